This design comes from an exercise in tuning for small area on the open sky130 flow, not from production work. At most, simulation tests tie the RTL to the original design; equivalence was not proved. Order is by start time. A run may have started before the one above it ended, and the first run may already hold edits. Not every run is shown, and edits may drop behaviour that the tests do not exercise. Function not checked in run 1: the RTL went through the layout flow alone. Power is estimated from default activity; no workload was simulated.

$ cat flow/design.v
module reg_read_bank #(
    parameter int WIDTH = 32,
    parameter int SIZE  = 5
) (
    input  logic             clk,
    input  logic             reset,
    input  logic             we,
    input  logic [SIZE-1:0]  wr_addr,
    input  logic [WIDTH-1:0] wr_data,
    input  logic             rd_req,
    input  logic [SIZE-1:0]  rd_addr_a,
    input  logic [SIZE-1:0]  rd_addr_b,
    output logic [WIDTH-1:0] rd_data_a,
    output logic [WIDTH-1:0] rd_data_b,
    output logic             rd_valid
);
    localparam int DEPTH = 2 ** SIZE;
    localparam bit BYPASS = 1'b0;
    logic [WIDTH-1:0] mem [DEPTH];
    logic             wr_live;
    logic [WIDTH-1:0] word_a;
    logic [WIDTH-1:0] word_b;
    assign wr_live = we && (wr_addr != '0);
    always_ff @(posedge clk or negedge reset) begin
        if (!reset) begin
            for (int i = 0; i < DEPTH; i++) begin
                mem[i] <= '0;
            end
        end else if (wr_live) begin
            mem[wr_addr] <= wr_data;
        end
    end
    always_comb begin
        word_a = mem[rd_addr_a];
        word_b = mem[rd_addr_b];
        if (BYPASS && wr_live && (wr_addr == rd_addr_a)) begin
            word_a = wr_data;
        end
        if (BYPASS && wr_live && (wr_addr == rd_addr_b)) begin
            word_b = wr_data;
        end
    end
    always_ff @(posedge clk or negedge reset) begin
        if (!reset) begin
            rd_data_a <= '0;
            rd_data_b <= '0;
            rd_valid  <= 1'b0;
        end else begin
            rd_valid <= rd_req;
            if (rd_req) begin
                rd_data_a <= word_a;
                rd_data_b <= word_b;
            end
        end
    end
endmodule
$ cat flow/run.sh
#!/bin/bash
# synth_recipe.tcl (not shown) runs the flow's synth.tcl, then flattens the netlist and writes it again
# the make line also repeats each setting of config.mk as NAME=value (left out here)
make -C /OpenROAD-flow-scripts/flow DESIGN_CONFIG=/design/flow/config.mk WORK_HOME=/design/flow/orfs CLKGATE_MAP_FILE= SYNTH_SCRIPT=/design/flow/synth_recipe.tcl finish
$ cat flow/constraint.sdc
create_clock -name core_clock -period 5.0 [get_ports {clk}]
set_input_delay 1.0000 -clock core_clock [delete_from_list [all_inputs] [get_ports {clk}]]
set_output_delay 1.0000 -clock core_clock [all_outputs]
set_load 0.01 [all_outputs]
$ cat flow/config.mk
export PLATFORM = sky130hd
export DESIGN_NAME = reg_read_bank
export DESIGN_NICKNAME = reg_read_bank
export VERILOG_FILES = /design/flow/design.v
export SDC_FILE = /design/flow/constraint.sdc
export NUM_CORES = 4
export LEC_CHECK = 0
export CAP_MARGIN = 20
export CORE_MARGIN = 2
export CORE_UTILIZATION = 40
export SLEW_MARGIN = 20
==> impl_metrics.py, run 1 <==
metrics = {
    "timing": {
        "tightest_slew_ps": 1280,
        "finalCritPeriodShare": 0.770,
        "fin_tns_setup_ps": 0,
        "setup_ws_ps": 1150,
        "finalCriticalPeriod_ps": 3850,
        "rsz0062_at_grt": "false",
        "finClkSkew_ps": 51.4,
        "fmax_mhz": 260,
        "setup_viol": 0,
        "slew_viol_final": 0,
        "relSlewSlack": 0.145,
        "timing.final.hold_violations": 0,
    },
    "place": {
        "place_inst": 6308,
        "port_buffers": 115,
        "dp_worst_setup_slack_ps": 571,
        "hpwl_um": 178000,
        "place_area_um2": 58800,
        "gp_congestion": 1.02,
    },
    "grt": {
        "grtUsageTotal": 0.410,
        "grt_max_degree": 158,
        "grt_pass1_vias": 46900,
        "grt_first_pass_wirelength_um": 397000,
        "grt_overflow": 0,
        "antenna_found_initial": 30,
    },
    "cts": {
        "ctsLongestPathBuffers": 3,
        "clock_latency_ps": 800,
        "cts_tree": "done",
        "clock_sinks": 1089,
        "htreeDepth": 3,
        "root_buffer": "clkbuf_16",
        "cts.clk_slew.worst_paths_ps": 70,
        "cts_buffers": 119,
        "cts_resized": 0,
        "postCtsHoldBufs": 0,
        "post-cts-setup-buffers": 0,
    },
    "floorplanning": {
        "rows": 135,
        "dieWidth_um": 373,
        "die_y_um": 373,
        "io_pins": 116,
        "core-area_um2": 135000,
        "start_util": 0.402,
        "die_area_um2": 139000,
    },
    "pwr": {
        "vdd_drop_max_uv": 287,
        "power_density_nw_per_um2": 401,
        "p_leak_nw": 27.9,
    },
    "layout": {
        "fin_nets": 4704,
        "drive_above_1_share": 0.339,
        "area.growth.synth_to_final_pct": 15.9,
        "final_core_util": 0.466,
        "n_fill_cell": 12200,
        "fin_area_um2": 63000,
        "instances_no_fill": 6564,
    },
    "yosys": {
        "ys_types": 73,
        "synth_cells": 4650,
        "synthesis.nets": 4701,
        "synth_flop_cell": "dfrtp_1",
        "avgSynthCellArea_um2": 11.7,
        "yosys_warnings": 2,
        "synth_edf_count": 0,
        "netlist_area_um2": 54400,
        "async_flop_share": 1.00,
        "synth_seq_cells": 1089,
        "seq_area_frac_synth": 0.501,
    },
    "worst_setup_path": {
        "cp.required_ps": 5700,
        "r2r_end": "rd_data_b[12]$_DFFE_PN0P_",
        "start_kind": "primary input",
        "reg2reg_slack_ps": 2630,
        "critical_path.startpoint": "rd_addr_a[3]",
        "end_kind": "flip-flop",
        "rr_worst_depth": 6,
        "worstPathMaxFanout": 13,
        "crit_type": "in -> reg",
        "cp.arrival_ps": 4550,
        "r2r-start": "mem[24][12]$_DFFE_PN0P_",
    },
    "outcome": {
        "status": "no timing/DRC/antenna violations",
    },
    "route": {
        "drt_iter0_markers": 9117,
        "wl_um": 293000,
        "vias_per_cell": 7.49,
        "drc": 0,
        "vias": 49100,
        "drt_first_pass_iters": 8,
        "ant_nets": 0,
        "wl_per_cell_um": 44.6,
    },
    "hold_path": {
        "hold_class": "in -> async",
    },
    "flow_run": {
        "cap_violations": 0,
    },
}
## sequential cells by signal, summed over array words and instances, names as in the netlist
name and count:
rd_data_a 32, rd_valid 1, rd_data_b 32, mem 1024
## Yosys cell counts, drive strengths merged (15+ instances only)
| cell | count | area [um^2] |
|---|---|---|
| a2111oi | 101 | 930 |
| a21oi | 68 | 340 |
| a221oi | 43 | 377 |
| a22oi | 626 | 4700 |
| and3 | 309 | 1940 |
| buf | 236 | 1220 |
| clkbuf | 266 | 1000 |
| dfrtp | 1089 | 27300 |
| inv | 15 | 56.3 |
| mux2 | 1003 | 11300 |
| mux2i | 20 | 200 |
| nand2 | 138 | 521 |
| nand2b | 20 | 133 |
| nand3 | 103 | 526 |
| nand3b | 19 | 165 |
| nand4 | 122 | 763 |
| nor2 | 129 | 582 |
| nor3 | 50 | 255 |
| nor4 | 49 | 325 |
| o21ai | 54 | 270 |
| o22ai | 25 | 156 |
| o2bb2ai | 22 | 193 |
| or3 | 23 | 144 |
## report_power, final
part           internal, W  switching (W)  total, W
combinational      0.00177        0.00181   0.00358
clock              0.00542        0.00400   0.00943
sequential          0.0105        0.00179    0.0123
total               0.0177        0.00760    0.0253
## cells in the final DEF (no fill, tap or decap), drive strengths merged, types with 4 or more instances in the layout
cell	Yosys	routed
nor3	50	50
nor2b	11	11
diode	0	32
nand4	122	122
a2111oi	101	101
mux2	1003	1003
bufinv	0	12
a22oi	626	626
o2bb2ai	22	22
nor3b	10	10
nand2b	20	20
a21oi	68	68
nand3b	19	19
inv	15	20
buf	236	290
o22ai	25	25
clkinv	0	21
a22o	14	14
nor4	49	49
o21ai	54	54
nand2	138	138
nor2	129	129
clkinvlp	0	9
and3b	6	6
nand3	103	103
a31oi	8	8
and3	309	309
clkbuf	266	172
a221oi	43	43
a222oi	10	10
mux2i	20	20
or3b	14	14
clkdlybuf4s50	0	94
o221ai	8	8
or2	4	4
or3	23	23
dfrtp	1089	1089
## metal layers
metal | global-route usage | vias to the layer above | routed length [um]
met5 | 0 | - | 71
met1 | 0.524 | 24700 | 108000
li1 | - | 17900 | -
met2 | 0.555 | 4912 | 115000
met4 | 0.284 | 10 | 25800
met3 | 0.176 | 1629 | 44500
## stage by stage
step	hold slack (ps)	total power (W)
final	232	0.0253
after CTS	218	0.0250
after floorplan	421	0.0137
after detailed placement	360	0.0158
after global routing	264	0.0259
after global placement	363	0.0157
## kinds of logic after synthesis
family / after synthesis / share of synthesized area
compound gates: 1001 / 0.138
buf+inv: 517 / 0.0420
simple gates: 1019 / 0.107
flops: 1089 / 0.501
mux: 1024 / 0.212
## area by class of cell
type | count | area, um^2 | share of cell area
clock inverters | 47 | 621 | 0.00985
flip-flops and latches | 1089 | 27300 | 0.432
well taps | 1781 | 2230 | 0.0354
inverters | 15 | 57.6 | 0.000913
clock buffers | 172 | 3470 | 0.0550
diodes | 32 | 80.1 | 0.00127
repair buffers | 384 | 3860 | 0.0613
multi-input cells | 3044 | 25500 | 0.404
## worst max-delay path: stages
cell             delay, ps
clkdlybuf4s50_1        840
buf_4                  330
or3b_1                 620
nor2_4                 770
buf_4                  380
a22oi_1                130
nand3_1                110
nor4_1                  70
buf_4                  140
o2bb2ai_1              140
## worst max path at each step
stage	depth (start not counted)	endpoint
2_1_floorplan	9	rd_data_a[29]$_DFFE_PN0P_
3_5_place_dp	11	rd_data_a[13]$_DFFE_PN0P_
6_report	10	rd_data_a[13]$_DFFE_PN0P_
4_1_cts	11	rd_data_a[13]$_DFFE_PN0P_
5_1_grt	10	rd_data_a[13]$_DFFE_PN0P_
3_3_place_gp	8	rd_data_a[3]$_DFFE_PN0P_
==> inputs of run 2 (changes only) <==
==> flow/design.v (replaced) <==
module reg_read_bank #(
    parameter int WIDTH = 32,
    parameter int SIZE  = 5
) (
    input  logic             clk,
    input  logic             reset,
    input  logic             we,
    input  logic [SIZE-1:0]  wr_addr,
    input  logic [WIDTH-1:0] wr_data,
    input  logic             rd_req,
    input  logic [SIZE-1:0]  rd_addr_a,
    input  logic [SIZE-1:0]  rd_addr_b,
    output logic [WIDTH-1:0] rd_data_a,
    output logic [WIDTH-1:0] rd_data_b,
    output logic             rd_valid
);
    localparam int DEPTH = 2 ** SIZE;
    localparam int NTERM = DEPTH;
    localparam int NG3   = NTERM / 3;                
    localparam int NREM  = NTERM - 3 * NG3;          
    localparam int NGRP  = NG3 + (NREM > 0 ? 1 : 0);
    logic [DEPTH-1:1] wsel;      
    logic [DEPTH-1:1] wsel_n;
    logic [DEPTH-1:1] valid;     
    logic [NTERM-1:0] sel_a;     
    logic [NTERM-1:0] sel_b;
    logic [DEPTH*WIDTH-1:WIDTH] qv;    
    always_comb begin
        for (int i = 1; i < DEPTH; i++) begin
            wsel[i]   = we && (wr_addr == SIZE'(i));
            wsel_n[i] = !wsel[i];
            sel_a[i]  = rd_req && valid[i] && (rd_addr_a == SIZE'(i));
            sel_b[i]  = rd_req && valid[i] && (rd_addr_b == SIZE'(i));
        end
        sel_a[0] = !rd_req;
        sel_b[0] = !rd_req;
    end
    always_ff @(posedge clk or negedge reset) begin
        if (!reset) begin
            valid <= '0;
        end else begin
            valid <= valid | wsel;
        end
    end
    for (genvar i = 1; i < DEPTH; i++) begin : g_ent
        logic [WIDTH-1:0] word;
        logic [WIDTH-1:0] word_d;
        for (genvar b = 0; b < WIDTH; b++) begin : g_bit
            rb_ao22 u_wr (
                .a0(word[b]), .s0(wsel_n[i]), .a1(wr_data[b]), .s1(wsel[i]), .y(word_d[b])
            );
        end
        always_ff @(posedge clk) begin
            word <= word_d;
        end
        assign qv[i*WIDTH +: WIDTH] = word;
    end
    logic [WIDTH-1:0] next_a;
    logic [WIDTH-1:0] next_b;
    rb_read_port #(.WIDTH(WIDTH), .NTERM(NTERM), .NG3(NG3), .NREM(NREM), .NGRP(NGRP)) u_port_a (
        .d({qv, rd_data_a}), .sel(sel_a), .y(next_a)
    );
    rb_read_port #(.WIDTH(WIDTH), .NTERM(NTERM), .NG3(NG3), .NREM(NREM), .NGRP(NGRP)) u_port_b (
        .d({qv, rd_data_b}), .sel(sel_b), .y(next_b)
    );
    always_ff @(posedge clk or negedge reset) begin
        if (!reset) begin
            rd_data_a <= '0;
            rd_data_b <= '0;
            rd_valid  <= 1'b0;
        end else begin
            rd_data_a <= next_a;
            rd_data_b <= next_b;
            rd_valid  <= rd_req;
        end
    end
endmodule
module rb_read_port #(
    parameter int WIDTH = 32,
    parameter int NTERM = 32,
    parameter int NG3   = 10,
    parameter int NREM  = 2,
    parameter int NGRP  = 11
) (
    input  logic [NTERM*WIDTH-1:0] d,
    input  logic [NTERM-1:0] sel,
    output logic [WIDTH-1:0] y
);
    for (genvar b = 0; b < WIDTH; b++) begin : g_bit
        logic [NGRP-1:0] g_n;    
        for (genvar g = 0; g < NG3; g++) begin : g_grp
            rb_aoi222 u_aoi (
                .a0(d[(3*g)*WIDTH+b]),   .s0(sel[3*g]),
                .a1(d[(3*g+1)*WIDTH+b]), .s1(sel[3*g+1]),
                .a2(d[(3*g+2)*WIDTH+b]), .s2(sel[3*g+2]),
                .y(g_n[g])
            );
        end
        if (NREM == 2) begin : g_rem2
            rb_aoi22 u_aoi (
                .a0(d[(3*NG3)*WIDTH+b]), .s0(sel[3*NG3]),
                .a1(d[(3*NG3+1)*WIDTH+b]), .s1(sel[3*NG3+1]),
                .y(g_n[NG3])
            );
        end else if (NREM == 1) begin : g_rem1
            rb_nand2 u_nand (.a(d[(3*NG3)*WIDTH+b]), .b(sel[3*NG3]), .y(g_n[NG3]));
        end
        rb_or_n #(.N(NGRP)) u_or (.x_n(g_n), .y(y[b]));
    end
endmodule
module rb_or_n #(
    parameter int N = 11
) (
    input  logic [N-1:0] x_n,
    output logic         y
);
    localparam int NP = (N + 3) / 4;
    logic [NP-1:0] p;
    for (genvar k = 0; k < NP; k++) begin : g_p
        localparam int LO = 4 * k;
        localparam int HI = (4 * k + 3 < N) ? 4 * k + 3 : N - 1;
        assign p[k] = !(&x_n[HI:LO]);
    end
    assign y = |p;
endmodule
module rb_ao22 (
    input  logic a0, s0, a1, s1,
    output logic y
);
    assign y = (a0 & s0) | (a1 & s1);
endmodule
module rb_aoi222 (
    input  logic a0, s0, a1, s1, a2, s2,
    output logic y
);
    assign y = !((a0 & s0) | (a1 & s1) | (a2 & s2));
endmodule
module rb_aoi22 (
    input  logic a0, s0, a1, s1,
    output logic y
);
    assign y = !((a0 & s0) | (a1 & s1));
endmodule
module rb_nand2 (
    input  logic a, b,
    output logic y
);
    assign y = !(a & b);
endmodule
--- a/flow/config.mk
+++ b/flow/config.mk
@@ -11 +11,2 @@
 export SLEW_MARGIN = 20
+export SYNTH_HIERARCHICAL = 1
==> impl_metrics.py, run 2 <==
metrics = {
    "grt": {
        "grt_first_pass_wirelength_um": 272000,
        "grtUsageTotal": 0.346,
        "grt_util_met2": 0.486,
        "antenna_found_initial": 2,
        "gr-usage-met1": 0.453,
        "busiest_layer": "met2",
        "grt_overflow": 0,
        "grt_pass1_vias": 37800,
        "use_met3": 0.125,
        "grt_max_degree": 97,
    },
    "yosys": {
        "netlist.area_leader.share": 0.483,
        "synth_seq_cells": 1088,
        "ys_top_cells_by_count": "a22o_1 (992), dfxtp_1 (992), a222oi_1 (640)",
        "yosys_warnings": 7,
        "yosysTopAreaCell": "dfxtp_1",
        "synth_cells": 3276,
        "synth_flop_cell": "dfxtp_1",
        "synth_comb_area_leader": "compound AO/OA/AOI/OAI gates",
        "synthSimpleGateAreaFrac": 0.0639,
        "yosys-top-cells-area": "dfxtp_1 (48%), a22o_1 (21%), a222oi_1 (16%)",
        "netlist_area_um2": 41100,
        "seq_area_frac_synth": 0.541,
        "synthAdderAreaFrac": 0,
        "ys_types": 36,
        "muxShareOfSynthArea": 0,
        "synth_edf_count": 0,
        "avgSynthCellArea_um2": 12.6,
        "async_flop_share": 0.0882,
        "synth_xor_area_frac": 0,
        "synthesis.nets": 3327,
        "synth_compound_area_frac": 0.392,
    },
    "worst_setup_path": {
        "r2r_end": "rd_data_a[6]$_DFF_PN0_",
        "worstPathMaxFanout": 24,
        "cp.arrival_ps": 4430,
        "cp_top_family": "simple AND/OR/NAND/NOR gates",
        "start_kind": "primary input",
        "crit_type": "in -> reg",
        "crit_chain": "clkdlybuf4s50_1, and4bb_2, and3_2, buf_4, a222oi_1, nand4_1, or3_1",
        "rr_worst_depth": 5,
        "cp.required_ps": 5590,
        "end_kind": "flip-flop",
        "crit_path_top_delay_cell": "clkdlybuf4s50_1",
        "cpPeakStageDelay_ps": 720,
        "crit_buf_inv": 2,
        "reg2reg_slack_ps": 2270,
        "r2r-start": "valid[27]$_DFF_PN0_",
    },
    "layout": {
        "instances_no_fill": 5106,
        "top_regs": "g_ent.word: 992 flops, rd_data_a: 32 flops, rd_data_b: 32 flops",
        "final_core_util": 0.484,
        "fin_nets": 3685,
        "largest_register_ffs": 992,
        "area.growth.synth_to_final_pct": 19.8,
        "n_fill_cell": 9162,
        "top_register": "g_ent.word",
        "layout_common_cells": "a22o_1 (992), dfxtp_1 (992), a222oi_1 (640)",
        "drive_above_1_share": 0.141,
    },
    "floorplanning": {
        "rows": 117,
        "die_y_um": 325,
        "dieWidth_um": 325,
        "die_area_um2": 105000,
        "io_pins": 116,
        "core-area_um2": 102000,
        "start_util": 0.404,
    },
    "timing": {
        "rsz0062_at_grt": "false",
        "relSlewSlack": 0.145,
        "finClkSkew_ps": 29.3,
        "tightest_slew_ps": 1280,
        "setup_viol": 0,
        "finalCriticalPeriod_ps": 3840,
        "timing.final.hold_violations": 0,
        "finalCritPeriodShare": 0.768,
        "setup_ws_ps": 1160,
        "fin_tns_setup_ps": 0,
        "slew_viol_final": 0,
        "fmax_mhz": 260,
    },
    "route": {
        "drt_first_pass_iters": 21,
        "ant_nets": 0,
        "vias": 39700,
        "vias_per_cell": 7.77,
        "wl_per_cell_um": 37.8,
        "wl_um": 193000,
        "drt_iter0_markers": 10100,
        "drc": 0,
    },
    "cts": {
        "root_buffer": "clkbuf_16",
        "postCtsHoldBufs": 0,
        "cts.clk_slew.worst_paths_ps": 60,
        "htreeDepth": 3,
        "ctsLongestPathBuffers": 3,
        "clock_latency_ps": 710,
        "cts_tree": "done",
        "post-cts-setup-buffers": 0,
        "cts_resized": 0,
        "clock_sinks": 1088,
        "cts_buffers": 113,
    },
    "pwr": {
        "power_density_nw_per_um2": 470,
        "vdd_drop_max_uv": 289,
        "p_leak_nw": 18.9,
    },
    "outcome": {
        "status": "no timing/DRC/antenna violations",
    },
    "hold_path": {
        "hold_class": "in -> async",
    },
    "place": {
        "port_buffers": 115,
        "hpwl_um": 112000,
        "dp_worst_setup_slack_ps": 605,
        "gp_congestion": 0.949,
        "place_inst": 4887,
    },
    "flow_run": {
        "cap_violations": 0,
    },
}
run 2: cell types whose count changed in the layout (fill, tap and decap cells not counted), moves of 68 or more:
cell / change
dfrtp_1: -993
a22o_1: +978
a21oi_1: -68
mux2_2: -983
a22oi_1: -626
a2111oi_0: -89
and3_1: -306
dfxtp_1: +992
a222oi_1: +630
nand2_1: -116
run 2: where the power goes:
group | internal, W | total (W) | switching (W) | leakage [nW]
clock | 0.00492 | 0.00856 | 0.00364 | 1.86
sequential | 0.0104 | 0.0119 | 0.00151 | 9.48
combinational | 0.00166 | 0.00266 | 0.000998 | 7.56
total | 0.0170 | 0.0232 | 0.00615 | 18.9
run 2: layer usage:
layer | vias to the layer above | share of wire
met4 | 2 | 0.070
met2 | 3571 | 0.40
met1 | 19400 | 0.38
met5 | - | 0.000041
met3 | 766 | 0.15
li1 | 15900 | -
run 2: kinds of logic (layout without fill, tap and decap cells):
logic type	count (synthesis)	in the layout
AOI/OAI and AO/OA	1727	1727
DFF	1088	1088
and+or+nand+nor	435	435
buffers and inverters	26	481
other	0	7
run 2: worst max-delay path by stage:
| stage | startpoint | depth (start not counted) | to | slack [ps] |
|---|---|---|---|---|
| 6_report | rd_req | 7 | rd_data_b[9]$_DFF_PN0_ | 1160 |
| 5_1_grt | rd_req | 7 | rd_data_a[8]$_DFF_PN0_ | 1170 |
| 4_1_cts | rd_req | 7 | rd_data_b[16]$_DFF_PN0_ | 1330 |
| 3_5_place_dp | rd_req | 7 | rd_data_b[16]$_DFF_PN0_ | 610 |
| 3_3_place_gp | rd_req | 7 | rd_data_b[16]$_DFF_PN0_ | 620 |
| 2_1_floorplan | rd_addr_b[0] | 5 | rd_data_b[0]$_DFF_PN0_ | 700 |
run 2: cell type report:
type | count | area, um^2 | area share
sequential | 1088 | 22300 | 0.451
multi-input combinational | 2162 | 19200 | 0.389
clock buffer | 174 | 3390 | 0.0687
timing repair buffer | 266 | 2360 | 0.0480
tap | 1368 | 1710 | 0.0347
clock inverter | 38 | 382 | 0.00774
antenna | 7 | 17.5 | 0.000355
inverter | 3 | 11.3 | 0.000228
run 2: Yosys stat by module (local to each module, per instance), excerpt:
module	cell area (um^2)	copies in the design	cells
reg_read_bank	23700	1	1324
rb_aoi22	12.5	64	1
rb_aoi222	10.0	640	1
rb_ao22	8.76	992	1
run 2: per-stage QoR:
| stage | instance area [um^2] | total power, W | hold slack, ps |
|---|---|---|---|
| final | 49300 | 0.0232 | 331 |
| after global routing | 49300 | 0.0239 | 408 |
| after CTS | 49300 | 0.0231 | 393 |
| after detailed placement | 45500 | 0.0146 | 459 |
| after global placement | 45500 | 0.0145 | 449 |
| after floorplan | 41100 | 0.0134 | 433 |
run 2: worst reg2reg max path, cell delays in order, from the launching register on:
cell and delay [ps]:
dfrtp_1 400, and3_2 410, buf_4 380, a222oi_1 420, nand4_1 500, or3_1 510
==> inputs of run 3 (changes only) <==
--- a/flow/design.v
+++ b/flow/design.v
@@ -18,5 +18,2 @@
     localparam int NTERM = DEPTH;
-    localparam int NG3   = NTERM / 3;                
-    localparam int NREM  = NTERM - 3 * NG3;          
-    localparam int NGRP  = NG3 + (NREM > 0 ? 1 : 0);
     logic [DEPTH-1:1] wsel;      
@@ -59,6 +56,6 @@
     logic [WIDTH-1:0] next_b;
-    rb_read_port #(.WIDTH(WIDTH), .NTERM(NTERM), .NG3(NG3), .NREM(NREM), .NGRP(NGRP)) u_port_a (
+    rb_read_port #(.WIDTH(WIDTH), .NTERM(NTERM)) u_port_a (
         .d({qv, rd_data_a}), .sel(sel_a), .y(next_a)
     );
-    rb_read_port #(.WIDTH(WIDTH), .NTERM(NTERM), .NG3(NG3), .NREM(NREM), .NGRP(NGRP)) u_port_b (
+    rb_read_port #(.WIDTH(WIDTH), .NTERM(NTERM)) u_port_b (
         .d({qv, rd_data_b}), .sel(sel_b), .y(next_b)
@@ -79,13 +76,16 @@
     parameter int WIDTH = 32,
-    parameter int NTERM = 32,
-    parameter int NG3   = 10,
-    parameter int NREM  = 2,
-    parameter int NGRP  = 11
+    parameter int NTERM = 32
 ) (
     input  logic [NTERM*WIDTH-1:0] d,
-    input  logic [NTERM-1:0] sel,
-    output logic [WIDTH-1:0] y
+    input  logic [NTERM-1:0]       sel,
+    output logic [WIDTH-1:0]       y
 );
+    localparam int NG3  = (NTERM - 2) / 3;           
+    localparam int NREM = NTERM - 3 * NG3;           
+    localparam int NQ   = NG3 / 4;                   
+    localparam int NLEFT = NG3 - 4 * NQ;             
     for (genvar b = 0; b < WIDTH; b++) begin : g_bit
-        logic [NGRP-1:0] g_n;    
+        logic [NG3-1:0] g_n;     
+        logic [NQ:0]    p;       
+        logic           z;       
         for (genvar g = 0; g < NG3; g++) begin : g_grp
@@ -98,28 +98,34 @@
         end
+        for (genvar k = 0; k < NQ; k++) begin : g_nand4
+            rb_nand4 u_nand (.a(g_n[4*k]), .b(g_n[4*k+1]), .c(g_n[4*k+2]), .d(g_n[4*k+3]), .y(p[k]));
+        end
+        if (NLEFT == 0) begin : g_left0
+            assign p[NQ] = 1'b0;
+        end else if (NLEFT == 1) begin : g_left1
+            assign p[NQ] = !g_n[4*NQ];
+        end else if (NLEFT == 2) begin : g_left2
+            rb_nand2 u_nand (.a(g_n[4*NQ]), .b(g_n[4*NQ+1]), .y(p[NQ]));
+        end else begin : g_left3
+            assign p[NQ] = !(&g_n[NG3-1:4*NQ]);
+        end
         if (NREM == 2) begin : g_rem2
-            rb_aoi22 u_aoi (
-                .a0(d[(3*NG3)*WIDTH+b]), .s0(sel[3*NG3]),
+            rb_ao22 u_ao (
+                .a0(d[(3*NG3)*WIDTH+b]),   .s0(sel[3*NG3]),
                 .a1(d[(3*NG3+1)*WIDTH+b]), .s1(sel[3*NG3+1]),
-                .y(g_n[NG3])
+                .y(z)
             );
-        end else if (NREM == 1) begin : g_rem1
-            rb_nand2 u_nand (.a(d[(3*NG3)*WIDTH+b]), .b(sel[3*NG3]), .y(g_n[NG3]));
+        end else begin : g_remn
+            always_comb begin
+                z = 1'b0;
+                for (int t = 3 * NG3; t < NTERM; t++) begin
+                    z = z | (d[t*WIDTH+b] & sel[t]);
+                end
+            end
         end
-        rb_or_n #(.N(NGRP)) u_or (.x_n(g_n), .y(y[b]));
+        if (NQ == 2) begin : g_or4
+            rb_or4 u_or (.a(p[0]), .b(p[1]), .c(p[2]), .d(z), .y(y[b]));
+        end else begin : g_orn
+            assign y[b] = (|p) | z;
+        end
     end
-endmodule
-module rb_or_n #(
-    parameter int N = 11
-) (
-    input  logic [N-1:0] x_n,
-    output logic         y
-);
-    localparam int NP = (N + 3) / 4;
-    logic [NP-1:0] p;
-    for (genvar k = 0; k < NP; k++) begin : g_p
-        localparam int LO = 4 * k;
-        localparam int HI = (4 * k + 3 < N) ? 4 * k + 3 : N - 1;
-        assign p[k] = !(&x_n[HI:LO]);
-    end
-    assign y = |p;
 endmodule
@@ -137,7 +143,13 @@
 endmodule
-module rb_aoi22 (
-    input  logic a0, s0, a1, s1,
+module rb_nand4 (
+    input  logic a, b, c, d,
     output logic y
 );
-    assign y = !((a0 & s0) | (a1 & s1));
+    assign y = !(a & b & c & d);
+endmodule
+module rb_or4 (
+    input  logic a, b, c, d,
+    output logic y
+);
+    assign y = a | b | c | d;
 endmodule
==> flow/flow/run.sh (new file) <==
#!/bin/bash
# Own layout flow: the standard layout (standard.sh, standard synthesis unchanged) with two
# changes to how the layout is built:
# - clock tree synthesis without dummy loads, with larger sink clusters on clkbuf_16 leaf buffers
#   (fewer clock buffers; flip-flop clock slew stays near 110 ps in estimates);
# - each port still gets its own buffer, but of the smallest buffer cell.
# Each tool's full output goes to its own log under orfs/logs/; make's output to std_flow.log.
set -euo pipefail
CTS="-sink_clustering_enable -repair_clock_nets -dont_use_dummy_load"
CTS="$CTS -buf_list {sky130_fd_sc_hd__clkbuf_8 sky130_fd_sc_hd__clkbuf_16}"
CTS="$CTS -root_buf sky130_fd_sc_hd__clkbuf_16 -sink_clustering_buffer sky130_fd_sc_hd__clkbuf_16"
CTS="$CTS -sink_clustering_size 28 -sink_clustering_max_diameter 80"
bash standard.sh \
    "CTS_ARGS=$CTS" \
    "BUFFER_PORTS_ARGS=-buffer_cell sky130_fd_sc_hd__buf_1" \
    finish > std_flow.log 2>&1
==> flow/standard.sh (new file) <==
#!/bin/bash
# synth_recipe.tcl (not shown) runs the flow's synth.tcl, then flattens the netlist and writes it again
# the make line also repeats each setting of config.mk as NAME=value (left out here)
make -C /OpenROAD-flow-scripts/flow DESIGN_CONFIG=/design/flow/config.mk WORK_HOME=/design/flow/orfs CLKGATE_MAP_FILE= SYNTH_SCRIPT=/design/flow/synth_recipe.tcl "${@:-finish}"
--- a/flow/config.mk
+++ b/flow/config.mk
@@ -7,6 +7,7 @@
 export LEC_CHECK = 0
-export CAP_MARGIN = 20
+export CAP_MARGIN = 10
 export CORE_MARGIN = 2
-export CORE_UTILIZATION = 40
-export SLEW_MARGIN = 20
+export CORE_UTILIZATION = 50
+export PLACE_DENSITY = 0.65
+export SLEW_MARGIN = 10
 export SYNTH_HIERARCHICAL = 1
removed: flow/run.sh
==> impl_metrics.py, run 3 <==
metrics = {
    "place": {
        "gp_congestion": 1.04,
        "place_inst": 4592,
        "dp_worst_setup_slack_ps": 999,
        "port_buffers": 115,
        "hpwl_um": 109000,
        "place_area_um2": 44000,
    },
    "yosys": {
        "yosysTopAreaCell": "dfxtp_1",
        "synth_edf_count": 0,
        "synthAdderAreaFrac": 0,
        "netlist_area_um2": 40900,
        "synth_compound_area_frac": 0.388,
        "synth_flop_cell": "dfxtp_1",
        "synthesis.nets": 3327,
        "netlist.area_leader.share": 0.485,
        "muxShareOfSynthArea": 0,
        "synth_comb_area_leader": "compound AO/OA/AOI/OAI gates",
        "yosys-top-cells-area": "dfxtp_1 (49%), a22o_1 (23%), a222oi_1 (16%)",
        "synthSimpleGateAreaFrac": 0.0643,
        "synth_seq_cells": 1088,
        "yosys_warnings": 7,
        "synth_cells": 3276,
        "ys_top_cells_by_count": "a22o_1 (1,056), dfxtp_1 (992), a222oi_1 (640)",
        "async_flop_share": 0.0882,
        "seq_area_frac_synth": 0.544,
        "avgSynthCellArea_um2": 12.5,
        "ys_types": 34,
        "synth_xor_area_frac": 0,
        "synth.most_common_cell": "a22o_1",
    },
    "cts": {
        "cts_resized": 0,
        "cts_tree": "done",
        "postCtsHoldBufs": 0,
        "post-cts-setup-buffers": 0,
        "clock_sinks": 1088,
        "root_buffer": "clkbuf_16",
        "clock_latency_ps": 660,
        "htreeDepth": 2,
        "cts.clk_slew.worst_paths_ps": 110,
        "ctsLongestPathBuffers": 3,
        "cts_buffers": 48,
    },
    "worst_setup_path": {
        "crit_chain": "buf_1, and4b_1, and3_1, buf_4, a222oi_1, nand4_1, or4_1",
        "worstPathMaxFanout": 19,
        "cpPeakStageDelay_ps": 720,
        "crit_buf_inv": 2,
        "cp.arrival_ps": 4130,
        "end_kind": "flip-flop",
        "cp_top_family": "simple AND/OR/NAND/NOR gates",
        "crit_path_top_delay_cell": "and3_1",
        "cp.required_ps": 5530,
        "start_kind": "primary input",
        "crit_type": "in -> reg",
    },
    "timing": {
        "relSlewSlack": -0.0496,
        "finClkSkew_ps": 54.9,
        "timing.final.hold_violations": 0,
        "tightest_slew_ps": 1570,
        "fmax_mhz": 278,
        "finalCritPeriodShare": 0.720,
        "slew_viol_final": 17,
        "setup_viol": 0,
        "fin_tns_setup_ps": 0,
        "setup_ws_ps": 1400,
        "rsz0062_at_grt": "false",
        "finalCriticalPeriod_ps": 3600,
    },
    "route": {
        "drt_iter0_markers": 10400,
        "ant_nets": 0,
        "wl_per_cell_um": 42.4,
        "vias": 41100,
        "wl_um": 197000,
        "drc": 0,
        "drt_first_pass_iters": 15,
        "vias_per_cell": 8.84,
    },
    "layout": {
        "top_regs": "g_ent.word: 992 flops, rd_data_a: 32 flops, rd_data_b: 32 flops",
        "fin_area_um2": 45300,
        "instances_no_fill": 4655,
        "largest_register_ffs": 992,
        "top_register": "g_ent.word",
        "area.growth.synth_to_final_pct": 10.8,
        "layout_common_cells": "a22o_1 (1,056), dfxtp_1 (992), a222oi_1 (640)",
        "drive_above_1_share": 0.0748,
        "final_common_cell": "a22o_1",
        "fin_nets": 3634,
    },
    "floorplanning": {
        "die_area_um2": 84100,
        "io_pins": 116,
        "start_util": 0.506,
        "die_y_um": 290,
        "core-area_um2": 80800,
        "rows": 104,
        "dieWidth_um": 290,
    },
    "pwr": {
        "p_leak_nw": 17.6,
        "p_total_w": 0.0189,
        "power_density_nw_per_um2": 418,
        "vdd_drop_max_uv": 249,
    },
    "grt": {
        "grt_pass1_vias": 39800,
        "grt_overflow": 0,
        "antenna_found_initial": 12,
        "grt_first_pass_wirelength_um": 277000,
        "grt_max_degree": 65,
        "grtUsageTotal": 0.443,
    },
    "hold_path": {
        "hold_class": "in -> async",
    },
    "outcome": {
        "status": "complete, but fails checks",
        "violatedChecks": "max-capacitance violations, max-slew violations",
    },
    "flow_run": {
        "cap_violations": 1,
    },
}
run 3: cell count changes in the layout (fill, tap and decap cells not counted), sizes merged, moves of 4 or more:
cell,before,now
or3,64,0
or4,0,64
nand2,34,98
clkinvlp,4,0
clkbuf,174,51
a22oi,64,0
diode,7,14
a22o,992,1056
clkdlybuf4s50,113,0
bufinv,5,0
buf,153,277
clkinv,27,0
nand3,64,0
run 3: logic make-up after synthesis:
logic type,count (synthesis)
DFF,1088
AOI/OAI and AO/OA,1727
buffers and inverters,26
and+or+nand+nor,435
run 3: final timing paths:
check                                    start                 endpoint  slack (ps)  depth (start not counted)
max reg2reg                valid[12]$_DFF_PN0_  rd_data_b[10]$_DFF_PN0_        2050                          5
max                                     rd_req  rd_data_a[31]$_DFF_PN0_        1400                          7
min in group core_clock     valid[9]$_DFF_PN0_       valid[9]$_DFF_PN0_         480                          1
min                                      reset  rd_data_a[12]$_DFF_PN0_         260                          1
max in group asynchronous                reset       valid[9]$_DFF_PN0_        3650                          2
min reg2reg                 valid[9]$_DFF_PN0_       valid[9]$_DFF_PN0_         480                          1
run 3: per-layer routing:
metal | vias up | track usage | part of all wire
met2 | 4406 | 0.621 | 0.40
li1 | 15700 | - | -
met4 | 2 | 0.328 | 0.089
met5 | - | 0.00681 | 0.00043
met1 | 19900 | 0.551 | 0.34
met3 | 1055 | 0.171 | 0.17
run 3: area by class of cell:
cell class                      instances  area [um^2]
Tap cell                             1060         1330
Fill cell                            6833        35500
Sequential cell                      1088        22300
Inverter                                3         11.3
Timing Repair Buffer                  280         1690
Clock buffer                           48         1200
Antenna cell                           14         35.0
Multi-Input combinational cell       2162        18800
run 3: worst register-to-register path, cell delays in order, from the launching register on:
cell and delay [ps]:
dfrtp_1 420, and3_1 160, buf_4 330, a222oi_1 450
nand4_1 730, or4_1 740
run 3: modules after synthesis, one instance, submodules excluded, excerpt:
module | cell area (um^2) | cells inside | flops+latches | times used
reg_read_bank | 23700 | 1324 | 1088 | 1
rb_aoi222 | 10.0 | 1 | 0 | 640
rb_ao22 | 8.76 | 1 | 0 | 1056
rb_or4 | 7.51 | 1 | 0 | 64
rb_nand4 | 6.26 | 1 | 0 | 128
rb_nand2 | 3.75 | 1 | 0 | 64
run 3: power by group:
group	internal [W]	switching, W	leakage (nW)
logic	0.00151	0.00103	7.51
registers	0.0104	0.00149	9.48
clock network	0.00173	0.00278	0.592
total	0.0136	0.00529	17.6
run 3: stage by stage:
step,utilization,hold WS (ps)
3_3_place_gp,0.545,447
2_1_floorplan,-,433
6_report,0.561,262
5_1_grt,0.560,262
3_5_place_dp,0.545,457
4_1_cts,0.560,252
==> inputs of run 4 (changes only) <==
--- a/flow/design.v
+++ b/flow/design.v
@@ -18,17 +18,41 @@
     localparam int NTERM = DEPTH;
-    logic [DEPTH-1:1] wsel;      
-    logic [DEPTH-1:1] wsel_n;
-    logic [DEPTH-1:1] valid;     
-    logic [NTERM-1:0] sel_a;     
-    logic [NTERM-1:0] sel_b;
-    logic [DEPTH*WIDTH-1:WIDTH] qv;    
+    localparam int NH    = 2;                        
+    localparam int HW    = WIDTH / NH;               
+    localparam int LOB   = SIZE - SIZE / 2;          
+    localparam int HIB   = SIZE / 2;                 
+    logic [DEPTH-1:1]       valid;       
+    logic [2**LOB-1:0]      w_lo;        
+    logic [2**HIB-1:0]      w_hi;        
+    logic [2**LOB-1:0]      a_lo;        
+    logic [2**HIB-1:0]      a_hi;        
+    logic [2**LOB-1:0]      b_lo;
+    logic [2**HIB-1:0]      b_hi;
+    logic [DEPTH-1:1]       wsel   [NH];     
+    logic [DEPTH-1:1]       wsel_n [NH];
+    logic [NTERM-1:0]       sel_a  [NH];     
+    logic [NTERM-1:0]       sel_b  [NH];
+    logic [DEPTH*WIDTH-1:WIDTH] qv;          
     always_comb begin
-        for (int i = 1; i < DEPTH; i++) begin
-            wsel[i]   = we && (wr_addr == SIZE'(i));
-            wsel_n[i] = !wsel[i];
-            sel_a[i]  = rd_req && valid[i] && (rd_addr_a == SIZE'(i));
-            sel_b[i]  = rd_req && valid[i] && (rd_addr_b == SIZE'(i));
-        end
-        sel_a[0] = !rd_req;
-        sel_b[0] = !rd_req;
+        for (int k = 0; k < 2 ** LOB; k++) begin
+            w_lo[k] = (wr_addr[LOB-1:0] == LOB'(k));
+            a_lo[k] = (rd_addr_a[LOB-1:0] == LOB'(k));
+            b_lo[k] = (rd_addr_b[LOB-1:0] == LOB'(k));
+        end
+        for (int m = 0; m < 2 ** HIB; m++) begin
+            w_hi[m] = we && (wr_addr[SIZE-1:LOB] == HIB'(m));
+            a_hi[m] = rd_req && (rd_addr_a[SIZE-1:LOB] == HIB'(m));
+            b_hi[m] = rd_req && (rd_addr_b[SIZE-1:LOB] == HIB'(m));
+        end
+    end
+    for (genvar h = 0; h < NH; h++) begin : g_half
+        for (genvar i = 1; i < DEPTH; i++) begin : g_dec
+            localparam int LO = i % (2 ** LOB);
+            localparam int HI = i / (2 ** LOB);
+            rb_and2  u_w  (.a(w_hi[HI]), .b(w_lo[LO]), .y(wsel[h][i]));
+            rb_nand2 u_wn (.a(w_hi[HI]), .b(w_lo[LO]), .y(wsel_n[h][i]));
+            rb_and3  u_a  (.a(a_hi[HI]), .b(a_lo[LO]), .c(valid[i]), .y(sel_a[h][i]));
+            rb_and3  u_b  (.a(b_hi[HI]), .b(b_lo[LO]), .c(valid[i]), .y(sel_b[h][i]));
+        end
+        assign sel_a[h][0] = !rd_req;
+        assign sel_b[h][0] = !rd_req;
     end
@@ -38,3 +62,3 @@
         end else begin
-            valid <= valid | wsel;
+            valid <= valid | wsel[0];
         end
@@ -46,3 +70,4 @@
             rb_ao22 u_wr (
-                .a0(word[b]), .s0(wsel_n[i]), .a1(wr_data[b]), .s1(wsel[i]), .y(word_d[b])
+                .a0(word[b]), .s0(wsel_n[b / HW][i]), .a1(wr_data[b]), .s1(wsel[b / HW][i]),
+                .y(word_d[b])
             );
@@ -56,8 +81,14 @@
     logic [WIDTH-1:0] next_b;
-    rb_read_port #(.WIDTH(WIDTH), .NTERM(NTERM)) u_port_a (
-        .d({qv, rd_data_a}), .sel(sel_a), .y(next_a)
-    );
-    rb_read_port #(.WIDTH(WIDTH), .NTERM(NTERM)) u_port_b (
-        .d({qv, rd_data_b}), .sel(sel_b), .y(next_b)
-    );
+    for (genvar h = 0; h < NH; h++) begin : g_rd
+        logic [DEPTH*HW-1:HW] qh;    
+        for (genvar i = 1; i < DEPTH; i++) begin : g_q
+            assign qh[i*HW +: HW] = qv[i*WIDTH + h*HW +: HW];
+        end
+        rb_read_port #(.WIDTH(HW), .NTERM(NTERM)) u_port_a (
+            .d({qh, rd_data_a[h*HW +: HW]}), .sel(sel_a[h]), .y(next_a[h*HW +: HW])
+        );
+        rb_read_port #(.WIDTH(HW), .NTERM(NTERM)) u_port_b (
+            .d({qh, rd_data_b[h*HW +: HW]}), .sel(sel_b[h]), .y(next_b[h*HW +: HW])
+        );
+    end
     always_ff @(posedge clk or negedge reset) begin
@@ -155,2 +186,14 @@
 endmodule
+module rb_and3 (
+    input  logic a, b, c,
+    output logic y
+);
+    assign y = a & b & c;
+endmodule
+module rb_and2 (
+    input  logic a, b,
+    output logic y
+);
+    assign y = a & b;
+endmodule
 module rb_nand2 (
--- a/flow/config.mk
+++ b/flow/config.mk
@@ -7,3 +7,3 @@
 export LEC_CHECK = 0
-export CAP_MARGIN = 10
+export CAP_MARGIN = 20
 export CORE_MARGIN = 2
@@ -11,3 +11,3 @@
 export PLACE_DENSITY = 0.65
-export SLEW_MARGIN = 10
+export SLEW_MARGIN = 20
 export SYNTH_HIERARCHICAL = 1
==> impl_metrics.py, run 4 <==
metrics = {
    "outcome": {
        "status": "no timing/DRC/antenna violations",
    },
    "timing": {
        "setup_viol": 0,
        "finalCritPeriodShare": 0.725,
        "finClkSkew_ps": 62.5,
        "tightest_slew_ps": 1120,
        "fmax_mhz": 276,
        "relSlewSlack": 0.253,
        "finalCriticalPeriod_ps": 3620,
        "timing.final.hold_violations": 0,
        "rsz0062_at_grt": "false",
        "slew_viol_final": 0,
        "fin_tns_setup_ps": 0,
    },
    "layout": {
        "drive_above_1_share": 0.0486,
        "multi_input_comb_area_um2": 19100,
        "fin_area_um2": 44700,
        "area.growth.synth_to_final_pct": 8.23,
        "largest_register_ffs": 992,
        "final_common_cell": "a22o_1",
        "fin_nets": 3613,
        "top_regs": "g_ent.word: 992 flops, rd_data_a: 32 flops, rd_data_b: 32 flops",
        "layout_common_cells": "a22o_1 (1,056), dfxtp_1 (992), a222oi_1 (640)",
        "top_register": "g_ent.word",
        "n_fill_cell": 7006,
        "seq_area_um2": 22300,
    },
    "grt": {
        "grtUsageTotal": 0.373,
        "grt_pass1_vias": 35500,
        "grt_overflow": 0,
        "grt_first_pass_wirelength_um": 245000,
        "antenna_found_initial": 14,
        "grt_max_degree": 65,
    },
    "worst_setup_path": {
        "crit_type": "in -> reg",
        "cp.required_ps": 5510,
        "cpPeakStageDelay_ps": 660,
        "start_kind": "primary input",
        "cp.arrival_ps": 4140,
        "rr_worst_depth": 4,
        "r2r_end": "rd_data_a[29]$_DFF_PN0_",
        "cp_top_family": "simple AND/OR/NAND/NOR gates",
        "crit_buf_inv": 2,
        "end_kind": "flip-flop",
        "reg2reg_slack_ps": 2210,
        "worstPathMaxFanout": 16,
        "r2r-start": "valid[12]$_DFF_PN0_",
        "crit_path_top_delay_cell": "a222oi_1",
        "crit_chain": "buf_1, and3b_1, buf_4, and3_1, a222oi_1, nand4_1, or4_1",
    },
    "pwr": {
        "p_leak_nw": 17.5,
        "vdd_drop_max_uv": 247,
        "power_density_nw_per_um2": 428,
    },
    "yosys": {
        "ys_types": 16,
        "avgSynthCellArea_um2": 12.3,
        "ys_top_cells_by_count": "a22o_1 (1,056), dfxtp_1 (992), a222oi_1 (640)",
        "synth_flop_cell": "dfxtp_1",
        "synth.most_common_cell": "a22o_1",
        "synthesis.nets": 3407,
        "synth_cells": 3356,
        "synth_seq_cells": 1088,
        "synth_edf_count": 0,
        "yosys-top-cells-area": "dfxtp_1 (48%), a22o_1 (22%), a222oi_1 (16%)",
        "async_flop_share": 0.0882,
        "seq_area_frac_synth": 0.539,
        "netlist_area_um2": 41300,
        "netlist.area_leader.share": 0.481,
        "yosysTopAreaCell": "dfxtp_1",
        "yosys_warnings": 13,
    },
    "floorplanning": {
        "rows": 105,
        "dieWidth_um": 291,
        "core-area_um2": 82000,
        "start_util": 0.504,
        "die_y_um": 291,
        "io_pins": 116,
        "die_area_um2": 85000,
    },
    "cts": {
        "htreeDepth": 2,
        "cts.clk_slew.worst_paths_ps": 110,
        "post-cts-setup-buffers": 0,
        "clock_sinks": 1088,
        "cts_tree": "done",
        "clock_latency_ps": 680,
        "ctsLongestPathBuffers": 3,
        "cts_buffers": 50,
        "postCtsHoldBufs": 0,
        "cts_resized": 0,
        "root_buffer": "clkbuf_16",
    },
    "place": {
        "hpwl_um": 113000,
        "port_buffers": 115,
        "gp_congestion": 0.986,
        "place_area_um2": 43500,
    },
    "route": {
        "ant_nets": 0,
        "wl_met2_um": 68900,
        "wl_um": 167000,
        "drt-met1-wl_um": 67800,
        "drt_first_pass_iters": 22,
        "vias_per_cell": 8.39,
        "dr_wl_met3_um": 26500,
        "drt_iter0_markers": 9333,
        "vias": 38900,
        "drc": 0,
        "wl_per_cell_um": 36.0,
        "highest_layer": "met5",
    },
    "flow_run": {
        "cap_violations": 0,
    },
    "hold_path": {
        "hold_class": "in -> async",
    },
}
==> run 4: layout make-up <==
type,instances,share of cell area
antenna,4,0.000224
inverter,1,0.0000839
sequential,1088,0.498
multi-input combinational,2267,0.427
timing repair buffer,154,0.0172
clock buffer,50,0.0280
tap,1070,0.0299
==> run 4: logic make-up (layout without fill, tap and decap cells) <==
| group | Yosys count | in the layout | synth area share |
|---|---|---|---|
| AO/OA/AOI/OAI | 1696 | 1696 | 0.379 |
| buffers and inverters | 1 | 205 | 0.0000908 |
| flip-flops | 1088 | 1088 | 0.539 |
| other | 0 | 4 | 0 |
| AND/OR/NAND/NOR | 571 | 571 | 0.0823 |
==> run 4: modules after synthesis (local to each module, per instance), excerpt <==
module / flops+latches / area, um^2
rb_ao22: 0 / 8.76
rb_nand4: 0 / 6.26
rb_and2: 0 / 6.26
rb_or4: 0 / 7.51
rb_aoi222: 0 / 10.0
rb_nand2: 0 / 3.75
reg_read_bank: 1088 / 22700
rb_and3: 0 / 6.26
==> run 4: how the worst max path moves through the flow <==
| stage | endpoint | depth (start not counted) | slack [ps] | from |
|---|---|---|---|---|
| after detailed placement | rd_data_a[29]$_DFF_PN0_ | 7 | 990 | rd_req |
| final | rd_data_a[29]$_DFF_PN0_ | 7 | 1380 | rd_req |
| after floorplan | g_ent[1].word[0]$_DFF_P_ | 3 | 1700 | wr_addr[4] |
| after global routing | rd_data_a[29]$_DFF_PN0_ | 7 | 1460 | rd_req |
| after CTS | rd_data_a[29]$_DFF_PN0_ | 7 | 1660 | rd_req |
| after global placement | rd_data_a[29]$_DFF_PN0_ | 7 | 1000 | rd_req |
==> run 4: layer usage <==
layer  vias to the layer above  GRT usage
li1                      15800          -
met3                       299      0.122
met5                         -          0
met4                         4     0.0742
met1                     19600      0.548
met2                      3204      0.532
==> run 4: worst reg2reg max path: stages, from the launching register on <==
cell	delay, ps
dfrtp_1	450
and3_1	450
a222oi_1	660
nand4_1	420
or4_1	650
==> run 4: per-stage QoR <==
stage / worst slack [ps] / std cells / total power (W) / util / hold WS, ps
2_1_floorplan: 1700 / 3356 / 0.0134 / - / 477
3_3_place_gp: 998 / 4580 / 0.0144 / 0.530 / 487
3_5_place_dp: 985 / 4580 / 0.0146 / 0.530 / 495
4_1_cts: 1660 / 4630 / 0.0190 / 0.545 / 479
5_1_grt: 1460 / 4630 / 0.0198 / 0.545 / 515
6_report: 1380 / 4634 / 0.0191 / 0.546 / 492
==> run 4: report_power, final <==
| part | switching (W) | leakage (nW) | total (W) | internal (W) |
|---|---|---|---|---|
| logic | 0.00106 | 7.37 | 0.00255 | 0.00149 |
| registers | 0.00161 | 9.49 | 0.0120 | 0.0104 |
| clock network | 0.00276 | 0.616 | 0.00455 | 0.00179 |
| total | 0.00543 | 17.5 | 0.0191 | 0.0137 |
==> inputs of run 5 (changes only) <==
==> flow/design.v: back to that of run 3 <==
==> impl_metrics.py, run 5 <==
metrics = {
    "outcome": {
        "status": "no timing/DRC/antenna violations",
    },
    "worst_setup_path": {
        "start_kind": "primary input",
        "crit_buf_inv": 2,
        "cp.required_ps": 5530,
        "end_kind": "flip-flop",
        "crit_type": "in -> reg",
        "worstPathMaxFanout": 18,
        "r2r-start": "valid[12]$_DFF_PN0_",
        "cp.arrival_ps": 4190,
        "reg2reg_slack_ps": 2040,
        "rr_worst_depth": 5,
        "cp_top_family": "simple AND/OR/NAND/NOR gates",
        "crit_chain": "buf_1, and4bb_2, and3_1, buf_4, a222oi_1, nand4_1, or4_1",
        "r2r_end": "rd_data_b[10]$_DFF_PN0_",
        "crit_path_top_delay_cell": "and3_1",
        "cpPeakStageDelay_ps": 600,
    },
    "place": {
        "place_inst": 4594,
        "place_area_um2": 44100,
        "hpwl_um": 109000,
        "port_buffers": 115,
        "gp_congestion": 1.04,
    },
    "route": {
        "drc": 0,
        "drt_iter0_markers": 10200,
        "drt_first_pass_iters": 13,
        "vias": 41200,
        "vias_per_cell": 8.86,
        "wl_per_cell_um": 42.4,
        "ant_nets": 0,
        "wl_um": 197000,
    },
    "yosys": {
        "ys_types": 34,
        "synth_cells": 3276,
        "synth_seq_cells": 1088,
        "synth_flop_cell": "dfxtp_1",
        "netlist_area_um2": 40900,
        "yosys-top-cells-area": "dfxtp_1 (49%), a22o_1 (23%), a222oi_1 (16%)",
        "avgSynthCellArea_um2": 12.5,
        "async_flop_share": 0.0882,
        "seq_area_frac_synth": 0.544,
        "netlist.area_leader.share": 0.485,
        "synth_edf_count": 0,
        "yosysTopAreaCell": "dfxtp_1",
        "synthesis.nets": 3327,
        "yosys_warnings": 7,
        "ys_top_cells_by_count": "a22o_1 (1,056), dfxtp_1 (992), a222oi_1 (640)",
        "synth.most_common_cell": "a22o_1",
    },
    "layout": {
        "largest_register_ffs": 992,
        "layout_common_cells": "a22o_1 (1,056), dfxtp_1 (992), a222oi_1 (640)",
        "final_common_cell": "a22o_1",
        "top_register": "g_ent.word",
        "final_core_util": 0.562,
        "fin_area_um2": 45400,
        "fin_nets": 3638,
        "instances_no_fill": 4650,
        "drive_above_1_share": 0.0764,
        "area.growth.synth_to_final_pct": 11.0,
        "top_regs": "g_ent.word: 992 flops, rd_data_a: 32 flops, rd_data_b: 32 flops",
    },
    "hold_path": {
        "hold_class": "in -> async",
    },
    "cts": {
        "cts_tree": "done",
        "htreeDepth": 2,
        "cts_buffers": 49,
        "cts.clk_slew.worst_paths_ps": 110,
        "cts_resized": 0,
        "clock_sinks": 1088,
        "root_buffer": "clkbuf_16",
        "postCtsHoldBufs": 0,
        "ctsLongestPathBuffers": 3,
        "post-cts-setup-buffers": 0,
        "clock_latency_ps": 670,
    },
    "grt": {
        "grtUsageTotal": 0.444,
        "grt_pass1_vias": 39800,
        "grt_max_degree": 65,
        "antenna_found_initial": 7,
        "grt_overflow": 0,
        "grt_first_pass_wirelength_um": 277000,
    },
    "floorplanning": {
        "die_area_um2": 84100,
        "rows": 104,
        "dieWidth_um": 290,
        "io_pins": 116,
        "start_util": 0.506,
        "die_y_um": 290,
        "core-area_um2": 80800,
    },
    "timing": {
        "finalCritPeriodShare": 0.731,
        "tightest_slew_ps": 1210,
        "setup_viol": 0,
        "finClkSkew_ps": 50.1,
        "timing.final.hold_violations": 0,
        "finalCriticalPeriod_ps": 3660,
        "fmax_mhz": 274,
        "slew_viol_final": 0,
        "relSlewSlack": 0.195,
        "fin_tns_setup_ps": 0,
        "rsz0062_at_grt": "false",
    },
    "flow_run": {
        "cap_violations": 0,
    },
    "pwr": {
        "power_density_nw_per_um2": 418,
        "p_total_w": 0.0190,
        "vdd_drop_max_uv": 238,
        "p_leak_nw": 17.6,
    },
}
## run 5: worst max-delay path by stage
stage | depth (start not counted) | from | endpoint | slack [ps]
2_1_floorplan | 5 | rd_addr_b[0] | rd_data_b[0]$_DFF_PN0_ | 760
3_3_place_gp | 7 | rd_req | rd_data_a[31]$_DFF_PN0_ | 1080
3_5_place_dp | 7 | rd_addr_b[2] | rd_data_b[9]$_DFF_PN0_ | 1020
4_1_cts | 7 | rd_addr_b[2] | rd_data_b[9]$_DFF_PN0_ | 1610
5_1_grt | 7 | rd_req | rd_data_b[9]$_DFF_PN0_ | 1400
6_report | 7 | rd_addr_b[2] | rd_data_b[9]$_DFF_PN0_ | 1340
## run 5: worst reg2reg max path, cell delays in order, from the launching register on
cell and delay, ps:
dfrtp_1 410, and3_1 150, buf_4 330, a222oi_1 480
nand4_1 730, or4_1 770
## run 5: Yosys stat by module, one instance, submodules excluded, a selection
module         flip-flops and latches  cells
reg_read_bank                    1088   1324
rb_aoi222                           0      1
rb_ao22                             0      1
rb_or4                              0      1
rb_nand4                            0      1
rb_nand2                            0      1
## run 5: per-stage QoR
stage,setup WS (ps),hold WS [ps]
3_3_place_gp,1080,447
4_1_cts,1610,251
5_1_grt,1400,242
6_report,1340,245
3_5_place_dp,1020,453
2_1_floorplan,762,433
## run 5: final cells by class
type,count,area (um^2)
Clock buffer,49,1230
Timing Repair Buffer,283,1760
Tap cell,1060,1330
Inverter,3,11.3
Multi-Input combinational cell,2162,18800
Antenna cell,5,12.5
Sequential cell,1088,22300
Fill cell,6882,35400
## run 5: power breakdown
| part | internal (W) | leakage (nW) | switching (W) | total [W] |
|---|---|---|---|---|
| Combinational | 0.00151 | 7.54 | 0.00103 | 0.00254 |
| Sequential | 0.0104 | 9.48 | 0.00149 | 0.0119 |
| Clock | 0.00176 | 0.604 | 0.00279 | 0.00455 |
## run 5: logic make-up after synthesis
logic type,count (synthesis),synth area share
compound gates,1727,0.388
buf+inv,26,0.00315
flops,1088,0.544
simple gates,435,0.0643
## run 5: per-layer routing
metal,vias to the layer above,part of all wire,track usage
li1,15700,-,-
met1,20000,0.35,0.554
met2,4406,0.40,0.621
met3,1000,0.17,0.180
met4,10,0.083,0.312
met5,-,0.00061,0.00681
==> inputs of run 6 (changes only) <==
==> flow/design.v: back to that of run 4 <==
--- a/flow/config.mk
+++ b/flow/config.mk
@@ -9,4 +9,4 @@
 export CORE_MARGIN = 2
-export CORE_UTILIZATION = 50
-export PLACE_DENSITY = 0.65
+export CORE_UTILIZATION = 45
+export PLACE_DENSITY = 0.6
 export SLEW_MARGIN = 20
==> impl_metrics.py, run 6 <==
metrics = {
    "worst_setup_path": {
        "crit_path_top_delay_cell": "a222oi_1",
        "cp.arrival_ps": 4360,
        "cp.required_ps": 5520,
        "crit_buf_inv": 1,
        "crit_chain": "buf_1, and3b_1, and3_1, a222oi_1, nand4_1, or4_1",
        "crit_type": "in -> reg",
        "start_kind": "primary input",
        "worstPathMaxFanout": 16,
        "cpPeakStageDelay_ps": 920,
        "r2r_end": "rd_data_b[16]$_DFF_PN0_",
        "r2r-start": "valid[19]$_DFF_PN0_",
        "end_kind": "flip-flop",
        "reg2reg_slack_ps": 1750,
        "rr_worst_depth": 4,
        "cp_top_family": "simple AND/OR/NAND/NOR gates",
    },
    "grt": {
        "grt_pass1_vias": 35900,
        "grt_max_degree": 65,
        "grtUsageTotal": 0.369,
        "antenna_found_initial": 14,
        "grt_overflow": 0,
        "grt_first_pass_wirelength_um": 261000,
    },
    "layout": {
        "final_common_cell": "a22o_1",
        "largest_register_ffs": 992,
        "fin_nets": 3595,
        "multi_input_comb_area_um2": 19100,
        "top_regs": "g_ent.word: 992 flops, rd_data_a: 32 flops, rd_data_b: 32 flops",
        "seq_area_um2": 22300,
        "top_register": "g_ent.word",
        "drive_above_1_share": 0.0435,
        "n_fill_cell": 8160,
        "area.growth.synth_to_final_pct": 8.28,
        "layout_common_cells": "a22o_1 (1,056), dfxtp_1 (992), a222oi_1 (640)",
    },
    "pwr": {
        "switchingPower_w": 0.00567,
        "combPwrFrac": 0.133,
        "p_clk_frac": 0.239,
        "power_density_nw_per_um2": 433,
        "p_sw_frac": 0.293,
        "p_leak_nw": 17.4,
        "p_int_w": 0.0137,
        "p_total_w": 0.0194,
        "vdd_drop_max_uv": 216,
        "pwr-share-seq": 0.628,
    },
    "yosys": {
        "avgSynthCellArea_um2": 12.3,
        "netlist.area_leader.share": 0.481,
        "synth_cells": 3356,
        "synthesis.nets": 3407,
        "yosys_warnings": 13,
        "netlist_area_um2": 41300,
        "synth_flop_cell": "dfxtp_1",
        "ys_types": 16,
        "synth_edf_count": 0,
        "yosys-top-cells-area": "dfxtp_1 (48%), a22o_1 (22%), a222oi_1 (16%)",
        "seq_area_frac_synth": 0.539,
        "ys_top_cells_by_count": "a22o_1 (1,056), dfxtp_1 (992), a222oi_1 (640)",
        "yosysTopAreaCell": "dfxtp_1",
        "synth_seq_cells": 1088,
        "async_flop_share": 0.0882,
        "synth.most_common_cell": "a22o_1",
    },
    "route": {
        "vias": 39500,
        "wl_um": 183000,
        "drc": 0,
        "drt_first_pass_iters": 17,
        "drt_iter0_markers": 10800,
        "ant_nets": 0,
        "vias_per_cell": 8.35,
        "wl_per_cell_um": 38.7,
    },
    "cts": {
        "cts.clk_slew.worst_paths_ps": 110,
        "root_buffer": "clkbuf_16",
        "ctsLongestPathBuffers": 3,
        "clock_latency_ps": 680,
        "post-cts-setup-buffers": 0,
        "postCtsHoldBufs": 0,
        "cts_resized": 0,
        "htreeDepth": 2,
        "clock_sinks": 1088,
        "cts_tree": "done",
        "cts_buffers": 51,
    },
    "place": {
        "dp_worst_setup_slack_ps": 866,
        "gp_congestion": 1.03,
        "port_buffers": 115,
        "hpwl_um": 124000,
    },
    "flow_run": {
        "cap_violations": 0,
    },
    "floorplanning": {
        "die_area_um2": 94300,
        "start_util": 0.452,
        "dieWidth_um": 307,
        "core-area_um2": 91400,
        "rows": 111,
        "io_pins": 116,
        "die_y_um": 307,
    },
    "hold_path": {
        "hold_class": "in -> async",
    },
    "timing": {
        "slew_viol_final": 0,
        "fmax_mhz": 261,
        "finalCriticalPeriod_ps": 3840,
        "setup_ws_ps": 1160,
        "timing.final.hold_violations": 0,
        "relSlewSlack": 0.184,
        "tightest_slew_ps": 1220,
        "fin_tns_setup_ps": 0,
        "setup_viol": 0,
        "finClkSkew_ps": 65.6,
        "finalCritPeriodShare": 0.767,
        "rsz0062_at_grt": "false",
        "holdWs_ps": 282,
    },
    "outcome": {
        "status": "no timing/DRC/antenna violations",
    },
}
==> run 6: area by class of cell <==
cell class,count,share of cell area
multi-input combinational,2267,0.427
clock buffer,51,0.0285
antenna,2,0.000112
timing repair buffer,135,0.0140
sequential,1088,0.498
inverter,1,0.0000839
tap,1186,0.0332
==> run 6: power groups by stage <==
stage          Sequential (W)  Combinational [W]  Clock [W]
2_1_floorplan          0.0116            0.00176          0
3_3_place_gp           0.0121            0.00242          0
3_5_place_dp           0.0122            0.00251          0
4_1_cts                0.0120            0.00251    0.00467
5_1_grt                0.0123            0.00273    0.00498
6_report               0.0122            0.00258    0.00464
==> run 6: worst max-delay path by stage <==
stage	endpoint	start	slack (ps)	cells past startpoint
finish	rd_data_b[16]$_DFF_PN0_	rd_req	1160	6
floorplan	g_ent[1].word[0]$_DFF_P_	wr_addr[4]	1700	3
detailed placement	rd_data_a[16]$_DFF_PN0_	rd_req	870	6
global placement	rd_data_b[28]$_DFF_PN0_	rd_req	900	6
CTS	rd_data_a[16]$_DFF_PN0_	rd_req	1550	6
global route	rd_data_b[16]$_DFF_PN0_	rd_req	1240	6
==> run 6: stage by stage <==
stage          instance area, um^2   util  std cells
6_report                     44700  0.490       4730
5_1_grt                      44700  0.490       4728
3_3_place_gp                 43500  0.476       4677
3_5_place_dp                 43500  0.476       4677
4_1_cts                      44700  0.490       4728
2_1_floorplan                41300      -       3356
==> run 6: kinds of logic (layout without fill, tap and decap cells) <==
| group | Yosys count | after routing | synth area share |
|---|---|---|---|
| compound gates | 1696 | 1696 | 0.379 |
| flops | 1088 | 1088 | 0.539 |
| simple gates | 571 | 571 | 0.0823 |
| other cells | 0 | 2 | 0 |
| buf+inv | 1 | 187 | 0.0000908 |
==> run 6: worst register-to-register path: stages (launching register included) <==
cell,delay (ps)
dfrtp_1,500
and3_1,640
a222oi_1,950
nand4_1,400
or4_1,610
==> run 6: modules after synthesis, one instance, submodules excluded, a selection <==
module | times used | flip-flops and latches | cells
rb_and2 | 62 | 0 | 1
rb_or4 | 64 | 0 | 1
reg_read_bank | 1 | 1088 | 1156
rb_nand4 | 128 | 0 | 1
rb_aoi222 | 640 | 0 | 1
rb_and3 | 124 | 0 | 1
rb_nand2 | 126 | 0 | 1
rb_ao22 | 1056 | 0 | 1
==> run 6: per-layer routing <==
layer / global-route usage / vias to the layer above / part of all wire
met2: 0.522 / 3496 / 0.41
met4: 0.101 / 8 / 0.035
met3: 0.131 / 456 / 0.16
met5: 0 / - / 0.00027
li1: - / 15800 / -
met1: 0.527 / 19800 / 0.39
==> inputs of run 7 (changes only) <==
--- a/flow/config.mk
+++ b/flow/config.mk
@@ -9,3 +9,3 @@
 export CORE_MARGIN = 2
-export CORE_UTILIZATION = 45
+export CORE_UTILIZATION = 40
 export PLACE_DENSITY = 0.6
==> impl_metrics.py, run 7 <==
metrics = {
    "timing": {
        "setup_viol": 0,
        "fmax_mhz": 268,
        "timing.final.hold_violations": 0,
        "finalCriticalPeriod_ps": 3730,
        "finalCritPeriodShare": 0.747,
        "fin_tns_setup_ps": 0,
        "finClkSkew_ps": 75.7,
        "relSlewSlack": 0.203,
        "rsz0062_at_grt": "false",
        "tightest_slew_ps": 1200,
        "slew_viol_final": 0,
    },
    "route": {
        "vias_per_cell": 7.99,
        "drc": 0,
        "drt_iter0_markers": 10400,
        "wl_um": 189000,
        "drt_first_pass_iters": 17,
        "wl_per_cell_um": 38.4,
        "vias": 39400,
        "ant_nets": 0,
    },
    "pwr": {
        "p_total_w": 0.0192,
        "vdd_drop_max_uv": 331,
        "p_leak_nw": 17.5,
        "power_density_nw_per_um2": 427,
    },
    "cts": {
        "ctsLongestPathBuffers": 3,
        "cts_tree": "done",
        "htreeDepth": 2,
        "cts_buffers": 49,
        "cts.clk_slew.worst_paths_ps": 110,
        "post-cts-setup-buffers": 0,
        "root_buffer": "clkbuf_16",
        "clock_sinks": 1088,
        "postCtsHoldBufs": 0,
        "cts_resized": 0,
        "clock_latency_ps": 680,
    },
    "yosys": {
        "ys_top_cells_by_count": "a22o_1 (1,056), dfxtp_1 (992), a222oi_1 (640)",
        "synth_seq_cells": 1088,
        "synth.most_common_cell": "a22o_1",
        "synthesis.nets": 3407,
        "synth_flop_cell": "dfxtp_1",
        "netlist_area_um2": 41300,
        "avgSynthCellArea_um2": 12.3,
        "netlist.area_leader.share": 0.481,
        "muxShareOfSynthArea": 0,
        "synth_cells": 3356,
        "ys_types": 16,
        "synthSimpleGateAreaFrac": 0.0823,
        "seq_area_frac_synth": 0.539,
        "synth_edf_count": 0,
        "synth_compound_area_frac": 0.379,
        "synth_xor_area_frac": 0,
        "yosysTopAreaCell": "dfxtp_1",
        "synth_comb_area_leader": "compound AO/OA/AOI/OAI gates",
        "async_flop_share": 0.0882,
        "yosys-top-cells-area": "dfxtp_1 (48%), a22o_1 (22%), a222oi_1 (16%)",
        "yosys_warnings": 13,
        "synthAdderAreaFrac": 0,
    },
    "floorplanning": {
        "die_area_um2": 106000,
        "io_pins": 116,
        "start_util": 0.404,
        "rows": 117,
        "core-area_um2": 102000,
        "die_y_um": 325,
        "dieWidth_um": 325,
    },
    "worst_setup_path": {
        "crit_type": "in -> reg",
        "rr_worst_depth": 4,
        "reg2reg_slack_ps": 2010,
        "cp.required_ps": 5520,
        "worstPathMaxFanout": 16,
        "start_kind": "primary input",
        "r2r-start": "valid[18]$_DFF_PN0_",
        "crit_end": "rd_data_b[28]$_DFF_PN0_",
        "r2r_end": "rd_data_b[28]$_DFF_PN0_",
        "cp.arrival_ps": 4250,
        "critical_path.startpoint": "rd_req",
        "end_kind": "flip-flop",
    },
    "layout": {
        "top_register": "g_ent.word",
        "largest_register_ffs": 992,
        "top_regs": "g_ent.word: 992 flops, rd_data_a: 32 flops, rd_data_b: 32 flops",
        "fin_nets": 3611,
        "n_fill_cell": 9534,
        "final_common_cell": "a22o_1",
        "drive_above_1_share": 0.0481,
        "multi_input_comb_area_um2": 19100,
        "seq_area_um2": 22300,
        "layout_common_cells": "a22o_1 (1,056), dfxtp_1 (992), a222oi_1 (640)",
        "area.growth.synth_to_final_pct": 9.07,
    },
    "place": {
        "hpwl_um": 122000,
        "gp_congestion": 0.958,
        "port_buffers": 115,
    },
    "grt": {
        "grt_max_degree": 55,
        "grt_util_met2": 0.492,
        "gr-usage-met1": 0.476,
        "grt_pass1_vias": 34800,
        "grt_overflow": 0,
        "grtUsageTotal": 0.338,
        "busiest_layer": "met2",
        "grt_first_pass_wirelength_um": 267000,
        "use_met3": 0.100,
        "antenna_found_initial": 14,
    },
    "flow_run": {
        "cap_violations": 0,
    },
    "outcome": {
        "status": "no timing/DRC/antenna violations",
    },
    "hold_path": {
        "hold_class": "in -> async",
    },
}
==> run 7: cell counts after synthesis <==
No cell type changed its count.
==> run 7: routing by layer <==
metal / part of all wire / vias up
met5: 0.00042 / -
li1: - / 15800
met3: 0.15 / 440
met2: 0.41 / 3465
met4: 0.042 / 12
met1: 0.39 / 19700
==> run 7: worst min path at each step <==
stage	start	to	slack, ps	cells after the start
after floorplan	valid[10]$_DFF_PN0_	valid[10]$_DFF_PN0_	480	1
after global placement	g_ent[21].word[27]$_DFF_P_	g_ent[21].word[27]$_DFF_P_	490	1
after detailed placement	g_ent[21].word[21]$_DFF_P_	g_ent[21].word[21]$_DFF_P_	490	1
after CTS	reset	rd_data_b[16]$_DFF_PN0_	480	1
after global routing	reset	rd_data_b[30]$_DFF_PN0_	510	1
final	reset	rd_data_b[30]$_DFF_PN0_	460	1
==> run 7: stage by stage <==
| step | cell area [um^2] | hold slack (ps) | instances | util | setup WS (ps) |
|---|---|---|---|---|---|
| 6_report | 45100 | 464 | 4929 | 0.441 | 1270 |
| 5_1_grt | 45100 | 509 | 4926 | 0.441 | 1230 |
| 4_1_cts | 45100 | 476 | 4926 | 0.441 | 1540 |
| 3_5_place_dp | 43800 | 493 | 4877 | 0.429 | 838 |
| 3_3_place_gp | 43800 | 488 | 4877 | 0.429 | 789 |
| 2_1_floorplan | 41300 | 477 | 3356 | - | 1700 |
==> run 7: worst max-delay path, stage by stage <==
cell	delay, ps
buf_1	270
and3b_1	510
and3_1	640
a222oi_1	760
nand4_1	420
or4_1	630
==> run 7: cells by family after synthesis <==
family                 Yosys count
AOI/OAI and AO/OA             1696
DFF                           1088
buffers and inverters            1
and+or+nand+nor                571
==> run 7: cell type report <==
type	count	area share
Tap cell	1368	0.0380
Multi-Input combinational cell	2267	0.424
Antenna cell	3	0.000167
Inverter	1	0.0000833
Clock buffer	49	0.0272
Timing Repair Buffer	153	0.0169
Sequential cell	1088	0.494
==> run 7: report_power, final <==
| group | internal (W) | total (W) | switching, W |
|---|---|---|---|
| Clock | 0.00176 | 0.00459 | 0.00283 |
| Sequential | 0.0104 | 0.0121 | 0.00170 |
| Combinational | 0.00149 | 0.00254 | 0.00106 |
| Total | 0.0137 | 0.0192 | 0.00559 |
==> run 7: per-module statistics from Yosys, one instance, submodules excluded, excerpt <==
module	copies in the design	area, um^2	flip-flops and latches
rb_nand4	128	6.26	0
rb_or4	64	7.51	0
rb_aoi222	640	10.0	0
rb_and3	124	6.26	0
reg_read_bank	1	22700	1088
rb_and2	62	6.26	0
rb_nand2	126	3.75	0
rb_ao22	1056	8.76	0

## port drivers added, routing unchanged
The results above use ideal ports. As a check the final layouts listed here were re-extracted and re-timed, cells and wires unchanged. Step 1, drivers: a clkbuf_16 drives clk and a buf_2 each remaining input, both assumed. Step 2, shift: input delay + t, output delay - t, t = (earliest + latest rising clock arrival at the registers) / 2. This alone moves slack from input paths to output paths. a / b / c = ideal ports / drivers / drivers and shift; a / b = the first two.
| run | t (ns) | setup slack, ns | worst hold slack (ns) | worst setup path at the end |
|---|---|---|---|---|
| run 1 | 0.858 | 1.150 / 1.201 / 0.343 | 0.232 / 0.207 / 0.373 | input to register |
| run 2 | 0.770 | 1.158 / 1.209 / 0.440 | 0.331 / 0.283 / 0.478 | input to register |
| run 3 | 0.705 | 1.400 / 1.441 / 0.736 | 0.262 / 0.221 / 0.475 | input to register |
| run 4 | 0.708 | 1.375 / 1.411 / 0.703 | 0.492 / 0.457 / 0.518 | input to register |
| run 5 | 0.714 | 1.344 / 1.380 / 0.666 | 0.245 / 0.197 / 0.470 | input to register |
| run 6 | 0.724 | 1.164 / 1.220 / 0.496 | 0.282 / 0.239 / 0.520 | input to register |
| run 7 | 0.713 | 1.267 / 1.305 / 0.593 | 0.464 / 0.419 / 0.519 | input to register |
For run 1, which loses most, drivers alone change the setup slack by +0.051 ns; drivers and shift together by -0.807 ns.
